This design comes from an exercise in tuning for small area, a short achievable clock period and few clock cycles on the open sky130 flow, not from production work.
In this exercise RTL edits were held to simulation tests only and were not proved equivalent to the original.
The runs stand in the order in which they began. Some may have run side by side, so a run need not build on the results above it, and the first need not be the original design.
Not every run is shown, and edits may drop behaviour that the tests do not exercise.
Power is estimated from default activity; no workload was simulated.

--- config.mk ---
export PLATFORM = sky130hd
export DESIGN_NAME = fir_mac_engine
export DESIGN_NICKNAME = fir_mac_engine
export VERILOG_FILES = /design/flow/design.v
export SDC_FILE = /design/flow/constraint.sdc
export NUM_CORES = 4
export LEC_CHECK = 0
export CAP_MARGIN = 20
export CORE_MARGIN = 2
export CORE_UTILIZATION = 40
export SLEW_MARGIN = 20
--- constraint.sdc ---
create_clock -name core_clock -period 10.5 [get_ports {clk}]
set_input_delay 2.1000 -clock core_clock [delete_from_list [all_inputs] [get_ports {clk}]]
set_output_delay 2.1000 -clock core_clock [all_outputs]
set_load 0.01 [all_outputs]
--- design.v ---
package fir_pkg;
  typedef enum logic [1:0] {IDLE, PRIME, MAC, DONE} state_t;
  function automatic integer addr_w(input integer taps);
    addr_w = taps > 1 ? $clog2(taps) : 1;
  endfunction
  function automatic logic signed [63:0] sat_narrow(input logic signed [63:0] v, input integer w);
    logic signed [63:0] hi, lo;
    hi = (64'sd1 <<< (w - 1)) - 64'sd1;
    lo = -(64'sd1 <<< (w - 1));
    sat_narrow = v > hi ? hi : v < lo ? lo : v;
  endfunction
endpackage
module fir_mac_lane #(
  parameter int DATA_W  = 16,
  parameter int COEF_W  = 16,
  parameter int ACC_W   = 40,
  parameter int FRAC_SH = 15
) (
  input  logic                     clk,
  input  logic                     rst_n,
  input  logic                     clear,
  input  logic                     enable,
  input  logic signed [DATA_W-1:0] sample,
  input  logic signed [COEF_W-1:0] coef,
  output logic        [DATA_W-1:0] result
);
  localparam int PW = DATA_W + COEF_W;
  logic signed [ACC_W-1:0] acc;
  logic signed [PW-1:0] prod;
  assign prod = sample * coef;
  always_ff @(posedge clk or negedge rst_n)
    if (!rst_n) acc <= '0;
    else if (clear) acc <= '0;
    else if (enable) acc <= acc + {{(ACC_W - PW){prod[PW-1]}}, prod};
  logic signed [ACC_W-1:0] shifted;
  assign shifted = acc >>> FRAC_SH;
  assign result = DATA_W'(fir_pkg::sat_narrow(64'(shifted), DATA_W));
endmodule
module fir_mac_engine #(
  parameter int NUM_CH  = 2,
  parameter int DATA_W  = 16,
  parameter int COEF_W  = 16,
  parameter int TAPS    = 1021,
  parameter int ACC_W   = 40,
  parameter int FRAC_SH = 15
) (
  input  logic                       clk,
  input  logic                       rst_n,
  input  logic                       start,
  output logic [fir_pkg::addr_w(TAPS)-1:0]    coef_addr,
  output logic [fir_pkg::addr_w(TAPS)-1:0]    rd_idx,
  input  logic [COEF_W-1:0]          coef_in,
  input  logic [NUM_CH*DATA_W-1:0]   smpl_in,
  output logic                       busy,
  output logic                       out_vld,
  output logic [NUM_CH*DATA_W-1:0]   smpl_out
);
  localparam int AW = fir_pkg::addr_w(TAPS);
  localparam logic [AW-1:0] LAST = AW'(TAPS - 1);
  fir_pkg::state_t state;
  logic start_q, edge_det;
  logic [AW-1:0] addr, k;
  logic [NUM_CH*DATA_W-1:0] res;
  assign edge_det = start & ~start_q;
  assign coef_addr = addr;
  assign rd_idx = addr;
  for (genvar c = 0; c < NUM_CH; c++) begin : g_lane
    fir_mac_lane #(.DATA_W(DATA_W), .COEF_W(COEF_W), .ACC_W(ACC_W), .FRAC_SH(FRAC_SH)) u_lane (
      .clk(clk),
      .rst_n(rst_n),
      .clear(edge_det),
      .enable(state == fir_pkg::MAC),
      .sample(smpl_in[c*DATA_W +: DATA_W]),
      .coef(coef_in),
      .result(res[c*DATA_W +: DATA_W])
    );
  end
  always_ff @(posedge clk or negedge rst_n)
    if (!rst_n) begin
      state <= fir_pkg::IDLE;
      start_q <= 1'b0;
      addr <= '0;
      k <= '0;
      busy <= 1'b0;
      out_vld <= 1'b0;
      smpl_out <= '0;
    end else begin
      start_q <= start;
      out_vld <= 1'b0;
      if (edge_det) begin
        state <= fir_pkg::PRIME;
        addr <= '0;
        busy <= 1'b1;
      end else
        case (state)
          fir_pkg::PRIME: begin
            state <= fir_pkg::MAC;
            addr <= AW'(1);
            k <= '0;
          end
          fir_pkg::MAC: begin
            addr <= addr == LAST ? addr : addr + AW'(1);
            k <= k + AW'(1);
            if (k == LAST) begin
              state <= fir_pkg::DONE;
              busy <= 1'b0;
            end
          end
          fir_pkg::DONE: begin
            state <= fir_pkg::IDLE;
            addr <= '0;
            out_vld <= 1'b1;
            smpl_out <= res;
          end
          default: ;
        endcase
    end
endmodule
--- run.sh ---
#!/bin/bash
# synth_recipe.tcl (not shown) runs the flow's synth.tcl, then flattens the netlist and writes it again
# the make line also repeats each setting of config.mk as NAME=value (left out here)
make -C /OpenROAD-flow-scripts/flow DESIGN_CONFIG=/design/flow/config.mk WORK_HOME=/design/flow/orfs CLKGATE_MAP_FILE= SYNTH_SCRIPT=/design/flow/synth_recipe.tcl finish
==> flow_metrics.env, run 1 <==
export IMPL_synth_simple_area_share=0.167
export IMPL_seqCellArea_um2=3430
export IMPL_cp_end_kind="flop"
export IMPL_cts_tree="built"
export IMPL_max_freq_mhz=99.1
export IMPL_ys_ff_latch=137
export IMPL_cp_start_kind="input pin"
export IMPL_cts_root_buf="clkbuf_16"
export IMPL_die_w_um=275
export IMPL_synthMuxAreaShare=0.0120
export IMPL_drive_gt1_frac=0.0923
export IMPL_reg2reg_slack_ns=6.81
export IMPL_synth_comb_area_leader="adder cells"
export IMPL_cts_sinks=137
export IMPL_antenna_found_initial=0
export IMPL_min_from="busy"
export IMPL_dr_pass1_iters=5
export IMPL_routed_via_density=5.01
export IMPL_worst_path_stages=36
export IMPL_cp_arrival_ns=10.45
export IMPL_numCtsBuffers=17
export IMPL_post_drt_wl_per_cell_um=16.5
export IMPL_clk_latency_ns=0.44
export IMPL_io_buffers=104
export IMPL_worstReg2RegEnd="g_lane[1].u_lane.acc[36]"
export IMPL_fillers=7077
export IMPL_avgSynthCellArea_um2=8.85
export IMPL_relSlewSlack=0.273
export IMPL_antenna_left=0
export IMPL_slowest_stage="fa_1"
export IMPL_synthesis_nets=4141
export IMPL_cap_violations=0
export IMPL_synth_edf_count=0
export IMPL_dp_final_hpwl_mm=62.2
export IMPL_min_path_type="flop to flop"
export IMPL_finalCriticalPeriod_ns=10.09
export IMPL_drc=0
export IMPL_synthTopCellsByArea="fa_1 (36%), dfrtp_1 (12%), ha_1 (11%), inv_1 (7.8%), and2_1 (5.4%)"
export IMPL_pin_count=105
export IMPL_die_area_um2=75500
export IMPL_crit_type="input pin to flop"
export IMPL_maxSlewViolCount=0
export IMPL_required_ns=10.86
export IMPL_cts_hold_buf=0
export IMPL_async_flop_share=1.00
export IMPL_cp_num_buf_inv=7
export IMPL_synth_compound_area_frac=0.100
export IMPL_grt_max_degree=89
export IMPL_holdWs_ns=0.483
export IMPL_grt_pass1_vias=24200
export IMPL_path_delay_family="adder cells"
export IMPL_drtIter0Drc=1067
export IMPL_layout_common_cells="inv_1 (606), fa_1 (525), nand2_1 (370)"
export IMPL_htree_levels=4
export IMPL_fin_util=0.467
export IMPL_num_rows=99
export IMPL_min_to="busy"
export IMPL_worstPathMaxFanout=23
export IMPL_finClkSkew_ns=0.0101
export IMPL_finalWirelength_mm=75.0
export IMPL_worst_pin_slew_ns=1.09
export IMPL_ys_warn_count=2
export IMPL_num_vias=22800
export IMPL_syn_instance_count=3311
export IMPL_r2r_cells=14
export IMPL_syn_cell_area_um2=29300
export IMPL_path_clk_slew_ns=0.06
export IMPL_yosysTopAreaCellShare=0.359
export IMPL_synth_xor_xnor_area_share=0.0405
export IMPL_multi_input_area_um2=23200
export IMPL_area_growth_syn_to_layout_pct=15.9
export IMPL_finalHoldViolCount=0
export IMPL_dp_slack_ns=-0.265
export IMPL_grt_pass1_wl_mm=125
export IMPL_grt_overflow=0
export IMPL_final_nets=4406
export IMPL_ys_types=71
export IMPL_synth_ff_type="dfrtp_1"
export IMPL_final_common_cell="inv_1"
export IMPL_path_common_cell="fa_1"
export IMPL_grtUsageTotal=0.206
export IMPL_yosysTopAreaCell="fa_1"
export IMPL_status="timing/DRC/antenna clean"
export IMPL_finalSetupViolations=0
export IMPL_hold_path_depth=2
export IMPL_setup_ws_ns=0.412
export IMPL_gp_congestion=0.902
export IMPL_n_antenna_cell=0
export IMPL_rsz0062_at_grt="yes"
export IMPL_die_y_um=275
export IMPL_initial_core_util=0.403
export IMPL_core_um2=72700
export IMPL_synth_fa_ha_area_frac=0.467
export IMPL_slowest_delay_ns=0.54
export IMPL_synth_seq_area_share=0.117
export IMPL_worstReg2RegStart="g_lane[1].u_lane.acc[0]"
export IMPL_fin_crit_sh=0.961
export IMPL_clockBufferDepth=2
-- worst register-to-register path: cells and delay by family, from the launching register on --
family	cells	cell delay, ns
AOI/OAI and AO/OA	5	1.68
and+or+nand+nor	5	0.63
buffers and inverters	2	0.29
DFF	1	0.35
adders and majority gates	2	0.61
-- per-stage QoR --
step / std cells / setup TNS (ns) / instance area [µm²]
after floorplan: 3311 / 0 / 29300
after global placement: 4514 / -0.509 / 33300
after detailed placement: 4514 / -0.644 / 33300
after CTS: 4545 / 0 / 33900
after global routing: 4547 / -0.00778 / 34000
final: 4547 / 0 / 34000
-- kinds of logic after synthesis --
family / count (synthesis)
multiplexers: 35
XOR/XNOR: 134
adder cells (fa/ha/maj): 779
AND/OR/NAND/NOR: 1019
flip-flops: 137
buffers and inverters: 737
AO/OA/AOI/OAI: 470
-- state kept, by name, summed over array words and instances (netlist names) --
signal,count
start_q,1
busy,1
state,2
g_lane.u_lane.acc,80
k,10
smpl_out,32
addr,10
out_vld,1
-- timing repair --
action / in CTS / in global routing
gates resized for setup: 0 / 20
endpoints found under the setup margin: 0 / 6
setup buffers: 0 / 1
-- per-layer routing --
layer  track usage  wire length, µm  vias up
met5             0                0        -
met2         0.369            38900      339
met4        0.0345              765        0
met3        0.0182             2070       52
li1              -                -    10900
met1         0.275            33300    11500
-- synthesized netlist by cell type (4+ instances only) --
master	n
buf_1	7
a211oi_1	24
or3_1	11
o31ai_1	9
ha_1	253
a211o_1	4
a31oi_1	22
a221oi_1	4
a21boi_0	5
and3_1	16
and4_1	9
nor4_1	6
a311oi_1	4
buf_4	10
xor2_1	38
nand4_1	19
o21bai_1	13
a221o_1	4
o21a_1	17
fa_1	526
inv_1	606
o31a_1	5
and2_1	255
o211ai_1	8
xnor2_1	95
nand2_1	370
nand3_1	39
clkbuf_1	112
or2_2	5
nor2b_1	25
a21o_1	47
dfrtp_1	137
a21oi_1	144
nor3_1	31
nand2b_1	25
mux2i_1	34
nor2_1	198
o21ai_0	123
-- how the worst max path moves through the flow --
| stage | from | endpoint | slack (ns) |
|---|---|---|---|
| 3_3_place_gp | coef_in[7] | g_lane[1].u_lane.acc[39] | -0.21 |
| 2_1_floorplan | smpl_in[15] | g_lane[0].u_lane.acc[39] | 0.46 |
| 3_5_place_dp | coef_in[4] | g_lane[0].u_lane.acc[39] | -0.26 |
| 4_1_cts | smpl_in[6] | g_lane[0].u_lane.acc[39] | 0.17 |
| 6_report | coef_in[4] | g_lane[0].u_lane.acc[39] | 0.41 |
| 5_1_grt | coef_in[4] | g_lane[0].u_lane.acc[39] | -0.008 |
-- final cells by class --
cell class | instances | share of cell area
Multi-Input combinational cell | 2437 | 0.682
Sequential cell | 137 | 0.101
Timing Repair Buffer | 375 | 0.0984
Inverter | 608 | 0.0672
Tap cell | 959 | 0.0353
Clock buffer | 24 | 0.0148
Clock inverter | 7 | 0.00195
Testbench counts, summed over its fixed seeds: cycles 65,536.
Power of run 1 is not shown: default switching activity piles up to over one toggle a cycle in this logic, so the estimate is an artifact.
==> run 2, diff against run 1 <==
==> design.v (replaced) <==
package fir_pkg;
  typedef enum logic [1:0] {IDLE, PRIME, MAC, DONE} state_t;
  function automatic integer addr_w(input integer taps);
    addr_w = taps > 1 ? $clog2(taps) : 1;
  endfunction
  function automatic logic signed [63:0] sat_narrow(input logic signed [63:0] v, input integer w);
    logic signed [63:0] hi, lo;
    hi = (64'sd1 <<< (w - 1)) - 64'sd1;
    lo = -(64'sd1 <<< (w - 1));
    sat_narrow = v > hi ? hi : v < lo ? lo : v;
  endfunction
endpackage
module fir_mac_lane #(
  parameter int DATA_W  = 16,
  parameter int COEF_W  = 16,
  parameter int ACC_W   = 40,
  parameter int FRAC_SH = 15
) (
  input  logic              clk,
  input  logic [15:0]       x,       
  input  logic [7:0]        one,     
  input  logic [7:0]        two,     
  input  logic [7:0]        neg,     
  input  logic              vld,     
  input  logic              first,   
  output logic              settled, 
  output logic [15:0]       result   
);
  logic [31:0] s, c, sf, cf;
  logic [15:0] pp0;
  logic [15:0] pp1;
  logic [15:0] pp2;
  logic [15:0] pp3;
  logic [15:0] pp4;
  logic [15:0] pp5;
  logic [15:0] pp6;
  logic [15:0] pp7;
  logic [7:0] nv;
  logic [16:0] xe;
  assign xe = {x, 1'b0};
  assign pp0 = ({16{one[0]}} & xe[16:1] | {16{two[0]}} & xe[15:0]) ^ {16{neg[0]}};
  assign pp1 = ({16{one[1]}} & xe[16:1] | {16{two[1]}} & xe[15:0]) ^ {16{neg[1]}};
  assign pp2 = ({16{one[2]}} & xe[16:1] | {16{two[2]}} & xe[15:0]) ^ {16{neg[2]}};
  assign pp3 = ({16{one[3]}} & xe[16:1] | {16{two[3]}} & xe[15:0]) ^ {16{neg[3]}};
  assign pp4 = ({16{one[4]}} & xe[16:1] | {16{two[4]}} & xe[15:0]) ^ {16{neg[4]}};
  assign pp5 = ({16{one[5]}} & xe[16:1] | {16{two[5]}} & xe[15:0]) ^ {16{neg[5]}};
  assign pp6 = ({16{one[6]}} & xe[16:1] | {16{two[6]}} & xe[15:0]) ^ {16{neg[6]}};
  assign pp7 = ({16{one[7]}} & xe[16:1] | {16{two[7]}} & xe[15:0]) ^ {16{neg[7]}};
  assign nv = {8{vld}} & ~(((one | two) & {8{x[15]}}) ^ neg);
  localparam logic [31:0] K_LO = 32'habff0000;
  assign sf = first ? K_LO : s;
  assign cf = first ? '0 : c;
  wire n0s = cf[12] ^ sf[12];
  wire n0c = cf[12] & sf[12];
  wire n1s = cf[13] ^ sf[13];
  wire n1c = cf[13] & sf[13];
  wire n2s = cf[14] ^ sf[14] ^ neg[7];
  wire n2c = cf[14] & sf[14] | cf[14] & neg[7] | sf[14] & neg[7];
  wire n3s = pp0[14] ^ pp1[12];
  wire n3c = pp0[14] & pp1[12];
  wire n4s = cf[15] ^ sf[15] ^ pp0[15];
  wire n4c = cf[15] & sf[15] | cf[15] & pp0[15] | sf[15] & pp0[15];
  wire n5s = pp1[13] ^ pp2[11];
  wire n5c = pp1[13] & pp2[11];
  wire n6s = cf[16] ^ sf[16] ^ pp1[14];
  wire n6c = cf[16] & sf[16] | cf[16] & pp1[14] | sf[16] & pp1[14];
  wire n7s = pp2[12] ^ pp3[10];
  wire n7c = pp2[12] & pp3[10];
  wire n8s = cf[17] ^ sf[17] ^ pp1[15];
  wire n8c = cf[17] & sf[17] | cf[17] & pp1[15] | sf[17] & pp1[15];
  wire n9s = cf[18] ^ sf[18];
  wire n9c = cf[18] & sf[18];
  wire n10s = cf[6] ^ sf[6];
  wire n10c = cf[6] & sf[6];
  wire n11s = cf[7] ^ sf[7];
  wire n11c = cf[7] & sf[7];
  wire n12s = cf[8] ^ sf[8] ^ neg[4];
  wire n12c = cf[8] & sf[8] | cf[8] & neg[4] | sf[8] & neg[4];
  wire n13s = pp0[8] ^ pp1[6];
  wire n13c = pp0[8] & pp1[6];
  wire n14s = cf[9] ^ sf[9] ^ pp0[9];
  wire n14c = cf[9] & sf[9] | cf[9] & pp0[9] | sf[9] & pp0[9];
  wire n15s = pp1[7] ^ pp2[5];
  wire n15c = pp1[7] & pp2[5];
  wire n16s = cf[10] ^ sf[10] ^ neg[5];
  wire n16c = cf[10] & sf[10] | cf[10] & neg[5] | sf[10] & neg[5];
  wire n17s = pp0[10] ^ pp1[8] ^ pp2[6];
  wire n17c = pp0[10] & pp1[8] | pp0[10] & pp2[6] | pp1[8] & pp2[6];
  wire n18s = pp3[4] ^ pp4[2];
  wire n18c = pp3[4] & pp4[2];
  wire n19s = cf[11] ^ sf[11] ^ pp0[11];
  wire n19c = cf[11] & sf[11] | cf[11] & pp0[11] | sf[11] & pp0[11];
  wire n20s = pp1[9] ^ pp2[7] ^ pp3[5];
  wire n20c = pp1[9] & pp2[7] | pp1[9] & pp3[5] | pp2[7] & pp3[5];
  wire n21s = pp4[3] ^ pp5[1];
  wire n21c = pp4[3] & pp5[1];
  wire n22s = neg[6] ^ n0s ^ pp0[12];
  wire n22c = neg[6] & n0s | neg[6] & pp0[12] | n0s & pp0[12];
  wire n23s = pp1[10] ^ pp2[8] ^ pp3[6];
  wire n23c = pp1[10] & pp2[8] | pp1[10] & pp3[6] | pp2[8] & pp3[6];
  wire n24s = pp4[4] ^ pp5[2] ^ pp6[0];
  wire n24c = pp4[4] & pp5[2] | pp4[4] & pp6[0] | pp5[2] & pp6[0];
  wire n25s = n0c ^ n1s ^ pp0[13];
  wire n25c = n0c & n1s | n0c & pp0[13] | n1s & pp0[13];
  wire n26s = pp1[11] ^ pp2[9] ^ pp3[7];
  wire n26c = pp1[11] & pp2[9] | pp1[11] & pp3[7] | pp2[9] & pp3[7];
  wire n27s = pp4[5] ^ pp5[3] ^ pp6[1];
  wire n27c = pp4[5] & pp5[3] | pp4[5] & pp6[1] | pp5[3] & pp6[1];
  wire n28s = n1c ^ pp2[10] ^ pp3[8];
  wire n28c = n1c & pp2[10] | n1c & pp3[8] | pp2[10] & pp3[8];
  wire n29s = pp4[6] ^ pp5[4] ^ pp6[2];
  wire n29c = pp4[6] & pp5[4] | pp4[6] & pp6[2] | pp5[4] & pp6[2];
  wire n30s = pp7[0] ^ n2s ^ n3s;
  wire n30c = pp7[0] & n2s | pp7[0] & n3s | n2s & n3s;
  wire n31s = n2c ^ pp3[9] ^ pp4[7];
  wire n31c = n2c & pp3[9] | n2c & pp4[7] | pp3[9] & pp4[7];
  wire n32s = pp5[5] ^ pp6[3] ^ pp7[1];
  wire n32c = pp5[5] & pp6[3] | pp5[5] & pp7[1] | pp6[3] & pp7[1];
  wire n33s = n3c ^ n5s ^ n4s;
  wire n33c = n3c & n5s | n3c & n4s | n5s & n4s;
  wire n34s = pp4[8] ^ pp5[6] ^ pp6[4];
  wire n34c = pp4[8] & pp5[6] | pp4[8] & pp6[4] | pp5[6] & pp6[4];
  wire n35s = pp7[2] ^ nv[0] ^ n5c;
  wire n35c = pp7[2] & nv[0] | pp7[2] & n5c | nv[0] & n5c;
  wire n36s = n7s ^ n4c ^ n6s;
  wire n36c = n7s & n4c | n7s & n6s | n4c & n6s;
  wire n37s = pp2[13] ^ pp3[11] ^ pp4[9];
  wire n37c = pp2[13] & pp3[11] | pp2[13] & pp4[9] | pp3[11] & pp4[9];
  wire n38s = pp5[7] ^ pp6[5] ^ pp7[3];
  wire n38c = pp5[7] & pp6[5] | pp5[7] & pp7[3] | pp6[5] & pp7[3];
  wire n39s = n7c ^ n6c ^ n8s;
  wire n39c = n7c & n6c | n7c & n8s | n6c & n8s;
  wire n40s = n9s ^ pp2[14] ^ pp3[12];
  wire n40c = n9s & pp2[14] | n9s & pp3[12] | pp2[14] & pp3[12];
  wire n41s = pp4[10] ^ pp5[8] ^ pp6[6];
  wire n41c = pp4[10] & pp5[8] | pp4[10] & pp6[6] | pp5[8] & pp6[6];
  wire n42s = pp7[4] ^ nv[1] ^ n8c;
  wire n42c = pp7[4] & nv[1] | pp7[4] & n8c | nv[1] & n8c;
  wire n43s = cf[19] ^ sf[19] ^ n9c;
  wire n43c = cf[19] & sf[19] | cf[19] & n9c | sf[19] & n9c;
  wire n44s = pp2[15] ^ pp3[13] ^ pp4[11];
  wire n44c = pp2[15] & pp3[13] | pp2[15] & pp4[11] | pp3[13] & pp4[11];
  wire n45s = pp5[9] ^ pp6[7] ^ pp7[5];
  wire n45c = pp5[9] & pp6[7] | pp5[9] & pp7[5] | pp6[7] & pp7[5];
  wire n46s = cf[20] ^ sf[20] ^ pp3[14];
  wire n46c = cf[20] & sf[20] | cf[20] & pp3[14] | sf[20] & pp3[14];
  wire n47s = pp4[12] ^ pp5[10] ^ pp6[8];
  wire n47c = pp4[12] & pp5[10] | pp4[12] & pp6[8] | pp5[10] & pp6[8];
  wire n48s = pp7[6] ^ nv[2];
  wire n48c = pp7[6] & nv[2];
  wire n49s = cf[21] ^ sf[21] ^ pp3[15];
  wire n49c = cf[21] & sf[21] | cf[21] & pp3[15] | sf[21] & pp3[15];
  wire n50s = pp4[13] ^ pp5[11] ^ pp6[9];
  wire n50c = pp4[13] & pp5[11] | pp4[13] & pp6[9] | pp5[11] & pp6[9];
  wire n51s = cf[22] ^ sf[22] ^ pp4[14];
  wire n51c = cf[22] & sf[22] | cf[22] & pp4[14] | sf[22] & pp4[14];
  wire n52s = pp5[12] ^ pp6[10];
  wire n52c = pp5[12] & pp6[10];
  wire n53s = cf[23] ^ sf[23] ^ pp4[15];
  wire n53c = cf[23] & sf[23] | cf[23] & pp4[15] | sf[23] & pp4[15];
  wire n54s = cf[24] ^ sf[24];
  wire n54c = cf[24] & sf[24];
  wire n55s = cf[2] ^ sf[2];
  wire n55c = cf[2] & sf[2];
  wire n56s = cf[3] ^ sf[3];
  wire n56c = cf[3] & sf[3];
  wire n57s = cf[4] ^ sf[4] ^ neg[2];
  wire n57c = cf[4] & sf[4] | cf[4] & neg[2] | sf[4] & neg[2];
  wire n58s = pp0[4] ^ pp1[2];
  wire n58c = pp0[4] & pp1[2];
  wire n59s = cf[5] ^ sf[5] ^ pp0[5];
  wire n59c = cf[5] & sf[5] | cf[5] & pp0[5] | sf[5] & pp0[5];
  wire n60s = pp1[3] ^ pp2[1];
  wire n60c = pp1[3] & pp2[1];
  wire n61s = neg[3] ^ n10s ^ pp0[6];
  wire n61c = neg[3] & n10s | neg[3] & pp0[6] | n10s & pp0[6];
  wire n62s = pp1[4] ^ pp2[2] ^ pp3[0];
  wire n62c = pp1[4] & pp2[2] | pp1[4] & pp3[0] | pp2[2] & pp3[0];
  wire n63s = n10c ^ n11s ^ pp0[7];
  wire n63c = n10c & n11s | n10c & pp0[7] | n11s & pp0[7];
  wire n64s = pp1[5] ^ pp2[3] ^ pp3[1];
  wire n64c = pp1[5] & pp2[3] | pp1[5] & pp3[1] | pp2[3] & pp3[1];
  wire n65s = n11c ^ pp2[4] ^ pp3[2];
  wire n65c = n11c & pp2[4] | n11c & pp3[2] | pp2[4] & pp3[2];
  wire n66s = pp4[0] ^ n12s ^ n13s;
  wire n66c = pp4[0] & n12s | pp4[0] & n13s | n12s & n13s;
  wire n67s = n12c ^ pp3[3] ^ pp4[1];
  wire n67c = n12c & pp3[3] | n12c & pp4[1] | pp3[3] & pp4[1];
  wire n68s = n13c ^ n15s ^ n14s;
  wire n68c = n13c & n15s | n13c & n14s | n15s & n14s;
  wire n69s = pp5[0] ^ n16s ^ n15c;
  wire n69c = pp5[0] & n16s | pp5[0] & n15c | n16s & n15c;
  wire n70s = n18s ^ n14c ^ n17s;
  wire n70c = n18s & n14c | n18s & n17s | n14c & n17s;
  wire n71s = n16c ^ n18c ^ n21s;
  wire n71c = n16c & n18c | n16c & n21s | n18c & n21s;
  wire n72s = n17c ^ n19s ^ n20s;
  wire n72c = n17c & n19s | n17c & n20s | n19s & n20s;
  wire n73s = n21c ^ n19c ^ n20c;
  wire n73c = n21c & n19c | n21c & n20c | n19c & n20c;
  wire n74s = n22s ^ n23s ^ n24s;
  wire n74c = n22s & n23s | n22s & n24s | n23s & n24s;
  wire n75s = n22c ^ n23c ^ n24c;
  wire n75c = n22c & n23c | n22c & n24c | n23c & n24c;
  wire n76s = n25s ^ n26s ^ n27s;
  wire n76c = n25s & n26s | n25s & n27s | n26s & n27s;
  wire n77s = n25c ^ n26c ^ n27c;
  wire n77c = n25c & n26c | n25c & n27c | n26c & n27c;
  wire n78s = n28s ^ n29s ^ n30s;
  wire n78c = n28s & n29s | n28s & n30s | n29s & n30s;
  wire n79s = n28c ^ n29c ^ n31s;
  wire n79c = n28c & n29c | n28c & n31s | n29c & n31s;
  wire n80s = n32s ^ n30c ^ n33s;
  wire n80c = n32s & n30c | n32s & n33s | n30c & n33s;
  wire n81s = n31c ^ n32c ^ n34s;
  wire n81c = n31c & n32c | n31c & n34s | n32c & n34s;
  wire n82s = n35s ^ n33c ^ n36s;
  wire n82c = n35s & n33c | n35s & n36s | n33c & n36s;
  wire n83s = n34c ^ n37s ^ n38s;
  wire n83c = n34c & n37s | n34c & n38s | n37s & n38s;
  wire n84s = n35c ^ n36c ^ n39s;
  wire n84c = n35c & n36c | n35c & n39s | n36c & n39s;
  wire n85s = n37c ^ n38c ^ n40s;
  wire n85c = n37c & n38c | n37c & n40s | n38c & n40s;
  wire n86s = n41s ^ n42s ^ n39c;
  wire n86c = n41s & n42s | n41s & n39c | n42s & n39c;
  wire n87s = n43s ^ n40c ^ n41c;
  wire n87c = n43s & n40c | n43s & n41c | n40c & n41c;
  wire n88s = n44s ^ n45s ^ n42c;
  wire n88c = n44s & n45s | n44s & n42c | n45s & n42c;
  wire n89s = n43c ^ n44c ^ n45c;
  wire n89c = n43c & n44c | n43c & n45c | n44c & n45c;
  wire n90s = n48s ^ n46s ^ n47s;
  wire n90c = n48s & n46s | n48s & n47s | n46s & n47s;
  wire n91s = pp7[7] ^ n48c ^ n46c;
  wire n91c = pp7[7] & n48c | pp7[7] & n46c | n48c & n46c;
  wire n92s = n47c ^ n49s ^ n50s;
  wire n92c = n47c & n49s | n47c & n50s | n49s & n50s;
  wire n93s = pp7[8] ^ nv[3] ^ n52s;
  wire n93c = pp7[8] & nv[3] | pp7[8] & n52s | nv[3] & n52s;
  wire n94s = n49c ^ n50c ^ n51s;
  wire n94c = n49c & n50c | n49c & n51s | n50c & n51s;
  wire n95s = pp5[13] ^ pp6[11] ^ pp7[9];
  wire n95c = pp5[13] & pp6[11] | pp5[13] & pp7[9] | pp6[11] & pp7[9];
  wire n96s = n52c ^ n51c ^ n53s;
  wire n96c = n52c & n51c | n52c & n53s | n51c & n53s;
  wire n97s = n54s ^ pp5[14] ^ pp6[12];
  wire n97c = n54s & pp5[14] | n54s & pp6[12] | pp5[14] & pp6[12];
  wire n98s = pp7[10] ^ nv[4] ^ n53c;
  wire n98c = pp7[10] & nv[4] | pp7[10] & n53c | nv[4] & n53c;
  wire n99s = cf[25] ^ sf[25] ^ n54c;
  wire n99c = cf[25] & sf[25] | cf[25] & n54c | sf[25] & n54c;
  wire n100s = pp5[15] ^ pp6[13] ^ pp7[11];
  wire n100c = pp5[15] & pp6[13] | pp5[15] & pp7[11] | pp6[13] & pp7[11];
  wire n101s = cf[26] ^ sf[26] ^ pp6[14];
  wire n101c = cf[26] & sf[26] | cf[26] & pp6[14] | sf[26] & pp6[14];
  wire n102s = pp7[12] ^ nv[5];
  wire n102c = pp7[12] & nv[5];
  wire n103s = cf[27] ^ sf[27] ^ pp6[15];
  wire n103c = cf[27] & sf[27] | cf[27] & pp6[15] | sf[27] & pp6[15];
  wire n104s = cf[28] ^ sf[28];
  wire n104c = cf[28] & sf[28];
  wire n105s = cf[0] ^ sf[0];
  wire n105c = cf[0] & sf[0];
  wire n106s = cf[1] ^ sf[1];
  wire n106c = cf[1] & sf[1];
  wire n107s = neg[1] ^ n55s ^ pp0[2];
  wire n107c = neg[1] & n55s | neg[1] & pp0[2] | n55s & pp0[2];
  wire n108s = n55c ^ n56s ^ pp0[3];
  wire n108c = n55c & n56s | n55c & pp0[3] | n56s & pp0[3];
  wire n109s = n56c ^ pp2[0] ^ n57s;
  wire n109c = n56c & pp2[0] | n56c & n57s | pp2[0] & n57s;
  wire n110s = n57c ^ n58c ^ n60s;
  wire n110c = n57c & n58c | n57c & n60s | n58c & n60s;
  wire n111s = n60c ^ n59c ^ n61s;
  wire n111c = n60c & n59c | n60c & n61s | n59c & n61s;
  wire n112s = n61c ^ n62c ^ n63s;
  wire n112c = n61c & n62c | n61c & n63s | n62c & n63s;
  wire n113s = n63c ^ n64c ^ n65s;
  wire n113c = n63c & n64c | n63c & n65s | n64c & n65s;
  wire n114s = n65c ^ n67s ^ n66c;
  wire n114c = n65c & n67s | n65c & n66c | n67s & n66c;
  wire n115s = n67c ^ n69s ^ n68c;
  wire n115c = n67c & n69s | n67c & n68c | n69s & n68c;
  wire n116s = n69c ^ n71s ^ n70c;
  wire n116c = n69c & n71s | n69c & n70c | n71s & n70c;
  wire n117s = n71c ^ n73s ^ n72c;
  wire n117c = n71c & n73s | n71c & n72c | n73s & n72c;
  wire n118s = n73c ^ n75s ^ n74c;
  wire n118c = n73c & n75s | n73c & n74c | n75s & n74c;
  wire n119s = n75c ^ n77s ^ n76c;
  wire n119c = n75c & n77s | n75c & n76c | n77s & n76c;
  wire n120s = n77c ^ n79s ^ n78c;
  wire n120c = n77c & n79s | n77c & n78c | n79s & n78c;
  wire n121s = n79c ^ n81s ^ n80c;
  wire n121c = n79c & n81s | n79c & n80c | n81s & n80c;
  wire n122s = n81c ^ n83s ^ n82c;
  wire n122c = n81c & n83s | n81c & n82c | n83s & n82c;
  wire n123s = n83c ^ n85s ^ n84c;
  wire n123c = n83c & n85s | n83c & n84c | n85s & n84c;
  wire n124s = n87s ^ n85c ^ n88s;
  wire n124c = n87s & n85c | n87s & n88s | n85c & n88s;
  wire n125s = n87c ^ n89s ^ n90s;
  wire n125c = n87c & n89s | n87c & n90s | n89s & n90s;
  wire n126s = n89c ^ n91s ^ n90c;
  wire n126c = n89c & n91s | n89c & n90c | n91s & n90c;
  wire n127s = n93s ^ n91c ^ n92c;
  wire n127c = n93s & n91c | n93s & n92c | n91c & n92c;
  wire n128s = n95s ^ n93c ^ n94c;
  wire n128c = n95s & n93c | n95s & n94c | n93c & n94c;
  wire n129s = n95c ^ n97s ^ n98s;
  wire n129c = n95c & n97s | n95c & n98s | n97s & n98s;
  wire n130s = n99s ^ n97c ^ n100s;
  wire n130c = n99s & n97c | n99s & n100s | n97c & n100s;
  wire n131s = n99c ^ n100c ^ n102s;
  wire n131c = n99c & n100c | n99c & n102s | n100c & n102s;
  wire n132s = pp7[13] ^ n102c ^ n101c;
  wire n132c = pp7[13] & n102c | pp7[13] & n101c | n102c & n101c;
  wire n133s = n104s ^ pp7[14] ^ nv[6];
  wire n133c = n104s & pp7[14] | n104s & nv[6] | pp7[14] & nv[6];
  wire n134s = cf[29] ^ sf[29] ^ n104c;
  wire n134c = cf[29] & sf[29] | cf[29] & n104c | sf[29] & n104c;
  wire n135s = cf[30] ^ sf[30];
  wire n135c = cf[30] & sf[30];
  wire n136s = neg[0] ^ n105s;
  wire n136c = neg[0] & n105s;
  wire n137s = n105c ^ n106s ^ pp0[1];
  wire n137c = n105c & n106s | n105c & pp0[1] | n106s & pp0[1];
  wire n138s = n106c ^ pp1[0] ^ n107s;
  wire n138c = n106c & pp1[0] | n106c & n107s | pp1[0] & n107s;
  wire n139s = pp1[1] ^ n107c ^ n108s;
  wire n139c = pp1[1] & n107c | pp1[1] & n108s | n107c & n108s;
  wire n140s = n58s ^ n108c ^ n109s;
  wire n140c = n58s & n108c | n58s & n109s | n108c & n109s;
  wire n141s = n109c ^ n59s ^ n110s;
  wire n141c = n109c & n59s | n109c & n110s | n59s & n110s;
  wire n142s = n62s ^ n110c ^ n111s;
  wire n142c = n62s & n110c | n62s & n111s | n110c & n111s;
  wire n143s = n64s ^ n111c ^ n112s;
  wire n143c = n64s & n111c | n64s & n112s | n111c & n112s;
  wire n144s = n66s ^ n112c ^ n113s;
  wire n144c = n66s & n112c | n66s & n113s | n112c & n113s;
  wire n145s = n113c ^ n68s ^ n114s;
  wire n145c = n113c & n68s | n113c & n114s | n68s & n114s;
  wire n146s = n70s ^ n114c ^ n115s;
  wire n146c = n70s & n114c | n70s & n115s | n114c & n115s;
  wire n147s = n72s ^ n115c ^ n116s;
  wire n147c = n72s & n115c | n72s & n116s | n115c & n116s;
  wire n148s = n74s ^ n116c ^ n117s;
  wire n148c = n74s & n116c | n74s & n117s | n116c & n117s;
  wire n149s = n76s ^ n117c ^ n118s;
  wire n149c = n76s & n117c | n76s & n118s | n117c & n118s;
  wire n150s = n78s ^ n118c ^ n119s;
  wire n150c = n78s & n118c | n78s & n119s | n118c & n119s;
  wire n151s = n119c ^ n80s ^ n120s;
  wire n151c = n119c & n80s | n119c & n120s | n80s & n120s;
  wire n152s = n82s ^ n120c ^ n121s;
  wire n152c = n82s & n120c | n82s & n121s | n120c & n121s;
  wire n153s = n84s ^ n121c ^ n122s;
  wire n153c = n84s & n121c | n84s & n122s | n121c & n122s;
  wire n154s = n86s ^ n122c ^ n123s;
  wire n154c = n86s & n122c | n86s & n123s | n122c & n123s;
  wire n155s = n86c ^ n124s ^ n123c;
  wire n155c = n86c & n124s | n86c & n123c | n124s & n123c;
  wire n156s = n88c ^ n125s ^ n124c;
  wire n156c = n88c & n125s | n88c & n124c | n125s & n124c;
  wire n157s = n92s ^ n125c ^ n126s;
  wire n157c = n92s & n125c | n92s & n126s | n125c & n126s;
  wire n158s = n94s ^ n126c ^ n127s;
  wire n158c = n94s & n126c | n94s & n127s | n126c & n127s;
  wire n159s = n96s ^ n127c ^ n128s;
  wire n159c = n96s & n127c | n96s & n128s | n127c & n128s;
  wire n160s = n96c ^ n128c ^ n129s;
  wire n160c = n96c & n128c | n96c & n129s | n128c & n129s;
  wire n161s = n98c ^ n130s ^ n129c;
  wire n161c = n98c & n130s | n98c & n129c | n130s & n129c;
  wire n162s = n101s ^ n131s ^ n130c;
  wire n162c = n101s & n131s | n101s & n130c | n131s & n130c;
  wire n163s = n103s ^ n131c ^ n132s;
  wire n163c = n103s & n131c | n103s & n132s | n131c & n132s;
  wire n164s = n103c ^ n133s ^ n132c;
  wire n164c = n103c & n133s | n103c & n132c | n133s & n132c;
  wire n165s = pp7[15] ^ n134s ^ n133c;
  wire n165c = pp7[15] & n134s | pp7[15] & n133c | n134s & n133c;
  wire n166s = n135s ^ nv[7] ^ n134c;
  wire n166c = n135s & nv[7] | n135s & n134c | nv[7] & n134c;
  wire n167s = cf[31] ^ sf[31] ^ n135c;
  wire n167c = cf[31] & sf[31] | cf[31] & n135c | sf[31] & n135c;
  always_ff @(posedge clk) begin
    s <= {n167s, n166s, n165s, n164s, n163s, n162s, n161s, n160s, n159s, n158s, n157s, n156s, n155s, n154s, n153s, n152s, n151s, n150s, n149s, n148s, n147s, n146s, n145s, n144s, n143s, n142s, n141s, n140s, n139s, n138s, n137s, n136s};
    c <= {n166c, n165c, n164c, n163c, n162c, n161c, n160c, n159c, n158c, n157c, n156c, n155c, n154c, n153c, n152c, n151c, n150c, n149c, n148c, n147c, n146c, n145c, n144c, n143c, n142c, n141c, n140c, n139c, n138c, n137c, n136c, pp0[0]};
  end
  logic [7:0] u;
  logic [0:0] co;
  localparam logic [7:0] K_HI = 8'hab;
  always_ff @(posedge clk) begin
    co <= {n167c};
    u <= first ? K_HI : u + 8'(co[0]);
  end
  assign settled = c == '0 && co == '0;
  logic [39:0] acc;
  assign acc = {u, s};
  logic ovf;
  assign ovf = acc[39:30] != '0 && acc[39:30] != '1;
  assign result = ovf ? {acc[39], {15{~acc[39]}}} : acc[30:15];
endmodule
module fir_mac_engine #(
  parameter int NUM_CH  = 2,
  parameter int DATA_W  = 16,
  parameter int COEF_W  = 16,
  parameter int TAPS    = 1021,
  parameter int ACC_W   = 40,
  parameter int FRAC_SH = 15
) (
  input  logic                       clk,
  input  logic                       rst_n,
  input  logic                       start,
  output logic [fir_pkg::addr_w(TAPS)-1:0]    coef_addr,
  output logic [fir_pkg::addr_w(TAPS)-1:0]    rd_idx,
  input  logic [COEF_W-1:0]          coef_in,
  input  logic [NUM_CH*DATA_W-1:0]   smpl_in,
  output logic                       busy,
  output logic                       out_vld,
  output logic [NUM_CH*DATA_W-1:0]   smpl_out
);
  localparam int AW = fir_pkg::addr_w(TAPS);
  localparam logic [AW-1:0] LAST = AW'(TAPS - 1);
  logic start_q, edge_det;
  logic [AW-1:0] addr;
  logic v1, v2, f1, first, pend, go;
  logic [7:0] one_d, two_d, neg_d, one, two, neg;
  logic [NUM_CH*DATA_W-1:0] x, res;
  logic [NUM_CH-1:0] settled;
  logic done;
  assign edge_det = start & ~start_q;
  assign go = edge_det & addr == '0 | pend;
  assign coef_addr = addr;
  assign rd_idx = addr;
  logic [16:0] ce;
  assign ce = {coef_in, 1'b0};
  for (genvar i = 0; i < 8; i++) begin : g_enc
    assign one_d[i] = v1 & (ce[2*i+1] ^ ce[2*i]);
    assign two_d[i] = v1 & (ce[2*i+2] ? ~ce[2*i+1] & ~ce[2*i] : ce[2*i+1] & ce[2*i]);
    assign neg_d[i] = v1 & ce[2*i+2] & ~(ce[2*i+1] & ce[2*i]);
  end
  always_ff @(posedge clk) begin
    one <= one_d;
    two <= two_d;
    neg <= neg_d;
    x <= smpl_in;
  end
  for (genvar c = 0; c < NUM_CH; c++) begin : g_lane
    fir_mac_lane #(.DATA_W(DATA_W), .COEF_W(COEF_W), .ACC_W(ACC_W), .FRAC_SH(FRAC_SH)) u_lane (
      .clk(clk),
      .x(x[c*DATA_W +: DATA_W]),
      .one(one),
      .two(two),
      .neg(neg),
      .vld(v2),
      .first(first),
      .settled(settled[c]),
      .result(res[c*DATA_W +: DATA_W])
    );
  end
  assign done = busy & ~v1 & ~v2 & ~f1 & ~pend & (&settled);
  always_ff @(posedge clk) smpl_out <= res;
  always_ff @(posedge clk or negedge rst_n)
    if (!rst_n) begin
      start_q <= 1'b0;
      addr <= '0;
      v1 <= 1'b0;
      v2 <= 1'b0;
      f1 <= 1'b0;
      first <= 1'b0;
      pend <= 1'b0;
      busy <= 1'b0;
      out_vld <= 1'b0;
    end else begin
      start_q <= start;
      addr <= go ? AW'(1) : edge_det || addr == LAST || addr == '0 ? '0 : addr + AW'(1);
      pend <= edge_det & addr != '0;
      v1 <= go | ~edge_det & addr != '0;
      v2 <= v1;
      f1 <= go;
      first <= f1;
      out_vld <= done & ~edge_det;
      busy <= edge_det | busy & ~done;
    end
endmodule
==> run 2 against run 1 <==
  * Die area fell by 31%
  * Clock skew rose by 0.013 ns
  * Critical path depth fell by 25
  * Area after synthesis fell by 31%
  * Final cell count fell by 41%
  * Maximum frequency rose by 110%
  * Setup slack improved by 5.3 ns
  * Global-route usage rose by 0.90 points
  * Synthesized cell count fell by 40%
  * Design area fell by 34%
  * Hold slack got worse by 0.061 ns
  * Critical endpoint is now g_lane[0].u_lane.s[17]
==> flow_metrics.env, run 2 <==
export IMPL_drc=0
export IMPL_gp_congestion=0.865
export IMPL_worst_pin_slew_ns=0.987
export IMPL_min_from="g_lane[0].u_lane.u[7]"
export IMPL_ys_ff_latch=252
export IMPL_die_y_um=228
export IMPL_netlist_top_cells_count="inv_1 (291), fa_1 (286), a22oi_1 (240)"
export IMPL_cap_violations=0
export IMPL_antenna_left=0
export IMPL_fillers=4779
export IMPL_min_to="smpl_out[15]"
export IMPL_worstReg2RegEnd="g_lane[0].u_lane.s[17]"
export IMPL_final_common_cell="inv_1"
export IMPL_final_nets=2386
export IMPL_rsz0062_at_grt="no"
export IMPL_max_freq_mhz=209
export IMPL_layout_common_cells="inv_1 (291), fa_1 (286), a22oi_1 (240)"
export IMPL_maxSlewViolCount=0
export IMPL_io_buffers=104
export IMPL_synthTopCellsByArea="fa_1 (28%), dfxtp_1 (23%), a22oi_1 (9.0%), xnor2_1 (8.1%), inv_1 (5.4%)"
export IMPL_cts_setup_buffers=0
export IMPL_seqCellArea_um2=5150
export IMPL_required_ns=10.95
export IMPL_drive_gt1_frac=0.0604
export IMPL_clockBufferDepth=3
export IMPL_cp_arrival_ns=5.23
export IMPL_fin_area_um2=22500
export IMPL_slowest_stage="dfrtp_4"
export IMPL_yosysTopAreaCell="fa_1"
export IMPL_status="timing/DRC/antenna clean"
export IMPL_post_drt_wl_per_cell_um=20.6
export IMPL_grtUsageTotal=0.215
export IMPL_gr_usage_met3=0.0435
export IMPL_r2r_cells=11
export IMPL_numCtsBuffers=30
export IMPL_finalHoldViolCount=0
export IMPL_cp_start_kind="flop"
export IMPL_synth_most_common_cell="inv_1"
export IMPL_dr_pass1_iters=5
export IMPL_crit_type="flop to flop"
export IMPL_worstReg2RegStart="first"
export IMPL_synth_seq_area_share=0.255
export IMPL_place_area_um2=21400
export IMPL_synthesis_nets=2409
export IMPL_yosysTopAreaCellShare=0.285
export IMPL_cts_root_buf="clkbuf_16"
export IMPL_worst_path_stages=11
export IMPL_post_cts_resized=0
export IMPL_htree_levels=1
export IMPL_finClkSkew_ns=0.0234
export IMPL_hold_path_depth=0
export IMPL_area_growth_syn_to_layout_pct=11.8
export IMPL_num_vias=14000
export IMPL_core_um2=49900
export IMPL_min_path_type="flop to flop"
export IMPL_synth_ff_type="dfxtp_1"
export IMPL_reg2reg_slack_ns=5.71
export IMPL_path_delay_family="adder cells"
export IMPL_grt_max_degree=66
export IMPL_clk_latency_ns=0.59
export IMPL_grtUsageMet1=0.284
export IMPL_cp_cell_sequence="buf_4, buf_4, nor2_1, fa_1, inv_1, fa_1, inv_1, fa_1, fa_1, inv_1, fa_1"
export IMPL_ys_types=44
export IMPL_syn_cell_area_um2=20100
export IMPL_relSlewSlack=0.342
export IMPL_finalCriticalPeriod_ns=4.79
export IMPL_dp_final_hpwl_mm=37.4
export IMPL_avgSynthCellArea_um2=10.0
export IMPL_cp_end_kind="flop"
export IMPL_reg_top3="g_lane.u_lane.c: 64 flops, g_lane.u_lane.s: 64 flops"
export IMPL_initial_core_util=0.403
export IMPL_die_area_um2=52100
export IMPL_slowest_delay_ns=0.70
export IMPL_finalWirelength_mm=55.0
export IMPL_ys_warn_count=2
export IMPL_cts_sinks=252
export IMPL_path_clk_slew_ns=0.06
export IMPL_antenna_found_initial=2
export IMPL_num_rows=82
export IMPL_cp_num_buf_inv=5
export IMPL_grt_pass1_wl_mm=88.5
export IMPL_finalSetupViolations=0
export IMPL_cts_hold_buf=0
export IMPL_synth_edf_count=0
export IMPL_async_flop_share=0.0714
export IMPL_use_met2=0.356
export IMPL_finalSetupTns_ns=0
export IMPL_multi_input_area_um2=13100
export IMPL_syn_instance_count=2002
export IMPL_worstPathMaxFanout=65
export IMPL_path_common_cell="fa_1"
export IMPL_drtIter0Drc=991
export IMPL_grt_pass1_vias=15600
export IMPL_grt_busiest_layer="met2"
export IMPL_cts_tree="built"
export IMPL_fin_crit_sh=0.456
export IMPL_pin_count=105
export IMPL_die_w_um=228
export IMPL_grt_overflow=0
export IMPL_routed_via_density=5.24
## run 2: cell count changes in the layout (fill, tap and decap cells not counted), sizes merged, moves of 234 or more
cell	previous run	this run
fa	526	286
a22oi	1	240
inv	606	293
and2	255	21
dfxtp	0	234
nand2	370	51
buf	271	31
## run 2: cell type report
type,count,area share
Clock buffer,41,0.0389
Inverter,292,0.0488
Sequential cell,252,0.229
Multi-Input combinational cell,1268,0.582
Antenna cell,1,0.000111
Clock inverter,15,0.00663
Timing Repair Buffer,135,0.0567
Tap cell,672,0.0374
## run 2: how the worst max path moves through the flow
stage | startpoint | to | slack [ns]
global route | first | g_lane[0].u_lane.s[17] | 5.48
floorplan | first | g_lane[0].u_lane.s[17] | 6.59
global placement | first | g_lane[0].u_lane.s[17] | 5.78
finish | first | g_lane[0].u_lane.s[17] | 5.71
CTS | first | g_lane[0].u_lane.s[17] | 5.70
detailed placement | first | g_lane[0].u_lane.s[17] | 5.73
## run 2: worst reg2reg max path, delay by kind of cell (launching register included)
family                     cells  cell delay [ns]
buffers and inverters          5             1.25
and+or+nand+nor                1             0.19
DFF                            1             0.70
adders and majority gates      5             2.53
## run 2: cells by family (layout without fill, tap and decap cells)
logic type | after synthesis | after routing | synth area share
buffers and inverters | 482 | 483 | 0.0940
adder cells (fa/ha/maj) | 356 | 356 | 0.328
AND/OR/NAND/NOR | 320 | 320 | 0.0882
AO/OA/AOI/OAI | 296 | 296 | 0.104
XOR/XNOR | 289 | 289 | 0.126
flip-flops | 252 | 252 | 0.255
multiplexers | 7 | 7 | 0.00349
other | 0 | 1 | 0
## run 2: stage by stage
stage	setup WS [ns]	cells	utilization	hold WS, ns
floorplan	6.59	2002	-	0.355
global route	5.48	2675	0.450	0.452
global placement	5.78	2619	0.430	0.405
CTS	5.70	2675	0.450	0.425
detailed placement	5.73	2619	0.430	0.411
finish	5.71	2676	0.450	0.422
## run 2: routing by layer
metal / up-vias / wire [µm]
met4: 0 / 1440
met1: 7109 / 22900
li1: 6231 / -
met5: - / 0
met2: 564 / 26000
met3: 108 / 4730
Testbench counts for the RTL of run 2, summed over its fixed seeds: cycles 65,731.
Power of run 2 is left out for the same reason.
==> run 3, diff against run 2 <==
==> flow/run.sh (new file) <==
#!/bin/bash
# Standard ORFS layout (standard.sh, standard synthesis unchanged) with a larger
# setup-slack margin, so that repair_timing keeps improving paths past the 10.5 ns target.
set -euo pipefail
M=$(cat flow/margin)
bash standard.sh SETUP_SLACK_MARGIN=$M finish > standard_finish.log 2>&1
==> flow/margin (new file) <==
7
==> standard.sh (new file) <==
#!/bin/bash
# synth_recipe.tcl (not shown) runs the flow's synth.tcl, then flattens the netlist and writes it again
# the make line also repeats each setting of config.mk as NAME=value (left out here)
make -C /OpenROAD-flow-scripts/flow DESIGN_CONFIG=/design/flow/config.mk WORK_HOME=/design/flow/orfs CLKGATE_MAP_FILE= SYNTH_SCRIPT=/design/flow/synth_recipe.tcl "${@:-finish}"
removed: run.sh
==> run 3 against run 2 <==
  * Flip-flop and latch count is the same
  * First-iteration DRC count grew 34%
  * Non-clock buffer count grew 33
  * Hold slack lost 0.0081 ns
  * Die area is the same
  * Utilization grew 2.1 points
  * Register-to-register slack gained 1.3 ns
  * Design area grew 4.7%
  * Largest cell class unchanged
  * Sequential share of layout area shrank 0.73 points
  * Global-route usage grew 1.0 points
  * Critical endpoint is now g_lane[1].u_lane.s[18]
  * Setup slack gained 1.3 ns
  * Via count grew 2.8%
  * Still clean on timing, DRC and antenna
==> flow_metrics.env, run 3 <==
export IMPL_drc=0
export IMPL_grt_overflow=0
export IMPL_initial_core_util=0.403
export IMPL_die_area_um2=52100
export IMPL_worst_pin_slew_ns=0.973
export IMPL_cp_end_kind="flop"
export IMPL_final_common_cell="inv_1"
export IMPL_synthTopCellsByArea="fa_1 (28%), dfxtp_1 (23%), a22oi_1 (9.0%), xnor2_1 (8.1%), inv_1 (5.4%)"
export IMPL_synth_most_common_cell="inv_1"
export IMPL_grt_max_degree=72
export IMPL_netlist_top_cells_count="inv_1 (291), fa_1 (286), a22oi_1 (240)"
export IMPL_reg_top3="g_lane.u_lane.c: 64 flops, g_lane.u_lane.s: 64 flops"
export IMPL_antenna_found_initial=0
export IMPL_crit_type="flop to flop"
export IMPL_die_w_um=228
export IMPL_multi_input_area_um2=13200
export IMPL_clk_latency_ns=0.55
export IMPL_htree_levels=2
export IMPL_min_from="g_lane[0].u_lane.u[7]"
export IMPL_cp_startpoint="two[1]"
export IMPL_setup_ws_ns=7.00
export IMPL_synth_edf_count=0
export IMPL_max_freq_mhz=286
export IMPL_cap_violations=0
export IMPL_ys_ff_latch=252
export IMPL_grt_pass1_wl_mm=91.0
export IMPL_cp_cell_sequence="buf_12, buf_12, a22oi_2, xor2_1, fa_2, fa_1, inv_1, fa_2, inv_2, fa_1, inv_1, fa_1"
export IMPL_avgSynthCellArea_um2=10.0
export IMPL_fillers=4619
export IMPL_layout_cells_non_filler=2712
export IMPL_ys_types=44
export IMPL_routed_top_layer="met4"
export IMPL_routed_via_density=5.31
export IMPL_yosysTopAreaCellShare=0.285
export IMPL_cts_tree="built"
export IMPL_pin_count=105
export IMPL_maxSlewViolCount=0
export IMPL_finalCriticalPeriod_ns=3.50
export IMPL_cts_sinks=252
export IMPL_numCtsBuffers=34
export IMPL_dp_final_hpwl_mm=37.7
export IMPL_rsz0062_at_grt="yes"
export IMPL_core_um2=49900
export IMPL_grt_pass1_vias=15600
export IMPL_required_ns=10.92
export IMPL_wl_met3_mm=5.10
export IMPL_io_buffers=104
export IMPL_min_path_type="flop to flop"
export IMPL_path_clk_slew_ns=0.06
export IMPL_dr_wl_met2_mm=27.7
export IMPL_cts_root_buf="clkbuf_16"
export IMPL_finalSetupViolations=0
export IMPL_drive_gt1_frac=0.111
export IMPL_finalHoldViolCount=0
export IMPL_yosysTopAreaCell="fa_1"
export IMPL_slowest_delay_ns=0.50
export IMPL_area_growth_syn_to_layout_pct=17.1
export IMPL_seqCellArea_um2=5220
export IMPL_synthesis_nets=2409
export IMPL_syn_cell_area_um2=20100
export IMPL_dpl_cell_count=2620
export IMPL_fin_crit_sh=0.333
export IMPL_finClkSkew_ns=0.0184
export IMPL_final_nets=2423
export IMPL_syn_instance_count=2002
export IMPL_cp_num_buf_inv=5
export IMPL_path_common_cell="fa_1"
export IMPL_synth_ff_type="dfxtp_1"
export IMPL_wl_met1_mm=23.9
export IMPL_die_y_um=228
export IMPL_antenna_left=0
export IMPL_layout_common_cells="inv_1 (281), fa_1 (277), a22oi_1 (236)"
export IMPL_ys_warn_count=2
export IMPL_num_rows=82
export IMPL_gp_congestion=0.864
export IMPL_drtIter0Drc=1330
export IMPL_grtUsageTotal=0.225
export IMPL_worstReg2RegStart="two[1]"
export IMPL_num_vias=14400
export IMPL_post_drt_wl_per_cell_um=21.6
export IMPL_cp_start_kind="flop"
export IMPL_worstPathMaxFanout=10
export IMPL_dr_pass1_iters=6
export IMPL_async_flop_share=0.0714
export IMPL_relSlewSlack=0.345
export IMPL_n_antenna_cell=0
export IMPL_dp_slack_ns=6.47
export IMPL_finalSetupTns_ns=0
export IMPL_status="timing/DRC/antenna clean"
export IMPL_path_delay_family="adder cells"
export IMPL_clockBufferDepth=3
export IMPL_slowest_stage="fa_1"
export IMPL_synth_seq_area_share=0.255
export IMPL_cp_arrival_ns=3.92
export IMPL_finalWirelength_mm=58.7
run 3: changes by cell type in the layout (fill, tap and decap cells not counted), moves of 9 or more:
cell             before  now
inv_2                 0   10
fa_2                  0    9
buf_6                 0    9
buf_12                0   12
dlygate4sd2_1         0   38
fa_1                286  277
dfxtp_2              11   28
clkdlybuf4s50_1     104   58
dfxtp_1             223  195
dfxtp_4               0   11
inv_1               291  281
run 3: cell families (layout without fill, tap and decap cells):
kind of cell | count (synthesis) | after routing | synth area share
buf+inv | 482 | 520 | 0.0940
fa+ha+maj | 356 | 356 | 0.328
simple gates | 320 | 320 | 0.0882
compound gates | 296 | 296 | 0.104
xor+xnor | 289 | 289 | 0.126
flops | 252 | 252 | 0.255
mux | 7 | 7 | 0.00349
run 3: cell type report:
cell class | count | area share
Multi-Input combinational cell | 1268 | 0.560
Sequential cell | 252 | 0.222
Timing Repair Buffer | 168 | 0.0816
Inverter | 292 | 0.0467
Clock buffer | 45 | 0.0423
Tap cell | 672 | 0.0357
Clock inverter | 15 | 0.0112
run 3: path summary, 6_finish.rpt:
kind	to	slack [ns]	cells past startpoint
hold / removal	smpl_out[15]	0.41	0
setup / recovery	g_lane[1].u_lane.s[18]	7.00	12
setup reg to reg	g_lane[1].u_lane.s[18]	7.00	12
min in group asynchronous	addr[7]	2.04	1
max in group asynchronous	first	7.85	1
hold reg to reg	smpl_out[15]	0.41	0
run 3: layer usage:
layer	track usage	vias up
met5	0	-
met2	0.365	663
met4	0.0921	0
li1	-	6311
met3	0.0454	132
met1	0.295	7305
run 3: stage by stage:
| stage | area (µm²) | hold slack [ns] | util |
|---|---|---|---|
| detailed placement | 21500 | 0.414 | 0.431 |
| global route | 23500 | 0.442 | 0.472 |
| floorplan | 20200 | 0.355 | - |
| global placement | 21500 | 0.405 | 0.431 |
| finish | 23500 | 0.414 | 0.472 |
| CTS | 23200 | 0.422 | 0.464 |
run 3: timing repair:
action | 4_1_cts | 5_1_grt
pin swaps | 4 | 18
hold buffers | 0 | 0
setup endpoints to repair | 108 | 39
gates cloned | 4 | 3
gates resized for setup | 102 | 58
setup buffers | 14 | 11
Power of run 3 is left out for the same reason.
==> run 4, diff against run 3 <==
==> design.v (replaced) <==
package fir_pkg;
  typedef enum logic [1:0] {IDLE, PRIME, MAC, DONE} state_t;
  function automatic integer addr_w(input integer taps);
    addr_w = taps > 1 ? $clog2(taps) : 1;
  endfunction
  function automatic logic signed [63:0] sat_narrow(input logic signed [63:0] v, input integer w);
    logic signed [63:0] hi, lo;
    hi = (64'sd1 <<< (w - 1)) - 64'sd1;
    lo = -(64'sd1 <<< (w - 1));
    sat_narrow = v > hi ? hi : v < lo ? lo : v;
  endfunction
endpackage
module fir_mac_lane #(
  parameter int DATA_W  = 16,
  parameter int COEF_W  = 16,
  parameter int ACC_W   = 40,
  parameter int FRAC_SH = 15
) (
  input  logic              clk,
  input  logic              rst_n,
  input  logic [15:0]       x,       
  input  logic [7:0]        one,     
  input  logic [7:0]        two,     
  input  logic [7:0]        neg,     
  input  logic              vld,     
  input  logic              first,   
  output logic              settled, 
  output logic [15:0]       result   
);
  logic [31:0] s, c, sf, cf;
  logic [15:0] pp0;
  logic [15:0] pp1;
  logic [15:0] pp2;
  logic [15:0] pp3;
  logic [15:0] pp4;
  logic [15:0] pp5;
  logic [15:0] pp6;
  logic [15:0] pp7;
  logic [7:0] nv;
  logic [16:0] xe;
  assign xe = {x, 1'b0};
  assign pp0 = ({16{one[0]}} & xe[16:1] | {16{two[0]}} & xe[15:0]) ^ {16{neg[0]}};
  assign pp1 = ({16{one[1]}} & xe[16:1] | {16{two[1]}} & xe[15:0]) ^ {16{neg[1]}};
  assign pp2 = ({16{one[2]}} & xe[16:1] | {16{two[2]}} & xe[15:0]) ^ {16{neg[2]}};
  assign pp3 = ({16{one[3]}} & xe[16:1] | {16{two[3]}} & xe[15:0]) ^ {16{neg[3]}};
  assign pp4 = ({16{one[4]}} & xe[16:1] | {16{two[4]}} & xe[15:0]) ^ {16{neg[4]}};
  assign pp5 = ({16{one[5]}} & xe[16:1] | {16{two[5]}} & xe[15:0]) ^ {16{neg[5]}};
  assign pp6 = ({16{one[6]}} & xe[16:1] | {16{two[6]}} & xe[15:0]) ^ {16{neg[6]}};
  assign pp7 = ({16{one[7]}} & xe[16:1] | {16{two[7]}} & xe[15:0]) ^ {16{neg[7]}};
  assign nv = {8{vld}} & ~(((one | two) & {8{x[15]}}) ^ neg);
  localparam logic [31:0] K_LO = 32'habff0000;
  assign sf = first ? K_LO : s;
  assign cf = c;   
  wire n0s = cf[0] ^ sf[0] ^ neg[0];
  wire n0c = cf[0] & sf[0] | cf[0] & neg[0] | sf[0] & neg[0];
  wire n1s = cf[1] ^ sf[1] ^ n0c;
  wire n1c = cf[1] & sf[1] | cf[1] & n0c | sf[1] & n0c;
  wire n2s = cf[2] ^ sf[2] ^ neg[1];
  wire n2c = cf[2] & sf[2] | cf[2] & neg[1] | sf[2] & neg[1];
  wire n3s = pp0[2] ^ pp1[0] ^ n2s;
  wire n3c = pp0[2] & pp1[0] | pp0[2] & n2s | pp1[0] & n2s;
  wire n4s = cf[3] ^ sf[3] ^ n2c;
  wire n4c = cf[3] & sf[3] | cf[3] & n2c | sf[3] & n2c;
  wire n5s = pp0[3] ^ pp1[1] ^ n3c;
  wire n5c = pp0[3] & pp1[1] | pp0[3] & n3c | pp1[1] & n3c;
  wire n6s = cf[4] ^ sf[4] ^ neg[2];
  wire n6c = cf[4] & sf[4] | cf[4] & neg[2] | sf[4] & neg[2];
  wire n7s = pp0[4] ^ pp1[2] ^ pp2[0];
  wire n7c = pp0[4] & pp1[2] | pp0[4] & pp2[0] | pp1[2] & pp2[0];
  wire n8s = n6s ^ n4c ^ n7s;
  wire n8c = n6s & n4c | n6s & n7s | n4c & n7s;
  wire n9s = cf[5] ^ sf[5] ^ n6c;
  wire n9c = cf[5] & sf[5] | cf[5] & n6c | sf[5] & n6c;
  wire n10s = pp0[5] ^ pp1[3] ^ pp2[1];
  wire n10c = pp0[5] & pp1[3] | pp0[5] & pp2[1] | pp1[3] & pp2[1];
  wire n11s = n7c ^ n10s ^ n9s;
  wire n11c = n7c & n10s | n7c & n9s | n10s & n9s;
  wire n12s = cf[6] ^ sf[6] ^ neg[3];
  wire n12c = cf[6] & sf[6] | cf[6] & neg[3] | sf[6] & neg[3];
  wire n13s = pp0[6] ^ pp1[4] ^ pp2[2];
  wire n13c = pp0[6] & pp1[4] | pp0[6] & pp2[2] | pp1[4] & pp2[2];
  wire n14s = pp3[0] ^ n12s ^ n10c;
  wire n14c = pp3[0] & n12s | pp3[0] & n10c | n12s & n10c;
  wire n15s = n9c ^ n13s ^ n14s;
  wire n15c = n9c & n13s | n9c & n14s | n13s & n14s;
  wire n16s = cf[7] ^ sf[7] ^ n12c;
  wire n16c = cf[7] & sf[7] | cf[7] & n12c | sf[7] & n12c;
  wire n17s = pp0[7] ^ pp1[5] ^ pp2[3];
  wire n17c = pp0[7] & pp1[5] | pp0[7] & pp2[3] | pp1[5] & pp2[3];
  wire n18s = pp3[1] ^ n13c ^ n16s;
  wire n18c = pp3[1] & n13c | pp3[1] & n16s | n13c & n16s;
  wire n19s = n17s ^ n14c ^ n18s;
  wire n19c = n17s & n14c | n17s & n18s | n14c & n18s;
  wire n20s = cf[8] ^ sf[8] ^ neg[4];
  wire n20c = cf[8] & sf[8] | cf[8] & neg[4] | sf[8] & neg[4];
  wire n21s = pp0[8] ^ pp1[6] ^ pp2[4];
  wire n21c = pp0[8] & pp1[6] | pp0[8] & pp2[4] | pp1[6] & pp2[4];
  wire n22s = pp3[2] ^ pp4[0] ^ n20s;
  wire n22c = pp3[2] & pp4[0] | pp3[2] & n20s | pp4[0] & n20s;
  wire n23s = n16c ^ n17c ^ n21s;
  wire n23c = n16c & n17c | n16c & n21s | n17c & n21s;
  wire n24s = n22s ^ n18c ^ n23s;
  wire n24c = n22s & n18c | n22s & n23s | n18c & n23s;
  wire n25s = cf[9] ^ sf[9] ^ n20c;
  wire n25c = cf[9] & sf[9] | cf[9] & n20c | sf[9] & n20c;
  wire n26s = pp0[9] ^ pp1[7] ^ pp2[5];
  wire n26c = pp0[9] & pp1[7] | pp0[9] & pp2[5] | pp1[7] & pp2[5];
  wire n27s = pp3[3] ^ pp4[1] ^ n21c;
  wire n27c = pp3[3] & pp4[1] | pp3[3] & n21c | pp4[1] & n21c;
  wire n28s = n22c ^ n25s ^ n26s;
  wire n28c = n22c & n25s | n22c & n26s | n25s & n26s;
  wire n29s = n27s ^ n23c ^ n28s;
  wire n29c = n27s & n23c | n27s & n28s | n23c & n28s;
  wire n30s = cf[10] ^ sf[10] ^ neg[5];
  wire n30c = cf[10] & sf[10] | cf[10] & neg[5] | sf[10] & neg[5];
  wire n31s = pp0[10] ^ pp1[8] ^ pp2[6];
  wire n31c = pp0[10] & pp1[8] | pp0[10] & pp2[6] | pp1[8] & pp2[6];
  wire n32s = pp3[4] ^ pp4[2] ^ pp5[0];
  wire n32c = pp3[4] & pp4[2] | pp3[4] & pp5[0] | pp4[2] & pp5[0];
  wire n33s = n30s ^ n25c ^ n26c;
  wire n33c = n30s & n25c | n30s & n26c | n25c & n26c;
  wire n34s = n31s ^ n32s ^ n27c;
  wire n34c = n31s & n32s | n31s & n27c | n32s & n27c;
  wire n35s = n33s ^ n28c ^ n34s;
  wire n35c = n33s & n28c | n33s & n34s | n28c & n34s;
  wire n36s = cf[11] ^ sf[11] ^ n30c;
  wire n36c = cf[11] & sf[11] | cf[11] & n30c | sf[11] & n30c;
  wire n37s = pp0[11] ^ pp1[9] ^ pp2[7];
  wire n37c = pp0[11] & pp1[9] | pp0[11] & pp2[7] | pp1[9] & pp2[7];
  wire n38s = pp3[5] ^ pp4[3] ^ pp5[1];
  wire n38c = pp3[5] & pp4[3] | pp3[5] & pp5[1] | pp4[3] & pp5[1];
  wire n39s = n31c ^ n32c ^ n36s;
  wire n39c = n31c & n32c | n31c & n36s | n32c & n36s;
  wire n40s = n37s ^ n38s ^ n33c;
  wire n40c = n37s & n38s | n37s & n33c | n38s & n33c;
  wire n41s = n39s ^ n34c ^ n40s;
  wire n41c = n39s & n34c | n39s & n40s | n34c & n40s;
  wire n42s = cf[12] ^ sf[12] ^ neg[6];
  wire n42c = cf[12] & sf[12] | cf[12] & neg[6] | sf[12] & neg[6];
  wire n43s = pp0[12] ^ pp1[10] ^ pp2[8];
  wire n43c = pp0[12] & pp1[10] | pp0[12] & pp2[8] | pp1[10] & pp2[8];
  wire n44s = pp3[6] ^ pp4[4] ^ pp5[2];
  wire n44c = pp3[6] & pp4[4] | pp3[6] & pp5[2] | pp4[4] & pp5[2];
  wire n45s = pp6[0] ^ n42s ^ n36c;
  wire n45c = pp6[0] & n42s | pp6[0] & n36c | n42s & n36c;
  wire n46s = n37c ^ n38c ^ n43s;
  wire n46c = n37c & n38c | n37c & n43s | n38c & n43s;
  wire n47s = n44s ^ n45s ^ n39c;
  wire n47c = n44s & n45s | n44s & n39c | n45s & n39c;
  wire n48s = n46s ^ n40c ^ n47s;
  wire n48c = n46s & n40c | n46s & n47s | n40c & n47s;
  wire n49s = cf[13] ^ sf[13] ^ n42c;
  wire n49c = cf[13] & sf[13] | cf[13] & n42c | sf[13] & n42c;
  wire n50s = pp0[13] ^ pp1[11] ^ pp2[9];
  wire n50c = pp0[13] & pp1[11] | pp0[13] & pp2[9] | pp1[11] & pp2[9];
  wire n51s = pp3[7] ^ pp4[5] ^ pp5[3];
  wire n51c = pp3[7] & pp4[5] | pp3[7] & pp5[3] | pp4[5] & pp5[3];
  wire n52s = pp6[1] ^ n43c ^ n44c;
  wire n52c = pp6[1] & n43c | pp6[1] & n44c | n43c & n44c;
  wire n53s = n49s ^ n50s ^ n51s;
  wire n53c = n49s & n50s | n49s & n51s | n50s & n51s;
  wire n54s = n45c ^ n52s ^ n46c;
  wire n54c = n45c & n52s | n45c & n46c | n52s & n46c;
  wire n55s = n53s ^ n47c ^ n54s;
  wire n55c = n53s & n47c | n53s & n54s | n47c & n54s;
  wire n56s = cf[14] ^ sf[14] ^ neg[7];
  wire n56c = cf[14] & sf[14] | cf[14] & neg[7] | sf[14] & neg[7];
  wire n57s = pp0[14] ^ pp1[12] ^ pp2[10];
  wire n57c = pp0[14] & pp1[12] | pp0[14] & pp2[10] | pp1[12] & pp2[10];
  wire n58s = pp3[8] ^ pp4[6] ^ pp5[4];
  wire n58c = pp3[8] & pp4[6] | pp3[8] & pp5[4] | pp4[6] & pp5[4];
  wire n59s = pp6[2] ^ pp7[0] ^ n56s;
  wire n59c = pp6[2] & pp7[0] | pp6[2] & n56s | pp7[0] & n56s;
  wire n60s = n49c ^ n50c ^ n51c;
  wire n60c = n49c & n50c | n49c & n51c | n50c & n51c;
  wire n61s = n57s ^ n58s ^ n59s;
  wire n61c = n57s & n58s | n57s & n59s | n58s & n59s;
  wire n62s = n52c ^ n60s ^ n53c;
  wire n62c = n52c & n60s | n52c & n53c | n60s & n53c;
  wire n63s = n61s ^ n54c ^ n62s;
  wire n63c = n61s & n54c | n61s & n62s | n54c & n62s;
  wire n64s = cf[15] ^ sf[15] ^ n56c;
  wire n64c = cf[15] & sf[15] | cf[15] & n56c | sf[15] & n56c;
  wire n65s = pp0[15] ^ pp1[13] ^ pp2[11];
  wire n65c = pp0[15] & pp1[13] | pp0[15] & pp2[11] | pp1[13] & pp2[11];
  wire n66s = pp3[9] ^ pp4[7] ^ pp5[5];
  wire n66c = pp3[9] & pp4[7] | pp3[9] & pp5[5] | pp4[7] & pp5[5];
  wire n67s = pp6[3] ^ pp7[1] ^ n57c;
  wire n67c = pp6[3] & pp7[1] | pp6[3] & n57c | pp7[1] & n57c;
  wire n68s = n58c ^ n59c ^ n64s;
  wire n68c = n58c & n59c | n58c & n64s | n59c & n64s;
  wire n69s = n65s ^ n66s ^ n60c;
  wire n69c = n65s & n66s | n65s & n60c | n66s & n60c;
  wire n70s = n67s ^ n61c ^ n68s;
  wire n70c = n67s & n61c | n67s & n68s | n61c & n68s;
  wire n71s = n69s ^ n62c ^ n70s;
  wire n71c = n69s & n62c | n69s & n70s | n62c & n70s;
  wire n72s = cf[16] ^ sf[16] ^ pp1[14];
  wire n72c = cf[16] & sf[16] | cf[16] & pp1[14] | sf[16] & pp1[14];
  wire n73s = pp2[12] ^ pp3[10] ^ pp4[8];
  wire n73c = pp2[12] & pp3[10] | pp2[12] & pp4[8] | pp3[10] & pp4[8];
  wire n74s = pp5[6] ^ pp6[4] ^ pp7[2];
  wire n74c = pp5[6] & pp6[4] | pp5[6] & pp7[2] | pp6[4] & pp7[2];
  wire n75s = nv[0] ^ n64c ^ n65c;
  wire n75c = nv[0] & n64c | nv[0] & n65c | n64c & n65c;
  wire n76s = n66c ^ n72s ^ n73s;
  wire n76c = n66c & n72s | n66c & n73s | n72s & n73s;
  wire n77s = n74s ^ n67c ^ n75s;
  wire n77c = n74s & n67c | n74s & n75s | n67c & n75s;
  wire n78s = n68c ^ n76s ^ n69c;
  wire n78c = n68c & n76s | n68c & n69c | n76s & n69c;
  wire n79s = n77s ^ n70c ^ n78s;
  wire n79c = n77s & n70c | n77s & n78s | n70c & n78s;
  wire n80s = cf[17] ^ sf[17] ^ pp1[15];
  wire n80c = cf[17] & sf[17] | cf[17] & pp1[15] | sf[17] & pp1[15];
  wire n81s = pp2[13] ^ pp3[11] ^ pp4[9];
  wire n81c = pp2[13] & pp3[11] | pp2[13] & pp4[9] | pp3[11] & pp4[9];
  wire n82s = pp5[7] ^ pp6[5] ^ pp7[3];
  wire n82c = pp5[7] & pp6[5] | pp5[7] & pp7[3] | pp6[5] & pp7[3];
  wire n83s = n72c ^ n73c ^ n74c;
  wire n83c = n72c & n73c | n72c & n74c | n73c & n74c;
  wire n84s = n80s ^ n81s ^ n82s;
  wire n84c = n80s & n81s | n80s & n82s | n81s & n82s;
  wire n85s = n75c ^ n83s ^ n76c;
  wire n85c = n75c & n83s | n75c & n76c | n83s & n76c;
  wire n86s = n84s ^ n77c ^ n85s;
  wire n86c = n84s & n77c | n84s & n85s | n77c & n85s;
  wire n87s = n78c ^ n86s;
  wire n87c = n78c & n86s;
  wire n88s = cf[18] ^ sf[18] ^ pp2[14];
  wire n88c = cf[18] & sf[18] | cf[18] & pp2[14] | sf[18] & pp2[14];
  wire n89s = pp3[12] ^ pp4[10] ^ pp5[8];
  wire n89c = pp3[12] & pp4[10] | pp3[12] & pp5[8] | pp4[10] & pp5[8];
  wire n90s = pp6[6] ^ pp7[4] ^ nv[1];
  wire n90c = pp6[6] & pp7[4] | pp6[6] & nv[1] | pp7[4] & nv[1];
  wire n91s = n80c ^ n81c ^ n82c;
  wire n91c = n80c & n81c | n80c & n82c | n81c & n82c;
  wire n92s = n88s ^ n89s ^ n90s;
  wire n92c = n88s & n89s | n88s & n90s | n89s & n90s;
  wire n93s = n83c ^ n91s ^ n84c;
  wire n93c = n83c & n91s | n83c & n84c | n91s & n84c;
  wire n94s = n92s ^ n85c ^ n93s;
  wire n94c = n92s & n85c | n92s & n93s | n85c & n93s;
  wire n95s = n86c ^ n94s;
  wire n95c = n86c & n94s;
  wire n96s = cf[19] ^ sf[19] ^ pp2[15];
  wire n96c = cf[19] & sf[19] | cf[19] & pp2[15] | sf[19] & pp2[15];
  wire n97s = pp3[13] ^ pp4[11] ^ pp5[9];
  wire n97c = pp3[13] & pp4[11] | pp3[13] & pp5[9] | pp4[11] & pp5[9];
  wire n98s = pp6[7] ^ pp7[5] ^ n88c;
  wire n98c = pp6[7] & pp7[5] | pp6[7] & n88c | pp7[5] & n88c;
  wire n99s = n89c ^ n96s ^ n97s;
  wire n99c = n89c & n96s | n89c & n97s | n96s & n97s;
  wire n100s = n90c ^ n91c ^ n98s;
  wire n100c = n90c & n91c | n90c & n98s | n91c & n98s;
  wire n101s = n99s ^ n92c ^ n93c;
  wire n101c = n99s & n92c | n99s & n93c | n92c & n93c;
  wire n102s = n100s ^ n101s ^ n94c;
  wire n102c = n100s & n101s | n100s & n94c | n101s & n94c;
  wire n103s = cf[20] ^ sf[20] ^ pp3[14];
  wire n103c = cf[20] & sf[20] | cf[20] & pp3[14] | sf[20] & pp3[14];
  wire n104s = pp4[12] ^ pp5[10] ^ pp6[8];
  wire n104c = pp4[12] & pp5[10] | pp4[12] & pp6[8] | pp5[10] & pp6[8];
  wire n105s = pp7[6] ^ nv[2] ^ n96c;
  wire n105c = pp7[6] & nv[2] | pp7[6] & n96c | nv[2] & n96c;
  wire n106s = n97c ^ n103s ^ n104s;
  wire n106c = n97c & n103s | n97c & n104s | n103s & n104s;
  wire n107s = n98c ^ n105s ^ n99c;
  wire n107c = n98c & n105s | n98c & n99c | n105s & n99c;
  wire n108s = n106s ^ n100c ^ n107s;
  wire n108c = n106s & n100c | n106s & n107s | n100c & n107s;
  wire n109s = n101c ^ n108s;
  wire n109c = n101c & n108s;
  wire n110s = cf[21] ^ sf[21] ^ pp3[15];
  wire n110c = cf[21] & sf[21] | cf[21] & pp3[15] | sf[21] & pp3[15];
  wire n111s = pp4[13] ^ pp5[11] ^ pp6[9];
  wire n111c = pp4[13] & pp5[11] | pp4[13] & pp6[9] | pp5[11] & pp6[9];
  wire n112s = pp7[7] ^ n103c ^ n104c;
  wire n112c = pp7[7] & n103c | pp7[7] & n104c | n103c & n104c;
  wire n113s = n110s ^ n111s ^ n105c;
  wire n113c = n110s & n111s | n110s & n105c | n111s & n105c;
  wire n114s = n112s ^ n106c ^ n113s;
  wire n114c = n112s & n106c | n112s & n113s | n106c & n113s;
  wire n115s = n107c ^ n114s ^ n108c;
  wire n115c = n107c & n114s | n107c & n108c | n114s & n108c;
  wire n116s = cf[22] ^ sf[22] ^ pp4[14];
  wire n116c = cf[22] & sf[22] | cf[22] & pp4[14] | sf[22] & pp4[14];
  wire n117s = pp5[12] ^ pp6[10] ^ pp7[8];
  wire n117c = pp5[12] & pp6[10] | pp5[12] & pp7[8] | pp6[10] & pp7[8];
  wire n118s = nv[3] ^ n110c ^ n111c;
  wire n118c = nv[3] & n110c | nv[3] & n111c | n110c & n111c;
  wire n119s = n116s ^ n117s ^ n112c;
  wire n119c = n116s & n117s | n116s & n112c | n117s & n112c;
  wire n120s = n118s ^ n113c ^ n119s;
  wire n120c = n118s & n113c | n118s & n119s | n113c & n119s;
  wire n121s = n114c ^ n120s;
  wire n121c = n114c & n120s;
  wire n122s = cf[23] ^ sf[23] ^ pp4[15];
  wire n122c = cf[23] & sf[23] | cf[23] & pp4[15] | sf[23] & pp4[15];
  wire n123s = pp5[13] ^ pp6[11] ^ pp7[9];
  wire n123c = pp5[13] & pp6[11] | pp5[13] & pp7[9] | pp6[11] & pp7[9];
  wire n124s = n116c ^ n117c ^ n122s;
  wire n124c = n116c & n117c | n116c & n122s | n117c & n122s;
  wire n125s = n123s ^ n118c ^ n124s;
  wire n125c = n123s & n118c | n123s & n124s | n118c & n124s;
  wire n126s = n119c ^ n125s ^ n120c;
  wire n126c = n119c & n125s | n119c & n120c | n125s & n120c;
  wire n127s = cf[24] ^ sf[24] ^ pp5[14];
  wire n127c = cf[24] & sf[24] | cf[24] & pp5[14] | sf[24] & pp5[14];
  wire n128s = pp6[12] ^ pp7[10] ^ nv[4];
  wire n128c = pp6[12] & pp7[10] | pp6[12] & nv[4] | pp7[10] & nv[4];
  wire n129s = n122c ^ n123c ^ n127s;
  wire n129c = n122c & n123c | n122c & n127s | n123c & n127s;
  wire n130s = n128s ^ n124c ^ n129s;
  wire n130c = n128s & n124c | n128s & n129s | n124c & n129s;
  wire n131s = n125c ^ n130s;
  wire n131c = n125c & n130s;
  wire n132s = cf[25] ^ sf[25] ^ pp5[15];
  wire n132c = cf[25] & sf[25] | cf[25] & pp5[15] | sf[25] & pp5[15];
  wire n133s = pp6[13] ^ pp7[11] ^ n127c;
  wire n133c = pp6[13] & pp7[11] | pp6[13] & n127c | pp7[11] & n127c;
  wire n134s = n132s ^ n128c ^ n133s;
  wire n134c = n132s & n128c | n132s & n133s | n128c & n133s;
  wire n135s = n129c ^ n134s ^ n130c;
  wire n135c = n129c & n134s | n129c & n130c | n134s & n130c;
  wire n136s = cf[26] ^ sf[26] ^ pp6[14];
  wire n136c = cf[26] & sf[26] | cf[26] & pp6[14] | sf[26] & pp6[14];
  wire n137s = pp7[12] ^ nv[5] ^ n132c;
  wire n137c = pp7[12] & nv[5] | pp7[12] & n132c | nv[5] & n132c;
  wire n138s = n136s ^ n133c ^ n137s;
  wire n138c = n136s & n133c | n136s & n137s | n133c & n137s;
  wire n139s = n134c ^ n138s;
  wire n139c = n134c & n138s;
  wire n140s = cf[27] ^ sf[27] ^ pp6[15];
  wire n140c = cf[27] & sf[27] | cf[27] & pp6[15] | sf[27] & pp6[15];
  wire n141s = pp7[13] ^ n136c ^ n140s;
  wire n141c = pp7[13] & n136c | pp7[13] & n140s | n136c & n140s;
  wire n142s = n137c ^ n141s ^ n138c;
  wire n142c = n137c & n141s | n137c & n138c | n141s & n138c;
  wire n143s = cf[28] ^ sf[28] ^ pp7[14];
  wire n143c = cf[28] & sf[28] | cf[28] & pp7[14] | sf[28] & pp7[14];
  wire n144s = nv[6] ^ n140c ^ n143s;
  wire n144c = nv[6] & n140c | nv[6] & n143s | n140c & n143s;
  wire n145s = n141c ^ n144s;
  wire n145c = n141c & n144s;
  wire n146s = cf[29] ^ sf[29] ^ pp7[15];
  wire n146c = cf[29] & sf[29] | cf[29] & pp7[15] | sf[29] & pp7[15];
  wire n147s = n143c ^ n146s ^ n144c;
  wire n147c = n143c & n146s | n143c & n144c | n146s & n144c;
  wire n148s = cf[30] ^ sf[30] ^ nv[7];
  wire n148c = cf[30] & sf[30] | cf[30] & nv[7] | sf[30] & nv[7];
  wire n149s = n146c ^ n148s;
  wire n149c = n146c & n148s;
  wire n150s = cf[31] ^ sf[31] ^ n148c;
  wire n150c = cf[31] & sf[31] | cf[31] & n148c | sf[31] & n148c;
  always_ff @(posedge clk) s <= {n150s, n149s, n147s, n145s, n142s, n139s, n135s, n131s, n126s, n121s, n115s, n109s, n102s, n95s, n87s, n79s, n71s, n63s, n55s, n48s, n41s, n35s, n29s, n24s, n19s, n15s, n11s, n8s, n4s, n3s, n1s, n0s};
  always_ff @(posedge clk or negedge rst_n)
    if (!rst_n) c <= '0;
    else c <= {n149c, n147c, n145c, n142c, n139c, n135c, n131c, n126c, n121c, n115c, n109c, n102c, n95c, n87c, n79c, n71c, n63c, n55c, n48c, n41c, n35c, n29c, n24c, n19c, n15c, n11c, n8c, n5c, n5s, n1c, pp0[1], pp0[0]};
  logic [7:0] u;
  logic [0:0] co;
  localparam logic [7:0] K_HI = 8'hab;
  always_ff @(posedge clk or negedge rst_n)
    if (!rst_n) co <= '0;
    else co <= {n150c};
  always_ff @(posedge clk) u <= first ? K_HI : u + 8'(co[0]);
  assign settled = c == '0 && co == '0;
  logic [39:0] acc;
  assign acc = {u, s};
  logic ovf;
  assign ovf = acc[39:30] != '0 && acc[39:30] != '1;
  logic hi, lo, hi_n, lo_n;
  always_ff @(posedge clk) begin
    hi <= ovf & ~acc[39];
    lo <= ovf & acc[39];
    hi_n <= ~(ovf & ~acc[39]);
    lo_n <= ~(ovf & acc[39]);
  end
  assign result = {acc[30] & hi_n | lo, (acc[29:15] | {15{hi}}) & {15{lo_n}}};
endmodule
module fir_mac_engine #(
  parameter int NUM_CH  = 2,
  parameter int DATA_W  = 16,
  parameter int COEF_W  = 16,
  parameter int TAPS    = 1021,
  parameter int ACC_W   = 40,
  parameter int FRAC_SH = 15
) (
  input  logic                       clk,
  input  logic                       rst_n,
  input  logic                       start,
  output logic [fir_pkg::addr_w(TAPS)-1:0]    coef_addr,
  output logic [fir_pkg::addr_w(TAPS)-1:0]    rd_idx,
  input  logic [COEF_W-1:0]          coef_in,
  input  logic [NUM_CH*DATA_W-1:0]   smpl_in,
  output logic                       busy,
  output logic                       out_vld,
  output logic [NUM_CH*DATA_W-1:0]   smpl_out
);
  localparam int AW = fir_pkg::addr_w(TAPS);
  localparam logic [AW-1:0] LAST = AW'(TAPS - 1);
  logic start_q, edge_det;
  logic [AW-1:0] addr;
  logic v1, v2, f1, first, pend, go;
  logic [7:0] one_d, two_d, neg_d, one, two, neg;
  logic [NUM_CH*DATA_W-1:0] x, res;
  logic [NUM_CH-1:0] settled;
  logic done;
  assign edge_det = start & ~start_q;
  logic ready;
  assign ready = addr == '0 & ~v1 & ~v2 & (&settled);
  assign go = (edge_det | pend) & ready;
  assign coef_addr = addr;
  assign rd_idx = addr;
  logic [16:0] ce;
  assign ce = {coef_in, 1'b0};
  for (genvar i = 0; i < 8; i++) begin : g_enc
    assign one_d[i] = v1 & (ce[2*i+1] ^ ce[2*i]);
    assign two_d[i] = v1 & (ce[2*i+2] ? ~ce[2*i+1] & ~ce[2*i] : ce[2*i+1] & ce[2*i]);
    assign neg_d[i] = v1 & ce[2*i+2] & ~(ce[2*i+1] & ce[2*i]);
  end
  always_ff @(posedge clk) begin
    one <= one_d;
    two <= two_d;
    neg <= neg_d;
    x <= smpl_in;
  end
  for (genvar c = 0; c < NUM_CH; c++) begin : g_lane
    fir_mac_lane #(.DATA_W(DATA_W), .COEF_W(COEF_W), .ACC_W(ACC_W), .FRAC_SH(FRAC_SH)) u_lane (
      .clk(clk),
      .rst_n(rst_n),
      .x(x[c*DATA_W +: DATA_W]),
      .one(one),
      .two(two),
      .neg(neg),
      .vld(v2),
      .first(first),
      .settled(settled[c]),
      .result(res[c*DATA_W +: DATA_W])
    );
  end
  assign done = busy & ~v1 & ~v2 & ~f1 & ~pend & (&settled);
  assign smpl_out = res;
  always_ff @(posedge clk or negedge rst_n)
    if (!rst_n) begin
      start_q <= 1'b0;
      addr <= '0;
      v1 <= 1'b0;
      v2 <= 1'b0;
      f1 <= 1'b0;
      first <= 1'b0;
      pend <= 1'b0;
      busy <= 1'b0;
      out_vld <= 1'b0;
    end else begin
      start_q <= start;
      addr <= go ? AW'(1) : edge_det || addr == LAST || addr == '0 ? '0 : addr + AW'(1);
      pend <= (edge_det | pend) & ~ready;
      v1 <= go | ~edge_det & addr != '0;
      v2 <= v1;
      f1 <= go;
      first <= f1;
      out_vld <= done & ~edge_det;
      busy <= edge_det | busy & ~done;
    end
endmodule
==> run.sh (new file) <==
#!/bin/bash
# synth_recipe.tcl (not shown) runs the flow's synth.tcl, then flattens the netlist and writes it again
# the make line also repeats each setting of config.mk as NAME=value (left out here)
make -C /OpenROAD-flow-scripts/flow DESIGN_CONFIG=/design/flow/config.mk WORK_HOME=/design/flow/orfs CLKGATE_MAP_FILE= SYNTH_SCRIPT=/design/flow/synth_recipe.tcl finish
--- a/config.mk
+++ b/config.mk
@@ -8,4 +8,6 @@
 export CAP_MARGIN = 20
 export CORE_MARGIN = 2
-export CORE_UTILIZATION = 40
+export CORE_UTILIZATION = 60
+export PLACE_DENSITY = 0.72
+export SETUP_SLACK_MARGIN = 5
 export SLEW_MARGIN = 20
removed: flow/run.sh
removed: flow/margin
removed: standard.sh
==> run 4 against run 3 <==
  * Area after synthesis shrank 4.7%
  * Routed wire length is 13% lower
  * Maximum frequency is 18% lower
  * First-iteration DRC count is 4.5% higher
  * Clock skew increased by 0.0031 ns
  * Design area decreased by 10%
  * Non-clock buffer count decreased by 36
  * Hold slack got worse by 0.014 ns
  * Register-to-register slack worse by 0.77 ns
==> flow_metrics.env, run 4 <==
export IMPL_drive_gt1_frac=0.0501
export IMPL_cts_sinks=228
export IMPL_yosysTopAreaCellShare=0.299
export IMPL_yosysTopAreaCell="fa_1"
export IMPL_cp_start_kind="flop"
export IMPL_power_total_w=0.00491
export IMPL_setup_ws_ns=6.24
export IMPL_gp_congestion=0.875
export IMPL_grt_pass1_vias=14600
export IMPL_cts_setup_buffers=0
export IMPL_min_path_type="flop to flop"
export IMPL_antenna_found_initial=0
export IMPL_numCtsBuffers=26
export IMPL_dr_pass1_iters=7
export IMPL_synth_edf_count=0
export IMPL_status="timing/DRC/antenna clean"
export IMPL_synth_most_common_cell="inv_1"
export IMPL_pwr_share_seq=0.294
export IMPL_leakage_nw=8.91
export IMPL_path_clk_slew_ns=0.06
export IMPL_synth_seq_area_share=0.260
export IMPL_grt_max_degree=62
export IMPL_synth_ff_type="dfxtp_1"
export IMPL_cp_end_kind="flop"
export IMPL_grt_overflow=0
export IMPL_relSlewSlack=0.347
export IMPL_finalWirelength_mm=51.2
export IMPL_avgSynthCellArea_um2=10.3
export IMPL_post_cts_resized=0
export IMPL_ys_warn_count=2
export IMPL_fin_util=0.670
export IMPL_cp_num_buf_inv=2
export IMPL_clockBufferDepth=3
export IMPL_die_area_um2=33400
export IMPL_finalCriticalPeriod_ns=4.26
export IMPL_required_ns=10.93
export IMPL_path_common_cell="fa_1"
export IMPL_rsz0062_at_grt="no"
export IMPL_async_flop_share=0.368
export IMPL_num_rows=65
export IMPL_layout_common_cells="inv_1 (295), fa_1 (286), a22oi_1 (240)"
export IMPL_antenna_left=0
export IMPL_ys_types=39
export IMPL_pin_count=105
export IMPL_slowest_stage="dfxtp_1"
export IMPL_initial_core_util=0.609
export IMPL_synthesis_nets=2227
export IMPL_num_vias=13500
export IMPL_area_growth_syn_to_layout_pct=10.0
export IMPL_core_um2=31500
export IMPL_worstPathMaxFanout=22
export IMPL_finClkSkew_ns=0.0215
export IMPL_synthTopCellsByArea="fa_1 (30%), dfxtp_1 (15%), dfrtp_1 (11%), xnor2_1 (11%), a22oi_1 (9.4%)"
export IMPL_final_nets=2211
export IMPL_comb_power_share=0.512
export IMPL_reg_top3="g_lane.u_lane.c: 64 flops, g_lane.u_lane.s: 64 flops, x: 32 flops"
export IMPL_cp_cell_sequence="inv_2, xnor2_1, fa_1, fa_1, fa_1, fa_1, inv_1, fa_1"
export IMPL_grt_pass1_wl_mm=82.0
export IMPL_dp_final_hpwl_mm=34.4
export IMPL_ys_ff_latch=228
export IMPL_die_w_um=183
export IMPL_crit_type="flop to flop"
export IMPL_cts_tree="built"
export IMPL_finalHoldViolCount=0
export IMPL_finalSetupTns_ns=0
export IMPL_drtIter0Drc=1390
export IMPL_fin_crit_sh=0.406
export IMPL_routed_via_density=5.98
export IMPL_clk_latency_ns=0.55
export IMPL_n_antenna_cell=0
export IMPL_path_delay_family="adder cells"
export IMPL_die_y_um=183
export IMPL_slowest_delay_ns=0.87
export IMPL_cts_hold_buf=0
export IMPL_dp_slack_ns=6.24
export IMPL_cts_root_buf="clkbuf_16"
export IMPL_worst_pin_slew_ns=0.978
export IMPL_power_internal_w=0.00286
export IMPL_grtUsageTotal=0.320
export IMPL_post_drt_wl_per_cell_um=22.7
export IMPL_htree_levels=1
export IMPL_p_switching_w=0.00206
export IMPL_power_density_nw_per_um2=233
export IMPL_syn_cell_area_um2=19200
export IMPL_cp_arrival_ns=4.70
export IMPL_peakVddDrop_v=0.000139
export IMPL_cap_violations=0
export IMPL_fillers=2456
export IMPL_clockPowerShare=0.194
export IMPL_syn_instance_count=1854
export IMPL_max_freq_mhz=235
export IMPL_finalSetupViolations=0
export IMPL_drc=0
export IMPL_maxSlewViolCount=0
export IMPL_io_buffers=104
export IMPL_place_area_um2=20200
export IMPL_netlist_top_cells_count="inv_1 (295), fa_1 (286), a22oi_1 (240)"
export IMPL_fin_area_um2=21100
export IMPL_p_sw_frac=0.419
export IMPL_final_common_cell="inv_1"
## run 4: cell types whose count changed in the layout (fill, tap and decap cells not counted), moves of 45 or more
cell and delta:
dfrtp_1 +73, dfxtp_1 -57, nor2b_1 -57, xnor2_1 +49
xor2_1 -46, clkdlybuf4s50_1 +45
## run 4: cell families after synthesis
group | count (synthesis) | share of synthesized area
buffers and inverters | 477 | 0.0973
AO/OA/AOI/OAI | 298 | 0.115
XOR/XNOR | 292 | 0.133
adder cells (fa/ha/maj) | 322 | 0.322
flip-flops | 228 | 0.260
multiplexers | 7 | 0.00366
AND/OR/NAND/NOR | 230 | 0.0685
## run 4: worst paths after layout
| check | from | end | slack [ns] | cells after the start |
|---|---|---|---|---|
| hold / removal | f1 | first | 0.40 | 0 |
| setup reg to reg | neg[5] | g_lane[0].u_lane.s[19] | 6.24 | 8 |
| hold reg to reg | f1 | first | 0.40 | 0 |
| max in group asynchronous | rst_n | first | 7.77 | 2 |
| setup / recovery | neg[5] | g_lane[0].u_lane.s[19] | 6.24 | 8 |
| min in group asynchronous | rst_n | g_lane[0].u_lane.c[27] | 1.47 | 1 |
## run 4: power by group through the flow
stage,sequential [W],clock [W],combinational [W]
final,0.00145,0.000951,0.00252
after global routing,0.00148,0.000999,0.00290
after CTS,0.00144,0.000965,0.00254
after detailed placement,0.00145,0,0.00252
after global placement,0.00145,0,0.00238
after floorplan,0.00131,0,0.00183
## run 4: layout make-up
class	count	area, µm²	area share
Multi-Input combinational cell	1149	12300	0.584
Sequential cell	228	4990	0.237
Timing Repair Buffer	132	1250	0.0592
Inverter	301	1130	0.0536
Clock buffer	35	726	0.0344
Tap cell	402	503	0.0239
Clock inverter	13	166	0.00789
## run 4: routing by layer
layer  track usage  routed length, µm  vias up
li1              -                  -     5766
met1         0.448              20500     6794
met2         0.501              23800      803
met3        0.0591               5170      149
met4         0.122               1800        0
met5             0                  0        -
## run 4: through the flow
step | hold slack (ns) | std cells
floorplan | 0.355 | 1854
global placement | 0.395 | 2212
detailed placement | 0.392 | 2212
CTS | 0.403 | 2260
global route | 0.408 | 2260
finish | 0.399 | 2260
Testbench counts for the RTL of run 4, summed over its fixed seeds: cycles 65,721.

-- re-timing with driven ports --
No port has a modelled driver above. Below, the same layouts with a new extraction and two added sets of constraints.
Step 1: set_driving_cell puts a clkbuf_16 on clk and a buf_2 on each other input, an assumption about the parent block.
Step 2 times the ports against the registers' clock, not the clock port: input delays grow and output delays shrink by t, the midpoint of the rising clock arrivals with the driver on.
a / b / c = no drivers / after step 1 / after step 2; a / b = the first two.
| run | t (ns) | setup slack, ns | worst hold slack (ns) | worst setup path at the end |
|---|---|---|---|---|
| run 1 | 0.484 | 0.412 / 0.433 / -0.052 | 0.483 / 0.483 / 0.483 | input to register |
| run 2 | 0.628 | 5.714 / 5.714 / 5.714 | 0.422 / 0.422 / 0.422 | register to register |
| run 3 | 0.597 | 7.004 / 6.975 / 6.815 | 0.414 / 0.414 / 0.414 | input to register |
| run 4 | 0.594 | 6.238 / 6.238 / 6.238 | 0.399 / 0.399 / 0.399 | register to register |
Met with ideal ports but missed after step 2: setup timing in run 1. The setup slack of run 1, which loses most, moves by +0.021 ns with the drivers and by -0.464 ns with both steps.
